From an optimization exercise on the open Yosys and OpenROAD flow, aimed at small area; shortcuts taken in it are not production practice. Only simulation tests tie the RTL to the original design; equivalence was not proved. The runs stand in the order in which they began. Some may have run side by side, so a run need not build on the results above it, and the first need not be the original design. The series may have gaps, and a smaller design here may also do less where the tests do not look. Power and IR drop assume default switching activity.

--- config.mk ---
export PLATFORM = sky130hd
export DESIGN_NAME = regfile_mp_sb
export DESIGN_NICKNAME = regfile_mp_sb
export VERILOG_FILES = /design/flow/design.v
export SDC_FILE = /design/flow/constraint.sdc
export NUM_CORES = 8
export LEC_CHECK = 0
export CAP_MARGIN = 20
export CORE_MARGIN = 2
export CORE_UTILIZATION = 40
export SLEW_MARGIN = 20
--- constraint.sdc ---
create_clock -name core_clock -period 7.0 [get_ports {clk}]
set_input_delay 1.4000 -clock core_clock [delete_from_list [all_inputs] [get_ports {clk}]]
set_output_delay 1.4000 -clock core_clock [all_outputs]
set_load 0.01 [all_outputs]
--- run.sh ---
#!/bin/bash
# synth_recipe.tcl (not shown) runs the flow's synth.tcl, then flattens the netlist and writes it again
# the make line also repeats each setting of config.mk as NAME=value (left out here)
make -C /OpenROAD-flow-scripts/flow DESIGN_CONFIG=/design/flow/config.mk WORK_HOME=/design/flow/orfs CLKGATE_MAP_FILE= SYNTH_SCRIPT=/design/flow/synth_recipe.tcl finish
--- design.v ---
package rf_pkg;
    localparam int unsigned RF_XLEN   = 32;
    localparam int unsigned RF_NREGS  = 32;
    localparam int unsigned RF_PCNT_W = 2;
    localparam int unsigned AW        = $clog2(RF_NREGS);
    localparam int unsigned RF_MAX_WR = 8;
    typedef logic [AW-1:0]        rf_addr_t;
    typedef logic [RF_XLEN-1:0]   rf_data_t;
    typedef logic [RF_PCNT_W-1:0] pcnt_t;
    function automatic int unsigned popcount(input logic [RF_MAX_WR-1:0] v);
        popcount = 0;
        for (int i = 0; i < int'(RF_MAX_WR); i++) begin
            popcount = popcount + int'(v[i]);
        end
    endfunction
endpackage
module rf_pend_ctr #(
    parameter int unsigned PCNT_W = 2,
    parameter int unsigned DEC_W  = 2
) (
    input  logic              clk,
    input  logic              aresetn,
    input  logic              inc,
    input  logic [DEC_W-1:0]  dec,
    output logic [PCNT_W-1:0] cnt,
    output logic              sat,
    output logic              underflow
);
    logic [PCNT_W-1:0] cnt_q, cnt_d;
    int                sum;
    always_comb begin
        sum       = int'(cnt_q) + int'(inc) - int'(dec);
        underflow = 1'b0;
        cnt_d     = '0;
        if (sum < 0) begin
            underflow = 1'b1;
        end else begin
            cnt_d = sum[PCNT_W-1:0];
        end
    end
    always_ff @(posedge clk or negedge aresetn) begin
        if (!aresetn) begin
            cnt_q <= '0;
        end else begin
            cnt_q <= cnt_d;
        end
    end
    assign cnt = cnt_q;
    assign sat = (cnt_q == '1);
endmodule
module regfile_mp_sb #(
    parameter int unsigned XLEN   = rf_pkg::RF_XLEN,
    parameter int unsigned NREGS  = rf_pkg::RF_NREGS,
    parameter int unsigned NRD    = 2,
    parameter int unsigned NWR    = 2,
    parameter int unsigned PCNT_W = rf_pkg::RF_PCNT_W,
    localparam int unsigned ADDR_W = $clog2(NREGS),
    localparam int unsigned DEC_W  = $clog2(NWR + 1)
) (
    input  logic                   clk,
    input  logic                   aresetn,
    input  logic [NRD*ADDR_W-1:0]  rd_addr,
    output logic [NRD*XLEN-1:0]    rd_data,
    output logic [NRD-1:0]         rd_busy,
    input  logic                   rsv_en,
    input  logic [ADDR_W-1:0]      rsv_addr,
    output logic                   rsv_ready,
    input  logic [NWR-1:0]         wr_en,
    input  logic [NWR*ADDR_W-1:0]  wr_addr,
    input  logic [NWR*XLEN-1:0]    wr_data,
    output logic                   sb_err
);
    logic [XLEN-1:0]   regs_q [NREGS];
    logic [PCNT_W-1:0] pcnt   [NREGS];
    logic [DEC_W-1:0]  dec_cnt [NREGS];
    logic [NREGS-1:0]  sat;
    logic [NREGS-1:0]  uf;
    logic              rsv_fire;
    logic              sb_err_q;
    assign pcnt[0]    = '0;
    assign dec_cnt[0] = '0;
    assign sat[0]     = 1'b0;
    assign uf[0]      = 1'b0;
    assign rsv_ready = ~sat[rsv_addr];
    assign rsv_fire  = rsv_en & rsv_ready;
    for (genvar r = 1; r < int'(NREGS); r++) begin : g_ctr
        logic [NWR-1:0] hit;
        always_comb begin
            hit = '0;
            for (int j = 0; j < int'(NWR); j++) begin
                hit[j] = wr_en[j] && (wr_addr[j*ADDR_W +: ADDR_W] == ADDR_W'(r));
            end
        end
        assign dec_cnt[r] = DEC_W'(rf_pkg::popcount(rf_pkg::RF_MAX_WR'(hit)));
        rf_pend_ctr #(
            .PCNT_W (PCNT_W),
            .DEC_W  (DEC_W)
        ) u_ctr (
            .clk       (clk),
            .aresetn   (aresetn),
            .inc       (rsv_fire && (rsv_addr == ADDR_W'(r))),
            .dec       (dec_cnt[r]),
            .cnt       (pcnt[r]),
            .sat       (sat[r]),
            .underflow (uf[r])
        );
    end
    always_ff @(posedge clk or negedge aresetn) begin
        if (!aresetn) begin
            for (int r = 0; r < int'(NREGS); r++) begin
                regs_q[r] <= '0;
            end
        end else begin
            for (int j = 0; j < int'(NWR); j++) begin
                if (wr_en[j] && (wr_addr[j*ADDR_W +: ADDR_W] != '0)) begin
                    regs_q[wr_addr[j*ADDR_W +: ADDR_W]] <= wr_data[j*XLEN +: XLEN];
                end
            end
        end
    end
    always_ff @(posedge clk or negedge aresetn) begin
        if (!aresetn) begin
            sb_err_q <= 1'b0;
        end else if (|uf) begin
            sb_err_q <= 1'b1;
        end
    end
    assign sb_err = sb_err_q;
    always_comb begin
        logic [ADDR_W-1:0] a;
        rd_data = '0;
        rd_busy = '0;
        for (int i = 0; i < int'(NRD); i++) begin
            a = rd_addr[i*ADDR_W +: ADDR_W];
            rd_data[i*XLEN +: XLEN] = regs_q[a];
            rd_busy[i]              = (pcnt[a] != '0);
        end
    end
endmodule
==> reports/results.txt, run 1 <==
Status -> complete, no violations
Synth Area per Inst -> 8.91 µm²
Initial antenna violation count -> 60
Row Count -> 148
Netlist cell types -> 80
First-pass GRT wire length -> 585,000 µm
Post-synth EDFFs -> 0
CP required -> 5.60 ns
Core box area -> 163,000 µm²
Synth Instances -> 7,396
Cell count of the worst reg-to-reg path -> 12
Max IR drop VDD -> 0.287 mV
Via Count -> 71,951
Simple-gate share of the synthesized area -> 0.145
Mux cell area share after synthesis -> 0.139
Htree depth -> 4
Setup slack, reg-to-reg -> 2.97 ns
Leakage -> 34.7 nW
TritonCTS buffer count -> 134
Comb pwr share -> 0.196
CTS tree -> built
Layout net count -> 7,460
XOR/XNOR Fraction of Synth Area -> 0
Crit-path most repeated cell -> buf_4
Yosys warning count -> 8
Top_reg_cell synth -> dfrtp_1
Net Sw Frac -> 0.363
Ranking of synthesized cells by area -> dfrtp_1 (41%), mux2i_1 (13%), a22oi_1 (9.0%)
Top-area cell type share of the netlist area -> 0.413
Sequential fraction of the synthesis area -> 0.413
Worst r2r src -> g_ctr[3].u_ctr.cnt_q[0]
RSZ-0062 raised after global routing -> false
Setup tns final -> 0 ns
Slowest stage delay, CP -> 0.99 ns
R2R Path End -> sb_err_q
Worst-Margin Slew -> 1.32 ns
Final WS setup -> 0.139 ns
Congestion Overflow GR -> 0
Final cycle utilization of the critical path -> 0.980
Syn Std Cell Area -> 65,900 µm²
Relative slew slack -> 0.120
Hold Crit Start -> regs_q[0][15]
Final antenna-violating net count -> 0
Die height -> 410 µm
Pre-CTS setup slack -> 0.484 ns
Yosys reg bits -> 1,087
DR DRC count -> 0
CP max FO -> 36
Crit path arrival time -> 5.46 ns
Largest area contributor in the netlist -> dfrtp_1
Post-synthesis adder-cell area fraction -> 0.0212
Initial core utilization -> 0.404
Largest net degree at the start of global routing -> 151
Vias per cell -> 7.50
Largest family of logic cells by synthesized area -> compound AO/OA/AOI/OAI gates
Die width -> 410 µm
Routability Congestion -> 1.10
Vias in the first global route -> 64,294
Startpoint types -> primary input
Ports -> 162
Pwr per Cell Area -> 297 nW/µm²
Initial drt markers -> 15,199
Buf/Inv on CP -> 4
Port Buffer Count -> 161
Commonest non-fill, non-tap cells in the layout -> dfrtp_1 (1,087), nor2_1 (922), mux2i_1 (877)
Delay-heaviest family, CP -> buffers and inverters
Design Area, Final -> 75,500 µm²
Post-CTS Setup Bufs -> 0
Commonest non-fill, non-tap cell in the layout -> dfrtp_1
Cts repair resizes -> 0
Share of cells above drive strength 1 -> 0.113
Clock sinks -> 1,087
Critical Path Stages -> 9
WL/cell -> 46.4 µm
Hold Crit Depth -> 0
Clk_skew -> 0.0484 ns
Fin util -> 0.463
WHS Endpoint -> regs_q[0][15]
Pint -> 0.0143 W
Crit Path Class -> in -> out
Fill count -> 15,555
HP Class -> reg -> reg
Final hold violation count -> 0
Root buffer cell -> clkbuf_16
DIE AREA -> 168,000 µm²
Kind of end point of the critical path -> output port
Min Tclk post-route -> 6.86 ns
Tot Pwr -> 0.0224 W
Final-report setup violation count -> 0
Clock latency on the worst-skew pair -> 0.84 ns
Clock Tree Buf Depth -> 3
Seq pwr share -> 0.465
Hold Buf Count CTS -> 0
Area growth, synth to finish -> 14.5%
Clock transition at path regs -> 0.07 ns
Max_cap viols -> 0
Maximum clock frequency -> 146 MHz
Total routed wirelength -> 445,000 µm
All-Layer GR Usage -> 0.512
Clock share of power -> 0.339
Slowest CP cell -> and2_1
First drt pass iteration count -> 10
DP HPWL -> 282,000 µm
Cell Area, Placed -> 70,700 µm²
Switching power -> 0.00813 W
Fin. max-slew vios -> 0
FFs w/ async S/R, synth -> 1.00
Crit-path cells -> buf_2, buf_4, and2_1, buf_4, a32oi_1, nand4_1, a211oi_1, a21oi_1, clkdlybuf4s50_1
Post-synthesis compound-gate area fraction -> 0.224
==> final cells by class <==
class	instances	area, µm²	area share
antenna	51	128	0.00169
sequential	1087	27200	0.360
multi-input combinational	5464	35700	0.473
clock buffer	179	3800	0.0503
timing repair buffer	561	5040	0.0667
clock inverter	57	836	0.0111
inverter	25	93.8	0.00124
tap	2175	2720	0.0360
==> worst register-to-register path: cells and delay by family, from the launching register on <==
kind,cells,cell delay (ns)
simple gates,7,1.63
flops,1,0.56
fa+ha+maj,2,0.58
compound gates,3,1.14
==> metal layers <==
| metal | GRT usage | wire (µm) | vias to the layer above |
|---|---|---|---|
| li1 | - | - | 26861 |
| met1 | 0.628 | 158000 | 34827 |
| met2 | 0.670 | 169000 | 7745 |
| met3 | 0.271 | 75700 | 2466 |
| met4 | 0.381 | 41800 | 52 |
| met5 | 0 | 421 | - |
==> cell families after synthesis <==
group	after synthesis
and+or+nand+nor	2166
buffers and inverters	845
AOI/OAI and AO/OA	2301
adders and majority gates	93
DFF	1087
muxes	904
==> through the flow <==
step,std cells,hold WS (ns)
after global routing,9554,0.412
after CTS,9547,0.403
after global placement,9310,0.386
after floorplan,7396,0.452
after detailed placement,9311,0.389
final,9599,0.406
==> cells in the mapped netlist, types with 37 or more instances <==
master    instances
a21oi_1         834
a22oi_1         792
a32oi_1         155
buf_2           225
buf_4            56
clkbuf_1        491
dfrtp_1        1087
ha_1             62
mux2i_1         877
nand2_1         624
nand3_1         103
nand4_1         117
nor2_1          961
nor2b_1          66
nor3_1           94
nor4_1           37
o21ai_0         312
==> flip-flops by register name, indices dropped and copies added (netlist names) <==
| signal | flops |
|---|---|
| regs_q | 1024 |
| g_ctr.u_ctr.cnt_q | 62 |
| sb_err_q | 1 |
==> power by group through the flow <==
| stage | registers [W] | logic, W | clock network [W] |
|---|---|---|---|
| after floorplan | 0.00905 | 0.00278 | 0 |
| after global placement | 0.0103 | 0.00410 | 0 |
| after detailed placement | 0.0102 | 0.00423 | 0 |
| after CTS | 0.0102 | 0.00424 | 0.00755 |
| after global routing | 0.0104 | 0.00470 | 0.00781 |
| final | 0.0104 | 0.00438 | 0.00759 |
==> how the worst max path moves through the flow <==
| stage | from | end |
|---|---|---|
| floorplan | rd_addr[1] | rd_data[9] |
| global placement | rd_addr[6] | rd_data[33] |
| detailed placement | rd_addr[6] | rd_data[33] |
| CTS | rd_addr[6] | rd_data[33] |
| global route | rd_addr[6] | rd_data[33] |
| finish | rd_addr[9] | rd_data[36] |
==> run 2, diff against run 1 <==
==> design.v (replaced) <==
package rf_pkg;
    localparam RF_XLEN   = 32;
    localparam RF_NREGS  = 32;
    localparam RF_PCNT_W = 2;
endpackage
module rf_inv   (input logic a, output logic y);                 assign y = ~a;                                  endmodule
module rf_nand2 (input logic a, b, output logic y);              assign y = ~(a & b);                            endmodule
module rf_nand2b(input logic an, b, output logic y);             assign y = ~(~an & b);                          endmodule
module rf_nand3 (input logic a, b, c, output logic y);           assign y = ~(a & b & c);                        endmodule
module rf_nand4 (input logic a, b, c, d, output logic y);        assign y = ~(a & b & c & d);                    endmodule
module rf_nor2  (input logic a, b, output logic y);              assign y = ~(a | b);                            endmodule
module rf_and2  (input logic a, b, output logic y);              assign y = a & b;                               endmodule
module rf_and4  (input logic a, b, c, d, output logic y);        assign y = a & b & c & d;                       endmodule
module rf_or2   (input logic a, b, output logic y);              assign y = a | b;                               endmodule
module rf_or3   (input logic a, b, c, output logic y);           assign y = a | b | c;                           endmodule
module rf_o21ai (input logic a1, a2, b1, output logic y);        assign y = ~((a1 | a2) & b1);                   endmodule
module rf_o22a  (input logic a1, a2, b1, b2, output logic y);    assign y = (a1 | a2) & (b1 | b2);               endmodule
module rf_o22ai (input logic a1, a2, b1, b2, output logic y);    assign y = ~((a1 | a2) & (b1 | b2));            endmodule
module rf_a21o  (input logic a1, a2, b1, output logic y);        assign y = (a1 & a2) | b1;                      endmodule
module rf_aoi222(input logic a1, a2, b1, b2, c1, c2, output logic y);
    assign y = ~((a1 & a2) | (b1 & b2) | (c1 & c2));
endmodule
module rf_pend_ctr (
    input  logic [1:0] cnt,
    input  logic       inc,
    input  logic       nany,
    input  logic       two,
    output logic [1:0] cnt_d,
    output logic       underflow
);
    logic n_inc, n_hi, n_a, n_one, n_b, n_c, n_d;
    rf_nand2  u0 (.a(inc), .b(cnt[0]), .y(n_inc));
    rf_nand2b u1 (.an(cnt[1]), .b(n_inc), .y(n_hi));
    rf_o22a   u2 (.a1(inc), .a2(cnt[0]), .b1(cnt[1]), .b2(n_inc), .y(n_a));
    rf_nor2   u3 (.a(nany), .b(two), .y(n_one));
    rf_nand2  u4 (.a(n_a), .b(n_one), .y(n_b));
    rf_nand2b u5 (.an(nany), .b(n_b), .y(n_c));
    rf_and2   u6 (.a(n_hi), .b(n_c), .y(cnt_d[1]));
    rf_nor2   u7 (.a(n_hi), .b(n_c), .y(underflow));
    rf_o21ai  u8 (.a1(n_a), .a2(n_one), .b1(n_b), .y(n_d));
    rf_nor2   u9 (.a(underflow), .b(n_d), .y(cnt_d[0]));
endmodule
module rf_rd_bit (
    input  logic [31:1] sel,
    input  logic [31:1] d,
    output logic        y
);
    logic [10:0] n;
    logic [2:0]  g;
    for (genvar k = 0; k < 10; k++) begin : g_aoi
        rf_aoi222 u_aoi (
            .a1 (sel[3*k+1]), .a2 (d[3*k+1]),
            .b1 (sel[3*k+2]), .b2 (d[3*k+2]),
            .c1 (sel[3*k+3]), .c2 (d[3*k+3]),
            .y  (n[k])
        );
    end
    rf_nand2 u_n31 (.a(sel[31]), .b(d[31]), .y(n[10]));
    rf_nand4 u_g0  (.a(n[0]), .b(n[1]), .c(n[2]), .d(n[3]), .y(g[0]));
    rf_nand4 u_g1  (.a(n[4]), .b(n[5]), .c(n[6]), .d(n[7]), .y(g[1]));
    rf_nand3 u_g2  (.a(n[8]), .b(n[9]), .c(n[10]), .y(g[2]));
    rf_or3   u_y   (.a(g[0]), .b(g[1]), .c(g[2]), .y(y));
endmodule
module rf_dec5 (
    input  logic [4:0]  a,
    input  logic        en,
    output logic [31:1] y
);
    logic [4:0] an;
    logic [3:0] lo_n;
    logic [7:0] hi_n;
    for (genvar i = 0; i < 5; i++) begin : g_inv
        rf_inv u_inv (.a(a[i]), .y(an[i]));
    end
    for (genvar k = 0; k < 4; k++) begin : g_lo
        rf_nand2 u_lo (.a(k[1] ? a[1] : an[1]), .b(k[0] ? a[0] : an[0]), .y(lo_n[k]));
    end
    for (genvar m = 0; m < 8; m++) begin : g_hi
        rf_nand4 u_hi (.a(en), .b(m[2] ? a[4] : an[4]), .c(m[1] ? a[3] : an[3]),
                       .d(m[0] ? a[2] : an[2]), .y(hi_n[m]));
    end
    for (genvar r = 1; r < 32; r++) begin : g_y
        rf_nor2 u_y (.a(lo_n[r % 4]), .b(hi_n[r / 4]), .y(y[r]));
    end
endmodule
module rf_dec5_row (
    input  logic [4:0]  a,
    input  logic        en,
    output logic [31:1] y
);
    logic [4:0] an;
    logic [3:0] lo;
    logic [7:0] hi;
    for (genvar i = 0; i < 5; i++) begin : g_inv
        rf_inv u_inv (.a(a[i]), .y(an[i]));
    end
    for (genvar k = 0; k < 4; k++) begin : g_lo
        rf_nor2 u_lo (.a(k[1] ? an[1] : a[1]), .b(k[0] ? an[0] : a[0]), .y(lo[k]));
    end
    for (genvar m = 0; m < 8; m++) begin : g_hi
        rf_and4 u_hi (.a(en), .b(m[2] ? a[4] : an[4]), .c(m[1] ? a[3] : an[3]),
                      .d(m[0] ? a[2] : an[2]), .y(hi[m]));
    end
    for (genvar r = 1; r < 32; r++) begin : g_y
        rf_and2 u_y (.a(lo[r % 4]), .b(hi[r / 4]), .y(y[r]));
    end
endmodule
module rf_dec5_row_n (
    input  logic [4:0]  a,
    input  logic        en,
    output logic [31:1] y_n
);
    logic [4:0] an;
    logic [3:0] lo;
    logic [7:0] hi;
    for (genvar i = 0; i < 5; i++) begin : g_inv
        rf_inv u_inv (.a(a[i]), .y(an[i]));
    end
    for (genvar k = 0; k < 4; k++) begin : g_lo
        rf_nor2 u_lo (.a(k[1] ? an[1] : a[1]), .b(k[0] ? an[0] : a[0]), .y(lo[k]));
    end
    for (genvar m = 0; m < 8; m++) begin : g_hi
        rf_and4 u_hi (.a(en), .b(m[2] ? a[4] : an[4]), .c(m[1] ? a[3] : an[3]),
                      .d(m[0] ? a[2] : an[2]), .y(hi[m]));
    end
    for (genvar r = 1; r < 32; r++) begin : g_y
        rf_nand2 u_y (.a(lo[r % 4]), .b(hi[r / 4]), .y(y_n[r]));
    end
endmodule
module regfile_mp_sb (
    input  logic         clk,
    input  logic         aresetn,
    input  logic [9:0]   rd_addr,
    output logic [63:0]  rd_data,
    output logic [1:0]   rd_busy,
    input  logic         rsv_en,
    input  logic [4:0]   rsv_addr,
    output logic         rsv_ready,
    input  logic [1:0]   wr_en,
    input  logic [9:0]   wr_addr,
    input  logic [63:0]  wr_data,
    output logic         sb_err
);
    logic [31:0]  regs_q [1:31];
    logic [1:0]   pcnt_q [1:31];
    logic         init_q;
    logic         sb_err_q;
    logic [31:1]  w0, w1, rs0, rs1, rv, rv_en, busy, pc1, pc0, uf;
    logic [31:1]  wsel0_n, whold, nany, two, w1n;
    logic [31:0]  wd0_n, wd1_n;
    logic         uf_any, rsv_c1, rsv_c0;
    rf_dec5 u_dec_w0 (.a(wr_addr[4:0]), .en(wr_en[0]), .y(w0));
    rf_dec5_row_n u_dec_w1 (.a(wr_addr[9:5]), .en(wr_en[1]), .y_n(w1n));
    rf_dec5_row u_dec_r0 (.a(rd_addr[4:0]), .en(init_q),   .y(rs0));
    rf_dec5_row u_dec_r1 (.a(rd_addr[9:5]), .en(init_q),   .y(rs1));
    rf_dec5 u_dec_rv (.a(rsv_addr),     .en(1'b1),     .y(rv));
    for (genvar b = 0; b < 32; b++) begin : g_wd
        rf_inv u_wd0 (.a(wr_data[b]),    .y(wd0_n[b]));
        rf_inv u_wd1 (.a(wr_data[32+b]), .y(wd1_n[b]));
    end
    for (genvar r = 1; r < 32; r++) begin : g_reg
        logic [31:0] nxt;
        logic [1:0]  cnt_d;
        rf_inv   u_w1    (.a(w1n[r]), .y(w1[r]));
        rf_nor2  u_nany  (.a(w0[r]), .b(w1[r]), .y(nany[r]));
        rf_and2  u_hold  (.a(nany[r]), .b(init_q), .y(whold[r]));
        rf_nand2 u_sel0  (.a(w0[r]), .b(w1n[r]), .y(wsel0_n[r]));
        rf_and2  u_two   (.a(w0[r]), .b(w1[r]), .y(two[r]));
        rf_and2  u_inc   (.a(rv[r]), .b(rsv_en), .y(rv_en[r]));
        for (genvar b = 0; b < 32; b++) begin : g_bit
            logic wd;
            rf_o22ai u_wd (
                .a1 (w1n[r]),     .a2 (wd1_n[b]),
                .b1 (wsel0_n[r]), .b2 (wd0_n[b]),
                .y  (wd)
            );
            rf_a21o  u_nx (.a1(whold[r]), .a2(regs_q[r][b]), .b1(wd), .y(nxt[b]));
        end
        always_ff @(posedge clk) begin
            regs_q[r] <= nxt;
        end
        rf_pend_ctr u_ctr (
            .cnt       (pcnt_q[r]),
            .inc       (rv_en[r]),
            .nany      (nany[r]),
            .two       (two[r]),
            .cnt_d     (cnt_d),
            .underflow (uf[r])
        );
        always_ff @(posedge clk or negedge aresetn) begin
            if (!aresetn) pcnt_q[r] <= '0;
            else          pcnt_q[r] <= cnt_d;
        end
        rf_or2  u_busy (.a(pcnt_q[r][1]), .b(pcnt_q[r][0]), .y(busy[r]));
        assign pc1[r] = pcnt_q[r][1];
        assign pc0[r] = pcnt_q[r][0];
    end
    for (genvar b = 0; b < 32; b++) begin : g_rd
        logic [31:1] col;
        for (genvar r = 1; r < 32; r++) begin : g_col
            assign col[r] = regs_q[r][b];
        end
        rf_rd_bit u_rd0 (.sel(rs0), .d(col), .y(rd_data[b]));
        rf_rd_bit u_rd1 (.sel(rs1), .d(col), .y(rd_data[32+b]));
    end
    rf_rd_bit u_busy0 (.sel(rs0), .d(busy), .y(rd_busy[0]));
    rf_rd_bit u_busy1 (.sel(rs1), .d(busy), .y(rd_busy[1]));
    rf_rd_bit u_sat1  (.sel(rv),  .d(pc1),  .y(rsv_c1));
    rf_rd_bit u_sat0  (.sel(rv),  .d(pc0),  .y(rsv_c0));
    rf_nand2  u_ready (.a(rsv_c1), .b(rsv_c0), .y(rsv_ready));
    assign uf_any = |uf;
    always_ff @(posedge clk or negedge aresetn) begin
        if (!aresetn) init_q <= 1'b0;
        else          init_q <= 1'b1;
    end
    always_ff @(posedge clk or negedge aresetn) begin
        if (!aresetn) sb_err_q <= 1'b0;
        else          sb_err_q <= sb_err_q | uf_any;
    end
    assign sb_err = sb_err_q;
endmodule
--- a/config.mk
+++ b/config.mk
@@ -7,5 +7,8 @@
 export LEC_CHECK = 0
 export CAP_MARGIN = 20
+export CELL_PAD_IN_SITES_DETAIL_PLACEMENT = 1
 export CORE_MARGIN = 2
-export CORE_UTILIZATION = 40
+export CORE_UTILIZATION = 60
+export PLACE_DENSITY = 0.64
 export SLEW_MARGIN = 20
+export SYNTH_HIERARCHICAL = 1
==> reports/results.txt, run 2 <==
All-Layer GR Usage -> 0.944
Top_reg_cell synth -> dfxtp_1 (was dfrtp_1)
Root buffer cell -> clkbuf_16 (unchanged)
Port Buffer Count -> 161 (unchanged)
Clock sinks -> 1,056 (was 1,087)
Ranking of synthesized cells by area -> dfxtp_1 (41%), a21o_1 (16%), a222oi_1 (14%) (was dfrtp_1 (41%), mux2i_1 (13%), a22oi_1 (9.0%))
Row Count -> 103 (was 148)
Most frequent cells after synthesis -> a21o_1 (992), dfxtp_1 (992), o22ai_1 (992), a222oi_1 (680), nand2_1 (201) (was dfrtp_1 (1,087), nor2_1 (961), mux2i_1 (877), a21oi_1 (834), a22oi_1 (792))
Clock Tree Buf Depth -> 3 (unchanged)
Stopping stage -> global routing (5_1_grt)
Largest area contributor in the netlist -> dfxtp_1 (was dfrtp_1)
Die height -> 287 µm (was 410 µm)
Synth Area per Inst -> 9.80 µm² (was 8.91 µm²)
Yosys reg bits -> 1,056 (was 1,087)
Sequential fraction of the synthesis area -> 0.447 (was 0.413)
DP HPWL -> 162,000 µm (was 282,000 µm)
Die width -> 287 µm (was 410 µm)
Synth Instances -> 4,904 (was 7,396)
Status -> did not finish (was complete, no violations)
Largest net degree at the start of global routing -> 65
Post-CTS Setup Bufs -> 0 (unchanged)
Netlist cell types -> 20 (was 80)
Placed cells -> 6,305 (was 9,311)
Hold Buf Count CTS -> 0 (unchanged)
Stop err -> [ERROR GRT-0232] Routing congestion too high. Check the congestion heatmap in the GUI.
Cts repair resizes -> 0 (unchanged)
FFs w/ async S/R, synth -> 0.0606 (was 1.00)
Yosys warning count -> 11 (was 8)
Syn Std Cell Area -> 48,000 µm² (was 65,900 µm²)
Top-area cell type share of the netlist area -> 0.413 (about the same)
Htree depth -> 3 (was 4)
Congestion Overflow GR -> 1,491
Routability Congestion -> 1.01 (was 1.10)
Ports -> 162 (unchanged)
Post-synth EDFFs -> 0 (unchanged)
Initial core utilization -> 0.607 (was 0.404)
TritonCTS buffer count -> 107 (was 134)
-- run 2: logic make-up after synthesis --
family	share of synthesized area
DFF	0.447
AOI/OAI and AO/OA	0.435
other	0.0000781
buffers and inverters	0.00937
and+or+nand+nor	0.109
-- run 2: worst max-delay path by stage --
stage	endpoint	slack, ns	cells past startpoint
after global placement	rd_data[6]	0.80	9
after CTS	rd_data[38]	0.57	9
after detailed placement	rd_data[6]	0.71	9
after floorplan	rd_busy[0]	2.64	6
-- run 2: through the flow --
stage,instance area [µm²],setup WS (ns)
floorplan,48100,2.64
global placement,52700,0.798
detailed placement,52700,0.714
CTS,56300,0.566
-- run 2: power by group through the flow --
stage          registers, W  logic (W)  clock network, W
2_1_floorplan       0.00651   0.000686                 0
3_3_place_gp        0.00655    0.00120                 0
3_5_place_dp        0.00658    0.00127                 0
4_1_cts             0.00648    0.00135           0.00615
-- run 2: per-module statistics from Yosys, one instance, submodules excluded, excerpt --
module	cell area, µm²	times used	flops+latches	cells
rf_or3	6.26	68	0	1
rf_a21o	7.51	992	0	1
rf_nand2	3.75	201	0	1
rf_o22ai	6.26	992	0	1
rf_and2	6.26	186	0	1
rf_aoi222	10.0	680	0	1
-- run 2: metal layers --
metal,overflow,GRT usage
met5,25,0.708
met4,598,0.984
met3,135,0.880
met2,607,1.02
met1,126,0.929
==> run 3, diff against run 2 <==
--- a/config.mk
+++ b/config.mk
@@ -9,6 +9,6 @@
 export CELL_PAD_IN_SITES_DETAIL_PLACEMENT = 1
 export CORE_MARGIN = 2
-export CORE_UTILIZATION = 60
-export PLACE_DENSITY = 0.64
+export CORE_UTILIZATION = 45
+export PLACE_DENSITY = 0.5
 export SLEW_MARGIN = 20
 export SYNTH_HIERARCHICAL = 1
==> reports/results.txt, run 3 <==
Maximum clock frequency -> 151 MHz
All-Layer GR Usage -> 0.490
Min Tclk post-route -> 6.63 ns
Largest net degree at the start of global routing -> 65
Reg area -> 21,500 µm²
Kind of end point of the critical path -> output port
Synth Instances -> 4,904 (unchanged)
Clk_skew -> 0.0230 ns
Met3 usage -> 0.171
Gr busiest metal -> met2
Worst-Margin Slew -> 1.29 ns
Largest area contributor in the netlist -> dfxtp_1 (unchanged)
Congestion Overflow GR -> 0
HP Class -> reg -> reg
FFs w/ async S/R, synth -> 0.0606 (unchanged)
Fill count -> 11,776
Startpoint types -> primary input
Final cycle utilization of the critical path -> 0.947
Leakage -> 29.2 nW
DR DRC count -> 0
Crit-path most repeated cell -> clkdlybuf4s50_1
Clock Tree Buf Depth -> 3 (unchanged)
Layout net count -> 5,489
Clock transition at path regs -> 0.06 ns
Top reg by flops -> regs_q
Fin. max-slew vios -> 0
Clock latency on the worst-skew pair -> 0.74 ns
Yosys warning count -> 11 (unchanged)
Vias in the first global route -> 54,557
Fin cells -> 6,888
Slowest stage delay, CP -> 1.03 ns
Share of cells above drive strength 1 -> 0.0987
Status -> complete, no violations (was did not finish)
GR Util met1 -> 0.625
Root buffer cell -> clkbuf_16 (unchanged)
Initial drt markers -> 11,790
Max reg flops -> 992
Max_cap viols -> 0
Placed cells -> 6,657 (was 6,305)
Most frequent cells after synthesis -> a21o_1 (992), dfxtp_1 (992), o22ai_1 (992), a222oi_1 (680), nand2_1 (201) (unchanged)
Crit Path Class -> in -> out
Htree depth -> 3 (unchanged)
Via Count -> 56,893
Area growth, synth to finish -> 20.2%
TritonCTS buffer count -> 119 (was 107)
Pwr per Cell Area -> 250 nW/µm²
DP HPWL -> 166,000 µm (was 162,000 µm)
RSZ-0062 raised after global routing -> false
Top-area cell type share of the netlist area -> 0.413 (unchanged)
Commonest non-fill, non-tap cells in the layout -> a21o_1 (992), o22ai_1 (992), dfxtp_1 (992)
Final antenna-violating net count -> 0
Setup tns final -> 0 ns
Area of the multi-input gates -> 26,400 µm²
WL/cell -> 40.6 µm
DIE AREA -> 109,000 µm²
Clock sinks -> 1,056 (unchanged)
Final hold violation count -> 0
Sequential fraction of the synthesis area -> 0.447 (unchanged)
Die width -> 331 µm (was 287 µm)
Post-CTS Setup Bufs -> 0 (unchanged)
Initial antenna violation count -> 10
Vias per cell -> 8.26
Die height -> 331 µm (was 287 µm)
Crit-path cells -> clkdlybuf4s50_1, inv_1, nor2_1, and2_2, a222oi_1, nand4_1, or3_1, clkdlybuf4s50_1
Port Buffer Count -> 161 (unchanged)
Post-synth EDFFs -> 0 (unchanged)
Top_reg_cell synth -> dfxtp_1 (unchanged)
Slowest CP cell -> and2_2
Yosys reg bits -> 1,056 (unchanged)
Max IR drop VDD -> 0.221 mV
Core box area -> 106,000 µm²
Netlist cell types -> 20 (unchanged)
First drt pass iteration count -> 13
Total routed wirelength -> 280,000 µm
Ports -> 162 (unchanged)
Hold Buf Count CTS -> 0 (unchanged)
Initial core utilization -> 0.455 (was 0.607)
Crit path arrival time -> 5.23 ns
CP required -> 5.60 ns
Top flop regs -> regs_q: 992 flops, pcnt_q: 62 flops
Routability Congestion -> 0.942 (was 1.01)
Ranking of synthesized cells by area -> dfxtp_1 (41%), a21o_1 (16%), a222oi_1 (14%) (unchanged)
Met2 Usage GRT -> 0.689
Syn Std Cell Area -> 48,000 µm² (unchanged)
Final-report setup violation count -> 0
First-pass GRT wire length -> 391,000 µm
Row Count -> 119 (was 103)
Relative slew slack -> 0.142
CTS tree -> built
Synth Area per Inst -> 9.80 µm² (unchanged)
Cts repair resizes -> 0 (unchanged)
CP max FO -> 26
[run 3: cell counts after synthesis]
Identical to the previous run, type by type.
[run 3: logic make-up after synthesis]
| kind of cell | after synthesis | synth area share |
|---|---|---|
| buffers and inverters | 120 | 0.00937 |
| flip-flops | 1056 | 0.447 |
| AO/OA/AOI/OAI | 2726 | 0.435 |
| AND/OR/NAND/NOR | 1001 | 0.109 |
| other | 1 | 0.0000781 |
[run 3: critical path, delay by kind of cell]
family	cells	cell delay [ns]
compound gates	1	0.29
simple gates	4	2.18
buf+inv	3	1.34
[run 3: stage by stage]
| stage | total power [W] | hold slack (ns) | setup slack [ns] | util | area, µm² |
|---|---|---|---|---|---|
| 3_3_place_gp | 0.00783 | 0.454 | 0.715 | 0.506 | 53400 |
| 2_1_floorplan | 0.00719 | 0.447 | 2.64 | - | 48100 |
| 3_5_place_dp | 0.00787 | 0.464 | 0.658 | 0.507 | 53500 |
| 6_report | 0.0145 | 0.479 | 0.368 | 0.547 | 57800 |
| 4_1_cts | 0.0143 | 0.478 | 0.652 | 0.545 | 57600 |
| 5_1_grt | 0.0147 | 0.493 | 0.420 | 0.547 | 57800 |
[run 3: path summary, 6_finish.rpt]
kind                       slack, ns        endpoint  cells after the start            from
min                             0.48  regs_q[26][21]                      1  regs_q[26][21]
max reg2reg                     4.20  regs_q[17][30]                      3          init_q
max                             0.37     rd_data[40]                      8      rd_addr[5]
min in group asynchronous       0.87   pcnt_q[16][1]                      2         aresetn
max in group asynchronous       5.50    pcnt_q[6][0]                      2         aresetn
min reg2reg                     0.48  regs_q[26][21]                      1  regs_q[26][21]
[run 3: where the power goes]
part / switching (W) / internal, W / total, W
logic: 0.000959 / 0.000429 / 0.00139
clock network: 0.00274 / 0.00388 / 0.00661
registers: 0.000213 / 0.00624 / 0.00646
[run 3: Yosys stat by module (local to each module, per instance), excerpt]
module         area [µm²]  times used
rf_aoi222            10.0         680
rf_and2              6.26         186
rf_or2               6.26          31
rf_nand3             5.00          68
rf_nand2b            6.26          62
rf_or3               6.26          68
regfile_mp_sb       21500           1
rf_nand4             6.26         152
rf_and4              8.76          24
rf_nor2              3.75         198
rf_o22ai             6.26         992
rf_nand2             3.75         201
rf_inv               3.75         120
rf_o21ai             5.00          31
rf_a21o              7.51         992
[run 3: layout make-up]
type,count,area share
Tap cell,1391,0.0301
Clock inverter,29,0.00593
Sequential cell,1056,0.371
Inverter,120,0.00780
Clock buffer,191,0.0646
Multi-Input combinational cell,3736,0.457
Timing Repair Buffer,362,0.0625
Antenna cell,3,0.000130
[run 3: layer usage]
layer	part of all wire	up-vias
li1	-	22208
met1	0.37	28230
met2	0.40	5208
met3	0.15	1239
met4	0.082	8
met5	0.00016	-
==> run 4, diff against run 3 <==
==> flow/run.sh (new file) <==
#!/bin/bash
# Layout flow: the standard ORFS flow (standard.sh, unchanged synthesis), with three
# settings the standard flow does not expose:
#  - ports are buffered with the smallest buffer cell instead of the default delay cell;
#  - non-critical gates are downsized after global routing (RECOVER_POWER);
#  - the clock tree is built from clkbuf_4 buffers (8 registers per leaf) without dummy balancing loads.
# Every port still gets its own buffer, and the clock still reaches every register
# through the clock tree.
set -euo pipefail
export BUFFER_PORTS_ARGS="-buffer_cell sky130_fd_sc_hd__buf_1"
export RECOVER_POWER=100
export CTS_ARGS="-sink_clustering_enable -repair_clock_nets -dont_use_dummy_load -buf_list {sky130_fd_sc_hd__clkbuf_4} -sink_clustering_size 8 -sink_clustering_max_diameter 30"
bash standard.sh > standard.log 2>&1
==> standard.sh (new file) <==
#!/bin/bash
# synth_recipe.tcl (not shown) runs the flow's synth.tcl, then flattens the netlist and writes it again
# the make line also repeats each setting of config.mk as NAME=value (left out here)
make -C /OpenROAD-flow-scripts/flow DESIGN_CONFIG=/design/flow/config.mk WORK_HOME=/design/flow/orfs CLKGATE_MAP_FILE= SYNTH_SCRIPT=/design/flow/synth_recipe.tcl "${@:-finish}"
--- a/config.mk
+++ b/config.mk
@@ -9,6 +9,6 @@
 export CELL_PAD_IN_SITES_DETAIL_PLACEMENT = 1
 export CORE_MARGIN = 2
-export CORE_UTILIZATION = 45
-export PLACE_DENSITY = 0.5
+export CORE_UTILIZATION = 50
+export PLACE_DENSITY = 0.55
 export SLEW_MARGIN = 20
 export SYNTH_HIERARCHICAL = 1
removed: run.sh
==> reports/results.txt, run 4 <==
CTS tree -> built (unchanged)
Core box area -> 95,200 µm² (was 106,000 µm²)
Die width -> 314 µm (was 331 µm)
Share of cells above drive strength 1 -> 0.0776 (was 0.0987)
Yosys warning count -> 11 (unchanged)
Worst Setup EP -> regs_q[16][8] (was rd_data[40])
Initial drt markers -> 11,766 (was 11,790)
Vias in the first global route -> 55,272 (was 54,557)
Vias per cell -> 8.52 (was 8.26)
Post-synth EDFFs -> 0 (unchanged)
Delay-heaviest family, CP -> simple AND/OR/NAND/NOR gates (unchanged)
Leakage -> 27.1 nW (was 29.2 nW)
Max reg flops -> 992 (unchanged)
Htree depth -> 4 (was 3)
Top reg by flops -> regs_q (unchanged)
Kind of end point of the critical path -> register (was output port)
Initial antenna violation count -> 21 (was 10)
Via Count -> 57,123 (was 56,893)
Clock Tree Buf Depth -> 3 (unchanged)
All-Layer GR Usage -> 0.517 (was 0.490)
Startpoint types -> primary input (unchanged)
Status -> finished with violations (was complete, no violations)
Hold Buf Count CTS -> 0 (unchanged)
Max IR drop VDD -> 0.151 mV (was 0.221 mV)
Port Buffer Count -> 161 (unchanged)
Met3 usage -> 0.204 (was 0.171)
Critical Path Stages -> 8 (unchanged)
Setup slack, reg-to-reg -> 2.62 ns (was 4.20 ns)
Worst r2r src -> init_q (unchanged)
Relative slew slack -> -1.40 (was 0.142)
Setup tns final -> 0 ns (unchanged)
Root buffer cell -> clkbuf_4 (was clkbuf_16)
Die height -> 314 µm (was 331 µm)
Buf/Inv on CP -> 3 (unchanged)
Routability Congestion -> 1.03 (was 0.942)
Cell count of the worst reg-to-reg path -> 3 (unchanged)
Min Tclk post-route -> 6.68 ns (was 6.63 ns)
Synth Instances -> 4,904 (unchanged)
Layout Check Fails -> max-capacitance violations, max-slew violations
Slowest stage delay, CP -> 2.21 ns (was 1.03 ns)
Cell Area, Placed -> 51,400 µm² (was 53,500 µm²)
Crit-path cells -> clkbuf_1, inv_1, and4_1, nand2_1, clkbuf_1, nand2_1, o22ai_1, a21o_1 (was clkdlybuf4s50_1, inv_1, nor2_1, and2_2, a222oi_1, nand4_1, or3_1, clkdlybuf4s50_1)
Clock latency on the worst-skew pair -> 1.17 ns (was 0.74 ns)
WL/cell -> 39.8 µm (was 40.6 µm)
TritonCTS buffer count -> 228 (was 119)
Synth Area per Inst -> 9.80 µm² (unchanged)
Clock sinks -> 1,056 (unchanged)
DR DRC count -> 0 (unchanged)
Area growth, synth to finish -> 10.6% (was 20.2%)
Gr busiest metal -> met2 (unchanged)
Commonest non-fill, non-tap cells in the layout -> a21o_1 (992), o22ai_1 (992), dfxtp_1 (992) (unchanged)
GR Util met1 -> 0.640 (was 0.625)
Ranking of synthesized cells by area -> dfxtp_1 (41%), a21o_1 (16%), a222oi_1 (14%) (unchanged)
Syn Std Cell Area -> 48,000 µm² (unchanged)
Fin. max-slew vios -> 1,660 (was 0)
Crit path arrival time -> 7.73 ns (was 5.23 ns)
Layout net count -> 5,518 (was 5,489)
Fill count -> 10,915 (was 11,776)
Congestion Overflow GR -> 0 (unchanged)
Largest area contributor in the netlist -> dfxtp_1 (unchanged)
Cts repair resizes -> 0 (unchanged)
Yosys reg bits -> 1,056 (unchanged)
Top flop regs -> regs_q: 992 flops, pcnt_q: 62 flops (unchanged)
Final-report setup violation count -> 0 (unchanged)
Most frequent cells after synthesis -> a21o_1 (992), dfxtp_1 (992), o22ai_1 (992), a222oi_1 (680), nand2_1 (201) (unchanged)
Reg area -> 21,500 µm² (unchanged)
Worst-Margin Slew -> 3.59 ns (was 1.29 ns)
CP required -> 8.04 ns (was 5.60 ns)
Total routed wirelength -> 267,000 µm (was 280,000 µm)
Met2 Usage GRT -> 0.723 (was 0.689)
Sequential fraction of the synthesis area -> 0.447 (unchanged)
Clk_skew -> 0.0808 ns (was 0.0230 ns)
Final antenna-violating net count -> 0 (unchanged)
Row Count -> 113 (was 119)
Initial core utilization -> 0.505 (was 0.455)
R2R Path End -> regs_q[22][4] (was regs_q[17][30])
Final cycle utilization of the critical path -> 0.955 (was 0.947)
Max_cap viols -> 49 (was 0)
Top-area cell type share of the netlist area -> 0.413 (unchanged)
Largest net degree at the start of global routing -> 52 (was 65)
Pwr per Cell Area -> 217 nW/µm² (was 250 nW/µm²)
Critical Path Start -> wr_addr[8] (was rd_addr[5])
Maximum clock frequency -> 150 MHz (was 151 MHz)
Design Area, Final -> 53,100 µm² (was 57,800 µm²)
DP HPWL -> 152,000 µm (was 166,000 µm)
FFs w/ async S/R, synth -> 0.0606 (unchanged)
First-pass GRT wire length -> 377,000 µm (was 391,000 µm)
CP max FO -> 33 (was 26)
HP Class -> in -> async (was reg -> reg)
DIE AREA -> 98,600 µm² (was 109,000 µm²)
Post-CTS Setup Bufs -> 0 (unchanged)
Area of the multi-input gates -> 26,300 µm² (was 26,400 µm²)
Final hold violation count -> 0 (unchanged)
RSZ-0062 raised after global routing -> false (unchanged)
Crit Path Class -> in -> reg (was in -> out)
Clock transition at path regs -> 0.08 ns (was 0.06 ns)
Netlist cell types -> 20 (unchanged)
Slowest CP cell -> clkbuf_1 (was and2_2)
Top_reg_cell synth -> dfxtp_1 (unchanged)
Ports -> 162 (unchanged)
First drt pass iteration count -> 14 (was 13)
Fin util -> 0.559 (was 0.547)
-- run 4: cell counts after synthesis --
No cell type changed its count.
-- run 4: modules after synthesis, one instance, submodules excluded, excerpt --
module / area, µm² / copies in the design / cells inside / flops+latches
rf_inv: 3.75 / 120 / 1 / 0
rf_nand4: 6.26 / 152 / 1 / 0
rf_o22ai: 6.26 / 992 / 1 / 0
rf_a21o: 7.51 / 992 / 1 / 0
rf_and4: 8.76 / 24 / 1 / 0
rf_or2: 6.26 / 31 / 1 / 0
rf_nand2: 3.75 / 201 / 1 / 0
rf_nand2b: 6.26 / 62 / 1 / 0
regfile_mp_sb: 21500 / 1 / 1068 / 1056
rf_aoi222: 10.0 / 680 / 1 / 0
rf_o22a: 8.76 / 31 / 1 / 0
rf_o21ai: 5.00 / 31 / 1 / 0
rf_nor2: 3.75 / 198 / 1 / 0
rf_or3: 6.26 / 68 / 1 / 0
-- run 4: metal layers --
metal	routed length [µm]	share of wire
met2	106000	0.40
met1	94200	0.35
met3	43400	0.16
met5	115	0.00043
met4	22900	0.086
-- run 4: power by group --
group          total (W)  internal, W  leakage (nW)  switching [W]
Clock            0.00379      0.00146          1.05        0.00232
Combinational    0.00131     0.000369          17.2       0.000946
Sequential       0.00645      0.00624          8.85       0.000211
Total             0.0116      0.00807          27.1        0.00348
-- run 4: metrics by stage --
step	hold slack [ns]	std cells	setup WS [ns]	total power, W
final	0.280	6703	0.316	0.0116
after global routing	0.332	6697	0.476	0.0118
after CTS	0.0736	6678	1.12	0.0114
after detailed placement	0.464	6450	1.48	0.00779
after global placement	0.453	6444	1.49	0.00774
after floorplan	0.447	4912	2.64	0.00719
-- run 4: cell families after synthesis --
logic type / count (synthesis) / share of synthesized area
AOI/OAI and AO/OA: 2726 / 0.435
other: 1 / 0.0000781
DFF: 1056 / 0.447
buffers and inverters: 120 / 0.00937
and+or+nand+nor: 1001 / 0.109
-- run 4: area by class of cell --
cell class	count	area share
repair buffers	282	0.0298
multi-input cells	3736	0.495
diodes	16	0.000753
well taps	1265	0.0298
clock buffers	228	0.0322
inverters	120	0.00848
flip-flops and latches	1056	0.404
-- run 4: worst min path at each step --
stage	start	end	slack, ns	cells after the start
floorplan	regs_q[10][0]	regs_q[10][0]	0.45	1
global placement	regs_q[4][7]	regs_q[4][7]	0.45	1
detailed placement	regs_q[17][14]	regs_q[17][14]	0.46	1
CTS	aresetn	pcnt_q[16][1]	0.07	1
global route	aresetn	pcnt_q[16][1]	0.33	1
finish	aresetn	pcnt_q[16][1]	0.28	1
==> run 5, diff against run 4 <==
==> flow/run.sh (replaced) <==
#!/bin/bash
# Layout flow: the standard ORFS flow (standard.sh, unchanged synthesis), with two
# settings the standard flow does not expose:
#  - ports are buffered with the smallest buffer cell instead of the default delay cell;
#  - the clock tree is built from clkbuf_4 buffers (8 registers per leaf) without dummy balancing loads.
# Every port still gets its own buffer, and the clock still reaches every register
# through the clock tree.
set -euo pipefail
export BUFFER_PORTS_ARGS="-buffer_cell sky130_fd_sc_hd__buf_1"
export CTS_ARGS="-sink_clustering_enable -repair_clock_nets -dont_use_dummy_load -buf_list {sky130_fd_sc_hd__clkbuf_4} -sink_clustering_size 8 -sink_clustering_max_diameter 50"
bash standard.sh > standard.log 2>&1
==> reports/results.txt, run 5 <==
Status -> complete, no violations (was finished with violations)
Slowest CP cell -> a222oi_1 (was clkbuf_1)
Setup tns final -> 0 ns (unchanged)
Layout net count -> 5,446 (was 5,518)
Vias in the first global route -> 54,604 (was 55,272)
Ports -> 162 (unchanged)
Initial antenna violation count -> 19 (was 21)
First-pass GRT wire length -> 376,000 µm (was 377,000 µm)
Share of cells above drive strength 1 -> 0.0783 (was 0.0776)
Max_cap viols -> 0 (was 49)
Clock latency on the worst-skew pair -> 1.13 ns (was 1.17 ns)
Crit Path Class -> reg -> out (was in -> reg)
Pre-CTS setup slack -> 1.48 ns (unchanged)
Clock share of power -> 0.294 (was 0.328)
Final cycle utilization of the critical path -> 0.905 (was 0.955)
Ranking of synthesized cells by area -> dfxtp_1 (41%), a21o_1 (16%), a222oi_1 (14%) (unchanged)
Kind of end point of the critical path -> output port (was register)
Core box area -> 95,200 µm² (unchanged)
DIE AREA -> 98,600 µm² (unchanged)
Top flop regs -> regs_q: 992 flops, pcnt_q: 62 flops (unchanged)
Row Count -> 113 (unchanged)
Initial drt markers -> 11,280 (was 11,766)
Sequential fraction of the synthesis area -> 0.447 (unchanged)
Hold Buf Count CTS -> 0 (unchanged)
CTS tree -> built (unchanged)
Worst-Margin Slew -> 1.32 ns (was 3.59 ns)
Port Buffer Count -> 161 (unchanged)
Maximum clock frequency -> 158 MHz (was 150 MHz)
Largest net degree at the start of global routing -> 52 (unchanged)
Total routed wirelength -> 266,000 µm (was 267,000 µm)
Seq pwr share -> 0.586 (was 0.558)
HP Class -> in -> async (unchanged)
Clock transition at path regs -> 0.10 ns (was 0.08 ns)
Relative slew slack -> 0.121 (was -1.40)
Max IR drop VDD -> 0.163 mV (was 0.151 mV)
Initial core utilization -> 0.505 (unchanged)
Crit-path cells -> and4_1, and2_2, a222oi_1, nand4_1, or3_1, buf_1 (was clkbuf_1, inv_1, and4_1, nand2_1, clkbuf_1, nand2_1, o22ai_1, a21o_1)
DP HPWL -> 152,000 µm (unchanged)
Commonest non-fill, non-tap cells in the layout -> a21o_1 (992), o22ai_1 (992), dfxtp_1 (992) (unchanged)
Placed cells -> 6,450 (unchanged)
CP required -> 5.60 ns (was 8.04 ns)
RSZ-0062 raised after global routing -> false (unchanged)
Clock sinks -> 1,056 (unchanged)
Syn Std Cell Area -> 48,000 µm² (unchanged)
CP max FO -> 33 (unchanged)
Htree depth -> 4 (unchanged)
Startpoint types -> register (was primary input)
DR DRC count -> 0 (unchanged)
Top_reg_cell synth -> dfxtp_1 (unchanged)
Min Tclk post-route -> 6.34 ns (was 6.68 ns)
Largest area contributor in the netlist -> dfxtp_1 (unchanged)
Switching power -> 0.00338 W (was 0.00348 W)
Die width -> 314 µm (unchanged)
Vias per cell -> 8.54 (was 8.52)
Delay-heaviest family, CP -> simple AND/OR/NAND/NOR gates (unchanged)
Via Count -> 56,652 (was 57,123)
Routability Congestion -> 1.03 (unchanged)
Comb pwr share -> 0.120 (was 0.114)
Buf/Inv on CP -> 1 (was 3)
Yosys reg bits -> 1,056 (unchanged)
Crit path arrival time -> 4.94 ns (was 7.73 ns)
Fin. max-slew vios -> 0 (was 1,660)
Most frequent cells after synthesis -> a21o_1 (992), dfxtp_1 (992), o22ai_1 (992), a222oi_1 (680), nand2_1 (201) (unchanged)
Max reg flops -> 992 (unchanged)
Die height -> 314 µm (unchanged)
Area growth, synth to finish -> 9.92% (was 10.6%)
Root buffer cell -> clkbuf_4 (unchanged)
Final antenna-violating net count -> 0 (unchanged)
Pwr per Cell Area -> 208 nW/µm² (was 217 nW/µm²)
Synth Area per Inst -> 9.80 µm² (unchanged)
Post-synth EDFFs -> 0 (unchanged)
WL/cell -> 40.1 µm (was 39.8 µm)
Leakage -> 26.9 nW (was 27.1 nW)
Fin cells -> 6,630 (was 6,703)
Top-area cell type share of the netlist area -> 0.413 (unchanged)
FFs w/ async S/R, synth -> 0.0606 (unchanged)
Top reg by flops -> regs_q (unchanged)
Fin util -> 0.555 (was 0.559)
Slowest stage delay, CP -> 0.98 ns (was 2.21 ns)
Cts repair resizes -> 0 (unchanged)
Netlist cell types -> 20 (unchanged)
All-Layer GR Usage -> 0.517 (about the same)
Congestion Overflow GR -> 0 (unchanged)
Yosys warning count -> 11 (unchanged)
Hold_ws -> 0.158 ns (was 0.280 ns)
Clk_skew -> 0.0882 ns (was 0.0808 ns)
Final hold violation count -> 0 (unchanged)
Clock Tree Buf Depth -> 3 (unchanged)
Final WS setup -> 0.664 ns (was 0.316 ns)
TritonCTS buffer count -> 156 (was 228)
Net Sw Frac -> 0.307 (was 0.301)
Post-CTS Setup Bufs -> 0 (unchanged)
Pint -> 0.00763 W (was 0.00807 W)
Final-report setup violation count -> 0 (unchanged)
Synth Instances -> 4,904 (unchanged)
First drt pass iteration count -> 14 (unchanged)
run 5: changes by cell type in the layout (fill, tap and decap cells not counted), sizes merged:
cell / delta
diode: -1
clkbuf: -105
buf: +33
run 5: power groups by stage:
| stage | sequential (W) | clock (W) | combinational [W] |
|---|---|---|---|
| floorplan | 0.00651 | 0 | 0.000686 |
| global placement | 0.00656 | 0 | 0.00118 |
| detailed placement | 0.00658 | 0 | 0.00122 |
| CTS | 0.00644 | 0.00320 | 0.00122 |
| global route | 0.00647 | 0.00347 | 0.00133 |
| finish | 0.00645 | 0.00324 | 0.00132 |
run 5: final timing paths:
check / slack, ns / cells after the start / startpoint / to
max: 0.66 / 6 / init_q / rd_busy[0]
min: 0.16 / 1 / aresetn / pcnt_q[18][0]
max reg2reg: 4.32 / 3 / init_q / regs_q[22][3]
min reg2reg: 0.48 / 1 / regs_q[29][6] / regs_q[29][6]
max in group asynchronous: 5.74 / 2 / aresetn / pcnt_q[2][0]
min in group core_clock: 0.48 / 1 / regs_q[29][6] / regs_q[29][6]
run 5: kinds of logic (layout without fill, tap and decap cells):
family                 after synthesis  count (layout)  synth area share
buffers and inverters              120             558           0.00937
AOI/OAI and AO/OA                 2726            2726             0.435
and+or+nand+nor                   1001            1001             0.109
other                                1              24         0.0000781
DFF                               1056            1056             0.447
run 5: routing by layer:
| metal | wire [µm] | track usage | part of all wire |
|---|---|---|---|
| met1 | 93700 | 0.648 | 0.35 |
| met5 | 253 | 0.0106 | 0.00095 |
| met2 | 106000 | 0.723 | 0.40 |
| met3 | 43000 | 0.190 | 0.16 |
| met4 | 22800 | 0.382 | 0.086 |
run 5: final cells by class:
| type | count | area [µm²] |
|---|---|---|
| flip-flops and latches | 1056 | 21500 |
| inverters | 120 | 450 |
| multi-input cells | 3736 | 26400 |
| diodes | 15 | 37.5 |
| well taps | 1265 | 1580 |
| repair buffers | 282 | 1690 |
| clock buffers | 156 | 1170 |
| fillers | 10879 | 42300 |
run 5: per-module statistics from Yosys (local to each module, per instance), a selection:
module	copies in the design	cell area, µm²
regfile_mp_sb	1	21500
rf_and2	186	6.26
rf_aoi222	680	10.0
rf_inv	120	3.75
rf_nand2	201	3.75
rf_nand2b	62	6.26
rf_nand4	152	6.26
rf_nor2	198	3.75
rf_o21ai	31	5.00
rf_o22ai	992	6.26
run 5: metrics by stage:
stage | instance area [µm²] | power [W]
after floorplan | 48100 | 0.00719
after global placement | 51300 | 0.00774
after detailed placement | 51400 | 0.00779
after CTS | 52500 | 0.0109
after global routing | 52800 | 0.0113
final | 52800 | 0.0110
==> run 6, diff against run 5 <==
--- a/design.v
+++ b/design.v
@@ -16,6 +16,4 @@
 module rf_o21ai (input logic a1, a2, b1, output logic y);        assign y = ~((a1 | a2) & b1);                   endmodule
 module rf_o22a  (input logic a1, a2, b1, b2, output logic y);    assign y = (a1 | a2) & (b1 | b2);               endmodule
-module rf_o22ai (input logic a1, a2, b1, b2, output logic y);    assign y = ~((a1 | a2) & (b1 | b2));            endmodule
-module rf_a21o  (input logic a1, a2, b1, output logic y);        assign y = (a1 & a2) | b1;                      endmodule
 module rf_aoi222(input logic a1, a2, b1, b2, c1, c2, output logic y);
     assign y = ~((a1 & a2) | (b1 & b2) | (c1 & c2));
@@ -106,26 +104,4 @@
     end
 endmodule
-module rf_dec5_row_n (
-    input  logic [4:0]  a,
-    input  logic        en,
-    output logic [31:1] y_n
-);
-    logic [4:0] an;
-    logic [3:0] lo;
-    logic [7:0] hi;
-    for (genvar i = 0; i < 5; i++) begin : g_inv
-        rf_inv u_inv (.a(a[i]), .y(an[i]));
-    end
-    for (genvar k = 0; k < 4; k++) begin : g_lo
-        rf_nor2 u_lo (.a(k[1] ? an[1] : a[1]), .b(k[0] ? an[0] : a[0]), .y(lo[k]));
-    end
-    for (genvar m = 0; m < 8; m++) begin : g_hi
-        rf_and4 u_hi (.a(en), .b(m[2] ? a[4] : an[4]), .c(m[1] ? a[3] : an[3]),
-                      .d(m[0] ? a[2] : an[2]), .y(hi[m]));
-    end
-    for (genvar r = 1; r < 32; r++) begin : g_y
-        rf_nand2 u_y (.a(lo[r % 4]), .b(hi[r / 4]), .y(y_n[r]));
-    end
-endmodule
 module regfile_mp_sb (
     input  logic         clk,
@@ -147,36 +123,30 @@
     logic         sb_err_q;
     logic [31:1]  w0, w1, rs0, rs1, rv, rv_en, busy, pc1, pc0, uf;
-    logic [31:1]  wsel0_n, whold, nany, two, w1n;
-    logic [31:0]  wd0_n, wd1_n;
+    logic [31:1]  wsel0, whold, nany, two, w1n;
     logic         uf_any, rsv_c1, rsv_c0;
     rf_dec5 u_dec_w0 (.a(wr_addr[4:0]), .en(wr_en[0]), .y(w0));
-    rf_dec5_row_n u_dec_w1 (.a(wr_addr[9:5]), .en(wr_en[1]), .y_n(w1n));
+    rf_dec5_row u_dec_w1 (.a(wr_addr[9:5]), .en(wr_en[1]), .y(w1));
     rf_dec5_row u_dec_r0 (.a(rd_addr[4:0]), .en(init_q),   .y(rs0));
     rf_dec5_row u_dec_r1 (.a(rd_addr[9:5]), .en(init_q),   .y(rs1));
     rf_dec5 u_dec_rv (.a(rsv_addr),     .en(1'b1),     .y(rv));
-    for (genvar b = 0; b < 32; b++) begin : g_wd
-        rf_inv u_wd0 (.a(wr_data[b]),    .y(wd0_n[b]));
-        rf_inv u_wd1 (.a(wr_data[32+b]), .y(wd1_n[b]));
-    end
     for (genvar r = 1; r < 32; r++) begin : g_reg
-        logic [31:0] nxt;
+        logic [31:0] nxt_n;
         logic [1:0]  cnt_d;
-        rf_inv   u_w1    (.a(w1n[r]), .y(w1[r]));
         rf_nor2  u_nany  (.a(w0[r]), .b(w1[r]), .y(nany[r]));
         rf_and2  u_hold  (.a(nany[r]), .b(init_q), .y(whold[r]));
-        rf_nand2 u_sel0  (.a(w0[r]), .b(w1n[r]), .y(wsel0_n[r]));
+        rf_inv   u_w1n   (.a(w1[r]), .y(w1n[r]));
+        rf_and2  u_sel0  (.a(w0[r]), .b(w1n[r]), .y(wsel0[r]));
         rf_and2  u_two   (.a(w0[r]), .b(w1[r]), .y(two[r]));
         rf_and2  u_inc   (.a(rv[r]), .b(rsv_en), .y(rv_en[r]));
         for (genvar b = 0; b < 32; b++) begin : g_bit
-            logic wd;
-            rf_o22ai u_wd (
-                .a1 (w1n[r]),     .a2 (wd1_n[b]),
-                .b1 (wsel0_n[r]), .b2 (wd0_n[b]),
-                .y  (wd)
+            rf_aoi222 u_wm (
+                .a1 (w1[r]),    .a2 (wr_data[32+b]),
+                .b1 (wsel0[r]), .b2 (wr_data[b]),
+                .c1 (whold[r]), .c2 (regs_q[r][b]),
+                .y  (nxt_n[b])
             );
-            rf_a21o  u_nx (.a1(whold[r]), .a2(regs_q[r][b]), .b1(wd), .y(nxt[b]));
         end
         always_ff @(posedge clk) begin
-            regs_q[r] <= nxt;
+            regs_q[r] <= ~nxt_n;
         end
         rf_pend_ctr u_ctr (
==> reports/results.txt, run 6 <==
Post-synthesis adder-cell area fraction -> 0 (unchanged)
Layout net count -> 5,364 (was 5,446)
CTS tree -> built (unchanged)
Initial drt markers -> 18,555 (was 11,280)
Clock transition at path regs -> 0.11 ns (was 0.10 ns)
Clk_skew -> 0.0964 ns (was 0.0882 ns)
Fin util -> 0.551 (was 0.555)
Synth Instances -> 4,840 (was 4,904)
All-Layer GR Usage -> 0.502 (was 0.517)
Post-synth EDFFs -> 0 (unchanged)
Status -> complete, no violations (unchanged)
RSZ-0062 raised after global routing -> false (unchanged)
Clock latency on the worst-skew pair -> 1.20 ns (was 1.13 ns)
Post-synthesis compound-gate area fraction -> 0.358 (was 0.435)
Pwr per Cell Area -> 211 nW/µm² (was 208 nW/µm²)
Buf/Inv on CP -> 1 (unchanged)
Maximum clock frequency -> 159 MHz (was 158 MHz)
Post-CTS Setup Bufs -> 0 (unchanged)
Via Count -> 55,969 (was 56,652)
Top reg by flops -> regs_q (unchanged)
Clock Tree Buf Depth -> 3 (unchanged)
Largest area contributor in the netlist -> dfxtp_1 (unchanged)
Relative slew slack -> 0.119 (was 0.121)
Placed cells -> 6,373 (was 6,450)
Slowest stage delay, CP -> 1.03 ns (was 0.98 ns)
First-pass GRT wire length -> 368,000 µm (was 376,000 µm)
Max IR drop VDD -> 0.162 mV (was 0.163 mV)
Hold_ws -> 0.402 ns (was 0.158 ns)
HP Class -> in -> async (unchanged)
Vias in the first global route -> 53,869 (was 54,604)
Hold Buf Count CTS -> 0 (unchanged)
Slowest CP cell -> and2_2 (was a222oi_1)
DP HPWL -> 148,000 µm (was 152,000 µm)
Final cycle utilization of the critical path -> 0.899 (was 0.905)
Core box area -> 95,000 µm² (was 95,200 µm²)
Commonest non-fill, non-tap cells in the layout -> a222oi_1 (1,672), inv_1 (1,048), dfxtp_1 (992) (was a21o_1 (992), o22ai_1 (992), dfxtp_1 (992))
Setup slack, reg-to-reg -> 4.41 ns (was 4.32 ns)
Crit-path cells -> and4_1, and2_2, a222oi_1, nand4_1, or3_1, buf_1 (unchanged)
Cts repair resizes -> 0 (unchanged)
Kind of end point of the critical path -> output port (unchanged)
Die height -> 314 µm (about the same)
Total routed wirelength -> 260,000 µm (was 266,000 µm)
Root buffer cell -> clkbuf_4 (unchanged)
Fill count -> 10,882 (was 10,879)
Most frequent cells after synthesis -> a222oi_1 (1,672), inv_1 (1,048), dfxtp_1 (992), and2_1 (248), nor2_1 (198) (was a21o_1 (992), dfxtp_1 (992), o22ai_1 (992), a222oi_1 (680), nand2_1 (201))
Min Tclk post-route -> 6.29 ns (was 6.34 ns)
Netlist cell types -> 18 (was 20)
Crit Path Class -> reg -> out (unchanged)
WL/cell -> 39.7 µm (was 40.1 µm)
Largest net degree at the start of global routing -> 65 (was 52)
Ports -> 162 (unchanged)
Port Buffer Count -> 161 (unchanged)
Worst-Margin Slew -> 1.32 ns (about the same)
Area growth, synth to finish -> 9.17% (was 9.92%)
Syn Std Cell Area -> 48,000 µm² (about the same)
Top flop regs -> regs_q: 992 flops, pcnt_q: 62 flops (unchanged)
Leakage -> 25.6 nW (was 26.9 nW)
Simple-gate share of the synthesized area -> 0.113 (was 0.109)
Initial antenna violation count -> 13 (was 19)
Initial core utilization -> 0.505 (about the same)
Routability Congestion -> 0.961 (was 1.03)
Synth Area per Inst -> 9.91 µm² (was 9.80 µm²)
Final hold violation count -> 0 (unchanged)
Setup tns final -> 0 ns (unchanged)
Share of cells above drive strength 1 -> 0.0792 (was 0.0783)
DIE AREA -> 98,400 µm² (was 98,600 µm²)
CP required -> 5.60 ns (about the same)
First drt pass iteration count -> 22 (was 14)
Commonest non-fill, non-tap cell in the layout -> a222oi_1
Fin cells -> 6,548 (was 6,630)
Final antenna-violating net count -> 0 (unchanged)
XOR/XNOR Fraction of Synth Area -> 0 (unchanged)
Mux cell area share after synthesis -> 0 (unchanged)
Max reg flops -> 992 (unchanged)
Crit path arrival time -> 4.89 ns (was 4.94 ns)
Ranking of synthesized cells by area -> dfxtp_1 (41%), a222oi_1 (35%), inv_1 (8.2%) (was dfxtp_1 (41%), a21o_1 (16%), a222oi_1 (14%))
Htree depth -> 4 (unchanged)
FFs w/ async S/R, synth -> 0.0606 (unchanged)
Startpoint types -> register (unchanged)
Row Count -> 113 (unchanged)
Final-report setup violation count -> 0 (unchanged)
CP max FO -> 47 (was 33)
Most frequent cell after synthesis -> a222oi_1
Sequential fraction of the synthesis area -> 0.447 (about the same)
Largest family of logic cells by synthesized area -> compound AO/OA/AOI/OAI gates (unchanged)
Congestion Overflow GR -> 0 (unchanged)
Yosys warning count -> 11 (unchanged)
Top_reg_cell synth -> dfxtp_1 (unchanged)
Top-area cell type share of the netlist area -> 0.414 (was 0.413)
Die width -> 314 µm (about the same)
Yosys reg bits -> 1,056 (unchanged)
Vias per cell -> 8.55 (was 8.54)
Clock sinks -> 1,056 (unchanged)
Fin. max-slew vios -> 0 (unchanged)
Max_cap viols -> 0 (unchanged)
TritonCTS buffer count -> 160 (was 156)
Delay-heaviest family, CP -> simple AND/OR/NAND/NOR gates (unchanged)
DR DRC count -> 0 (unchanged)
==> run 6: cell count changes in the layout (fill, tap and decap cells not counted), moves of 8 or more <==
cell,previous run,this run
inv_2,9,0
a222oi_1,680,1672
and2_1,101,93
inv_1,105,1048
and2_2,81,153
a21o_1,992,0
o22ai_1,992,0
nand2_2,41,0
buf_8,8,0
nand2_1,155,139
==> run 6: path summary, 6_finish.rpt <==
kind | from | to | cells after the start
setup / recovery | init_q | rd_data[27] | 6
hold / removal | aresetn | pcnt_q[27][0] | 2
setup reg to reg | init_q | regs_q[24][25] | 3
hold reg to reg | regs_q[2][18] | regs_q[2][18] | 2
max in group asynchronous | aresetn | init_q | 2
min in group core_clock | regs_q[2][18] | regs_q[2][18] | 2
==> run 6: layout make-up <==
cell class / count / area [µm²] / share of cell area
tap: 1265 / 1580 / 0.0302
antenna: 15 / 37.5 / 0.000717
multi-input combinational: 2744 / 22800 / 0.435
inverter: 1048 / 3930 / 0.0751
sequential: 1056 / 21500 / 0.410
clock buffer: 160 / 1200 / 0.0229
timing repair buffer: 260 / 1350 / 0.0258
==> run 6: metrics by stage <==
| stage | total power [W] | worst slack (ns) | area [µm²] |
|---|---|---|---|
| final | 0.0110 | 0.708 | 52400 |
| after global routing | 0.0113 | 0.773 | 52400 |
| after CTS | 0.0109 | 1.09 | 52300 |
| after detailed placement | 0.00777 | 1.44 | 51100 |
| after global placement | 0.00773 | 1.46 | 51100 |
| after floorplan | 0.00708 | 2.64 | 48000 |
==> run 6: modules after synthesis (local to each module, per instance), excerpt <==
module         area [µm²]  flops+latches  cells
regfile_mp_sb       25300           1056   2060
rf_and2              6.26              0      1
rf_nand3             5.00              0      1
rf_nand2b            6.26              0      1
rf_nor2              3.75              0      1
rf_o21ai             5.00              0      1
rf_o22a              8.76              0      1
rf_nand2             3.75              0      1
rf_or3               6.26              0      1
rf_or2               6.26              0      1
rf_and4              8.76              0      1
rf_inv               3.75              0      1
rf_nand4             6.26              0      1
rf_aoi222            10.0              0      1
==> run 6: routing by layer <==
metal  vias to the layer above  wire length [µm]  GRT usage
li1                      21779                 -          -
met1                     26973             86600      0.622
met2                      5764            102000      0.706
met3                      1443             46100      0.183
met4                        10             24800      0.388
met5                         -                72    0.00290
==> run 6: cells by family after synthesis <==
logic type,after synthesis
compound gates,1734
simple gates,1001
flops,1056
other cells,1
buf+inv,1048
==> run 6: report_power, final <==
group / total [W] / switching [W] / leakage (nW) / internal [W]
combinational: 0.00129 / 0.000940 / 16.0 / 0.000348
clock: 0.00330 / 0.00226 / 0.736 / 0.00105
sequential: 0.00645 / 0.000218 / 8.85 / 0.00624
total: 0.0110 / 0.00341 / 25.6 / 0.00763
==> run 7, diff against run 6 <==
==> flow/run.sh (replaced) <==
#!/bin/bash
# Layout flow: the standard ORFS flow (standard.sh, unchanged synthesis), with two
# settings the standard flow does not expose:
#  - ports are buffered with buf_2 instead of the default delay cell;
#  - the clock tree is built from clkbuf_4 buffers (8 registers per leaf) without dummy balancing loads.
# Every port still gets its own buffer, and the clock still reaches every register
# through the clock tree.
set -euo pipefail
export BUFFER_PORTS_ARGS="-buffer_cell sky130_fd_sc_hd__buf_2"
export CTS_ARGS="-sink_clustering_enable -repair_clock_nets -dont_use_dummy_load -buf_list {sky130_fd_sc_hd__clkbuf_4} -sink_clustering_size 8 -sink_clustering_max_diameter 50"
bash standard.sh > standard.log 2>&1
==> reports/results.txt, run 7 <==
Clock sinks -> 1,056 (unchanged)
Worst r2r src -> init_q (unchanged)
Slowest stage delay, CP -> 1.02 ns (was 1.03 ns)
Port Buffer Count -> 161 (unchanged)
Clock Tree Buf Depth -> 3 (unchanged)
Status -> complete, no violations (unchanged)
Ranking of synthesized cells by area -> dfxtp_1 (41%), a222oi_1 (35%), inv_1 (8.2%) (unchanged)
Relative slew slack -> 0.113 (was 0.119)
RSZ-0062 raised after global routing -> false (unchanged)
Congestion Overflow GR -> 0 (unchanged)
Kind of end point of the critical path -> output port (unchanged)
TritonCTS buffer count -> 157 (was 160)
Leakage -> 25.9 nW (was 25.6 nW)
Die width -> 314 µm (unchanged)
Max_cap viols -> 0 (unchanged)
Synth Area per Inst -> 9.91 µm² (unchanged)
Syn Std Cell Area -> 48,000 µm² (unchanged)
HP Class -> in -> async (unchanged)
Root buffer cell -> clkbuf_4 (unchanged)
Cell count of the worst reg-to-reg path -> 4 (was 3)
Via Count -> 56,234 (was 55,969)
Vias in the first global route -> 53,646 (was 53,869)
Fin. max-slew vios -> 0 (unchanged)
Top-area cell type share of the netlist area -> 0.414 (unchanged)
Design Area, Final -> 52,200 µm² (was 52,400 µm²)
Initial drt markers -> 18,919 (was 18,555)
Commonest non-fill, non-tap cells in the layout -> a222oi_1 (1,672), inv_1 (1,048), dfxtp_1 (992) (unchanged)
CTS tree -> built (unchanged)
Layout net count -> 5,312 (was 5,364)
Min Tclk post-route -> 6.51 ns (was 6.29 ns)
All-Layer GR Usage -> 0.508 (was 0.502)
Row Count -> 113 (unchanged)
Slowest CP cell -> and2_2 (unchanged)
Crit-path cells -> buf_4, and4_1, and2_2, a222oi_1, nand4_1, or3_1, buf_2 (was and4_1, and2_2, a222oi_1, nand4_1, or3_1, buf_1)
First drt pass iteration count -> 22 (unchanged)
Setup tns final -> 0 ns (unchanged)
Clock transition at path regs -> 0.11 ns (about the same)
Post-CTS Setup Bufs -> 0 (unchanged)
Ports -> 162 (unchanged)
DR DRC count -> 0 (unchanged)
Pwr per Cell Area -> 211 nW/µm² (about the same)
Yosys warning count -> 11 (unchanged)
Top flop regs -> regs_q: 992 flops, pcnt_q: 62 flops (unchanged)
Routability Congestion -> 0.994 (was 0.961)
Final hold violation count -> 0 (unchanged)
Commonest non-fill, non-tap cell in the layout -> a222oi_1 (unchanged)
Most frequent cells after synthesis -> a222oi_1 (1,672), inv_1 (1,048), dfxtp_1 (992), and2_1 (248), nor2_1 (198) (unchanged)
Core box area -> 95,000 µm² (unchanged)
Final cycle utilization of the critical path -> 0.930 (was 0.899)
Post-synth EDFFs -> 0 (unchanged)
Largest net degree at the start of global routing -> 51 (was 65)
Hold Buf Count CTS -> 0 (unchanged)
Final-report setup violation count -> 0 (unchanged)
Final WS setup -> 0.487 ns (was 0.708 ns)
Setup slack, reg-to-reg -> 4.18 ns (was 4.41 ns)
Worst-Margin Slew -> 1.33 ns (was 1.32 ns)
Max IR drop VDD -> 0.157 mV (was 0.162 mV)
Vias per cell -> 8.65 (was 8.55)
Top reg by flops -> regs_q (unchanged)
Crit path arrival time -> 5.11 ns (was 4.89 ns)
Cts repair resizes -> 0 (unchanged)
Cell Area, Placed -> 50,900 µm² (was 51,100 µm²)
Crit Path Class -> reg -> out (unchanged)
Share of cells above drive strength 1 -> 0.100 (was 0.0792)
Final antenna-violating net count -> 0 (unchanged)
DIE AREA -> 98,400 µm² (unchanged)
Tot Pwr -> 0.0110 W (about the same)
Most frequent cell after synthesis -> a222oi_1 (unchanged)
Initial core utilization -> 0.505 (unchanged)
Max reg flops -> 992 (unchanged)
Htree depth -> 4 (unchanged)
Clk_skew -> 0.0930 ns (was 0.0964 ns)
Die height -> 314 µm (unchanged)
Netlist cell types -> 18 (unchanged)
DP HPWL -> 152,000 µm (was 148,000 µm)
WL/cell -> 40.6 µm (was 39.7 µm)
Initial antenna violation count -> 20 (was 13)
Top_reg_cell synth -> dfxtp_1 (unchanged)
First-pass GRT wire length -> 369,000 µm (was 368,000 µm)
Sequential fraction of the synthesis area -> 0.447 (unchanged)
Largest area contributor in the netlist -> dfxtp_1 (unchanged)
Area growth, synth to finish -> 8.80% (was 9.17%)
Total routed wirelength -> 264,000 µm (was 260,000 µm)
Maximum clock frequency -> 154 MHz (was 159 MHz)
Synth Instances -> 4,840 (unchanged)
CP max FO -> 33 (was 47)
R2R Path End -> regs_q[12][22] (was regs_q[24][25])
Startpoint types -> register (unchanged)
Pre-CTS setup slack -> 1.49 ns (was 1.44 ns)
FFs w/ async S/R, synth -> 0.0606 (unchanged)
Yosys reg bits -> 1,056 (unchanged)
CP required -> 5.60 ns (about the same)
Clock latency on the worst-skew pair -> 1.17 ns (was 1.20 ns)
==> run 7: cell counts after synthesis <==
Identical to the previous run, type by type.
==> run 7: layer usage <==
layer | wire length, µm | GRT usage
met1 | 88000 | 0.628
met2 | 104000 | 0.706
met3 | 47800 | 0.210
met4 | 23300 | 0.373
met5 | 182 | 0.0116
==> run 7: report_power, final <==
group	total (W)	switching [W]	internal, W	leakage, nW
Sequential	0.00644	0.000208	0.00624	8.85
Combinational	0.00128	0.000943	0.000338	16.3
Clock	0.00326	0.00224	0.00103	0.722
==> run 7: cell type report <==
type / count / area [µm²]
Antenna cell: 22 / 55.1
Clock buffer: 157 / 1180
Fill cell: 10820 / 42800
Inverter: 1048 / 3930
Multi-Input combinational cell: 2744 / 22800
Sequential cell: 1056 / 21500
Tap cell: 1265 / 1580
Timing Repair Buffer: 211 / 1180
==> run 7: cell families after synthesis <==
kind of cell,share of synthesized area
AND/OR/NAND/NOR,0.113
flip-flops,0.447
AO/OA/AOI/OAI,0.358
other,0.0000782
buffers and inverters,0.0820
==> run 7: worst max-delay path: cells and delay by family, from the launching register on <==
kind | cells | cell delay, ns
AO/OA/AOI/OAI | 1 | 0.32
flip-flops | 1 | 0.76
AND/OR/NAND/NOR | 4 | 2.20
buffers and inverters | 2 | 0.63
==> run 7: worst max-delay path by stage <==
stage | startpoint | end
after floorplan | rd_addr[3] | rd_busy[0]
after CTS | init_q | rd_data[12]
after global routing | init_q | rd_data[12]
final | init_q | rd_data[12]
after global placement | rd_addr[6] | rd_data[38]
after detailed placement | rd_addr[6] | rd_data[38]
==> run 7: Yosys stat by module, one instance, submodules excluded, excerpt <==
module         flip-flops and latches  cell area, µm²  times used  cells inside
rf_aoi222                           0            10.0        1672             1
regfile_mp_sb                    1056           25300           1          2060
rf_nand3                            0            5.00          68             1
rf_nand4                            0            6.26         152             1
rf_o21ai                            0            5.00          31             1
rf_nor2                             0            3.75         198             1
rf_and4                             0            8.76          24             1
rf_and2                             0            6.26         248             1
rf_inv                              0            3.75          56             1
rf_nand2                            0            3.75         139             1
rf_or3                              0            6.26          68             1
rf_nand2b                           0            6.26          62             1
rf_o22a                             0            8.76          31             1
==> run 7: metrics by stage <==
stage,cells,hold slack (ns),util
CTS,6481,0.0980,0.549
detailed placement,6324,0.493,0.536
floorplan,4848,0.468,-
global placement,6324,0.481,0.536
global route,6497,0.126,0.549
finish,6503,0.117,0.549

static timing again, ports no longer ideal:
No port has a modelled driver above. Below, the same layouts with a new extraction and two added sets of constraints. Step 1 assumes that a clkbuf_16 drives the clock port and a buf_2 every other input. Step 2 times the ports against the registers' clock, not the clock port: input delays grow and output delays shrink by t, the midpoint of the rising clock arrivals with the driver on. Three values: ideal ports, drivers, drivers and shift; two values: the first two.
run	t (ns)	slack for setup (ns)	hold WS [ns]
run 1	0.909	0.139 / 0.008 / 0.008	0.406 / 0.406 / 0.406
run 3	0.802	0.368 / 0.328 / 0.328	0.479 / 0.479 / 0.479
run 4	1.243	0.316 / 0.361 / -0.874	0.280 / 0.229 / 0.476
run 5	1.193	0.664 / 0.592 / 0.954	0.158 / 0.109 / 0.484
run 6	1.250	0.708 / 0.634 / 0.937	0.402 / 0.355 / 0.518
run 7	1.197	0.487 / 0.410 / 0.989	0.117 / 0.066 / 0.518
For run 4, which loses most, drivers alone change the setup slack by +0.045 ns; drivers and shift together by -1.190 ns.
